From an optimization exercise on the open Yosys and OpenROAD flow, aimed at small area; shortcuts taken in it are not production practice.
Where RTL was checked, it was by simulation tests only, not by an equivalence proof against the original.
The runs stand in the order in which they began. Some may have run side by side, so a run need not build on the results above it, and the first need not be the original design.
Some runs may be left out. An edit can pass the tests and still lose a function that they never use.
Function not checked in run 1: the RTL went through the layout flow alone.
Power figures rest on the tool's default switching activity, not on a simulated workload.

$ cat flow/run.sh
#!/bin/bash
# synth_recipe.tcl (not shown) runs the flow's synth.tcl, then flattens the netlist and writes it again
# the make line also repeats each setting of config.mk as NAME=value (left out here)
make -C /OpenROAD-flow-scripts/flow DESIGN_CONFIG=/design/flow/config.mk WORK_HOME=/design/flow/orfs CLKGATE_MAP_FILE= SYNTH_SCRIPT=/design/flow/synth_recipe.tcl finish
$ cat flow/config.mk
export PLATFORM = sky130hd
export DESIGN_NAME = id_stage
export DESIGN_NICKNAME = id_stage
export VERILOG_FILES = /design/flow/design.v
export SDC_FILE = /design/flow/constraint.sdc
export NUM_CORES = 4
export LEC_CHECK = 0
export CAP_MARGIN = 20
export CORE_MARGIN = 2
export CORE_UTILIZATION = 40
export SLEW_MARGIN = 20
$ cat flow/constraint.sdc
create_clock -name core_clock -period 10.0 [get_ports {clk}]
set_input_delay 2.0000 -clock core_clock [delete_from_list [all_inputs] [get_ports {clk}]]
set_output_delay 2.0000 -clock core_clock [all_outputs]
set_load 0.01 [all_outputs]
$ cat flow/design.v
`default_nettype none
package riscv_isa_pkg;
	localparam int xlen      = 32;   
	localparam int reg_idx_w = 5;
	localparam int reg_count = 1 << reg_idx_w;   
	localparam int opcode_w  = 7;
	localparam int funct3_w  = 3;
	localparam int funct7_w  = 7;
	localparam int imm12_w   = 12;   
	typedef logic [xlen-1:0]      word_t;
	typedef logic [reg_idx_w-1:0] reg_idx_t;
	typedef logic [funct3_w-1:0]  funct3_t;
	typedef logic [funct7_w-1:0]  funct7_t;
	localparam reg_idx_t zero_reg = '0;   
	localparam int opcode_lsb = 0;
	localparam int rd_lsb     = 7;
	localparam int funct3_lsb = 12;
	localparam int rs1_lsb    = 15;
	localparam int rs2_lsb    = 20;
	localparam int imm12_lsb  = 20;   
	localparam int funct7_lsb = 25;
	typedef enum logic [opcode_w-1:0] {
		r_type   = 7'b0110011,   
		i_arith  = 7'b0010011,   
		i_load   = 7'b0000011,
		s_type   = 7'b0100011,   
		b_type   = 7'b1100011,   
		j_type   = 7'b1101111,   
		i_jalr   = 7'b1100111,
		u_lui    = 7'b0110111,
		u_auipc  = 7'b0010111,
		i_system = 7'b1110011    
	} opcode_e;
	localparam funct3_t funct3_add_sub = 3'd0;
	localparam funct3_t funct3_sll     = 3'd1;
	localparam funct3_t funct3_slt     = 3'd2;
	localparam funct3_t funct3_sltu    = 3'd3;
	localparam funct3_t funct3_xor     = 3'd4;
	localparam funct3_t funct3_srl_sra = 3'd5;
	localparam funct3_t funct3_or      = 3'd6;
	localparam funct3_t funct3_and     = 3'd7;
	localparam funct3_t funct3_lw   = 3'd2;   
	localparam funct3_t funct3_sw   = 3'd2;   
	localparam funct3_t funct3_jalr = 3'd0;
	localparam funct7_t funct7_base = 7'h00;
	localparam funct7_t funct7_alt  = 7'h20;   
	localparam logic [imm12_w-1:0] ebreak_imm = 12'h001;   
endpackage
`default_nettype wire
`default_nettype none
package id_ctrl_pkg;
	typedef enum logic [4:0] {
		alu_add,
		alu_sub,
		alu_xor,
		alu_or,
		alu_and,
		alu_sll,
		alu_srl,
		alu_sra,
		alu_slt,    
		alu_sltu    
	} alu_func_e;
	typedef enum logic [1:0] {
		opa_rega,   
		opa_pc,
		opa_zero    
	} opa_sel_e;
	typedef enum logic [1:0] {
		opb_regb,   
		opb_imm,
		opb_four    
	} opb_sel_e;
	typedef struct packed {
		opa_sel_e  opa_sel;
		opb_sel_e  opb_sel;
		alu_func_e alu_func;
		logic      rd_mem;          
		logic      wr_mem;          
		logic      cond_branch;
		logic      uncond_branch;   
		logic      reg_wr;          
		logic      illegal;
		logic      valid_inst;      
	} id_ctrl_t;
	localparam id_ctrl_t ctrl_nop = {opa_rega, opb_regb, alu_add, 7'b0000000};
	typedef enum logic [1:0] {
		fwd_regfile,
		fwd_id_ex,    
		fwd_ex_mem,
		fwd_mem_wb
	} fwd_src_e;
	typedef struct packed {
		logic [4:0]              dest_idx;   
		logic                    rd_mem;     
	} stage_dest_t;
	typedef struct packed {
		logic [4:0]              dest_idx;   
		logic                    reg_wr;
		logic                    valid_inst;
		logic [31:0]             data;       
	} wb_port_t;
endpackage
`default_nettype wire
`timescale 1ns/1ns
`default_nettype none
module inst_decoder (
	input  riscv_isa_pkg::word_t  inst,
	input  logic                  valid_inst_in,   
	output id_ctrl_pkg::id_ctrl_t ctrl,
	output logic                  dest_is_rd       
);
	riscv_isa_pkg::opcode_e opcode;
	riscv_isa_pkg::funct3_t funct3;
	riscv_isa_pkg::funct7_t funct7;
	function automatic id_ctrl_pkg::alu_func_e base_alu(input riscv_isa_pkg::funct3_t f3);
		case (f3)
			riscv_isa_pkg::funct3_add_sub: base_alu = id_ctrl_pkg::alu_add;
			riscv_isa_pkg::funct3_sll:     base_alu = id_ctrl_pkg::alu_sll;
			riscv_isa_pkg::funct3_slt:     base_alu = id_ctrl_pkg::alu_slt;
			riscv_isa_pkg::funct3_sltu:    base_alu = id_ctrl_pkg::alu_sltu;
			riscv_isa_pkg::funct3_xor:     base_alu = id_ctrl_pkg::alu_xor;
			riscv_isa_pkg::funct3_srl_sra: base_alu = id_ctrl_pkg::alu_srl;
			riscv_isa_pkg::funct3_or:      base_alu = id_ctrl_pkg::alu_or;
			riscv_isa_pkg::funct3_and:     base_alu = id_ctrl_pkg::alu_and;
			default:                       base_alu = id_ctrl_pkg::alu_add;
		endcase
	endfunction
	assign opcode = riscv_isa_pkg::opcode_e'(
		inst[riscv_isa_pkg::opcode_lsb +: riscv_isa_pkg::opcode_w]);
	assign funct3 = inst[riscv_isa_pkg::funct3_lsb +: riscv_isa_pkg::funct3_w];
	assign funct7 = inst[riscv_isa_pkg::funct7_lsb +: riscv_isa_pkg::funct7_w];
	assign dest_is_rd = ctrl.reg_wr;   
	always_comb begin
		ctrl = id_ctrl_pkg::ctrl_nop;
		case (opcode)
			riscv_isa_pkg::r_type: begin
				ctrl.reg_wr = 1'b1;
				if (funct7 == riscv_isa_pkg::funct7_base) begin
					ctrl.alu_func = base_alu(funct3);
				end else if (funct7 == riscv_isa_pkg::funct7_alt &&
					funct3 == riscv_isa_pkg::funct3_add_sub) begin
					ctrl.alu_func = id_ctrl_pkg::alu_sub;
				end else if (funct7 == riscv_isa_pkg::funct7_alt &&
					funct3 == riscv_isa_pkg::funct3_srl_sra) begin
					ctrl.alu_func = id_ctrl_pkg::alu_sra;
				end else begin
					ctrl.illegal = 1'b1;   
				end
			end
			riscv_isa_pkg::i_arith: begin
				ctrl.opb_sel  = id_ctrl_pkg::opb_imm;
				ctrl.reg_wr   = 1'b1;
				ctrl.alu_func = base_alu(funct3);
				if (funct3 == riscv_isa_pkg::funct3_sll) begin
					ctrl.illegal = (funct7 != riscv_isa_pkg::funct7_base);
				end else if (funct3 == riscv_isa_pkg::funct3_srl_sra) begin
					if (funct7 == riscv_isa_pkg::funct7_alt)
						ctrl.alu_func = id_ctrl_pkg::alu_sra;
					else
						ctrl.illegal = (funct7 != riscv_isa_pkg::funct7_base);
				end
			end
			riscv_isa_pkg::i_load: begin
				ctrl.opb_sel = id_ctrl_pkg::opb_imm;   
				ctrl.rd_mem  = 1'b1;
				ctrl.reg_wr  = 1'b1;
				ctrl.illegal = (funct3 != riscv_isa_pkg::funct3_lw);
			end
			riscv_isa_pkg::s_type: begin
				ctrl.opb_sel = id_ctrl_pkg::opb_imm;
				if (funct3 == riscv_isa_pkg::funct3_sw)
					ctrl.wr_mem = 1'b1;
				else
					ctrl.illegal = 1'b1;
			end
			riscv_isa_pkg::b_type: begin
				ctrl.opa_sel     = id_ctrl_pkg::opa_pc;   
				ctrl.opb_sel     = id_ctrl_pkg::opb_imm;
				ctrl.cond_branch = 1'b1;
				ctrl.illegal     = (funct3[2:1] == 2'b01);   
			end
			riscv_isa_pkg::j_type: begin
				ctrl.opa_sel       = id_ctrl_pkg::opa_pc;
				ctrl.opb_sel       = id_ctrl_pkg::opb_four;   
				ctrl.uncond_branch = 1'b1;
				ctrl.reg_wr        = 1'b1;
			end
			riscv_isa_pkg::i_jalr: begin
				ctrl.opa_sel       = id_ctrl_pkg::opa_pc;
				ctrl.opb_sel       = id_ctrl_pkg::opb_four;
				ctrl.uncond_branch = 1'b1;
				ctrl.reg_wr        = 1'b1;
				ctrl.illegal       = (funct3 != riscv_isa_pkg::funct3_jalr);
			end
			riscv_isa_pkg::u_lui: begin
				ctrl.opa_sel = id_ctrl_pkg::opa_zero;
				ctrl.opb_sel = id_ctrl_pkg::opb_imm;
				ctrl.reg_wr  = 1'b1;
			end
			riscv_isa_pkg::u_auipc: begin
				ctrl.opa_sel = id_ctrl_pkg::opa_pc;
				ctrl.opb_sel = id_ctrl_pkg::opb_imm;
				ctrl.reg_wr  = 1'b1;
			end
			riscv_isa_pkg::i_system: begin
				ctrl.illegal = (inst[riscv_isa_pkg::imm12_lsb +: riscv_isa_pkg::imm12_w]
					!= riscv_isa_pkg::ebreak_imm) || (funct3 != '0) ||
					(inst[riscv_isa_pkg::rs1_lsb +: riscv_isa_pkg::reg_idx_w] != '0) ||
					(inst[riscv_isa_pkg::rd_lsb +: riscv_isa_pkg::reg_idx_w] != '0);
			end
			default: ctrl.illegal = 1'b1;   
		endcase
		ctrl.valid_inst = valid_inst_in & ~ctrl.illegal;
	end
endmodule
`default_nettype wire
`timescale 1ns/1ns
`default_nettype none
module imm_gen (
	input  riscv_isa_pkg::word_t inst,
	output riscv_isa_pkg::word_t immediate
);
	riscv_isa_pkg::opcode_e opcode;
	riscv_isa_pkg::word_t   i_imm;   
	riscv_isa_pkg::word_t   s_imm;   
	riscv_isa_pkg::word_t   b_imm;   
	riscv_isa_pkg::word_t   u_imm;   
	riscv_isa_pkg::word_t   j_imm;   
	assign opcode = riscv_isa_pkg::opcode_e'(
		inst[riscv_isa_pkg::opcode_lsb +: riscv_isa_pkg::opcode_w]);
	assign i_imm = {{20{inst[31]}}, inst[31:20]};
	assign s_imm = {{20{inst[31]}}, inst[31:25], inst[11:7]};
	assign b_imm = {{20{inst[31]}}, inst[7], inst[30:25], inst[11:8], 1'b0};   
	assign u_imm = {inst[31:12], 12'b0};
	assign j_imm = {{12{inst[31]}}, inst[19:12], inst[20], inst[30:21], 1'b0};
	always_comb begin
		case (opcode)
			riscv_isa_pkg::s_type:  immediate = s_imm;
			riscv_isa_pkg::b_type:  immediate = b_imm;
			riscv_isa_pkg::j_type:  immediate = j_imm;
			riscv_isa_pkg::u_lui,
			riscv_isa_pkg::u_auipc: immediate = u_imm;
			default:                immediate = i_imm;   
		endcase
	end
endmodule
`default_nettype wire
`timescale 1ns/1ns
`default_nettype none
module regfile (
	input  logic                    clk,
	input  logic                    rst_n,
	input  riscv_isa_pkg::reg_idx_t rda_idx,
	input  riscv_isa_pkg::reg_idx_t rdb_idx,
	output riscv_isa_pkg::word_t    rda_data,
	output riscv_isa_pkg::word_t    rdb_data,
	input  id_ctrl_pkg::wb_port_t   wb         
);
	riscv_isa_pkg::word_t [riscv_isa_pkg::reg_count-1:0] regs;   
	logic                 wr_en;
	assign wr_en = wb.valid_inst && wb.reg_wr && (wb.dest_idx != riscv_isa_pkg::zero_reg);
	always_ff @(posedge clk) begin
		if (!rst_n) begin
			for (int i = 0; i < riscv_isa_pkg::reg_count; i++) begin
				regs[i] <= '0;
			end
		end else if (wr_en) begin
			regs[wb.dest_idx] <= wb.data;   
		end
	end
	assign rda_data = (rda_idx == riscv_isa_pkg::zero_reg) ? '0 : regs[rda_idx];
	assign rdb_data = (rdb_idx == riscv_isa_pkg::zero_reg) ? '0 : regs[rdb_idx];
endmodule
`default_nettype wire
`timescale 1ns/1ns
`default_nettype none
module operand_forward (
	input  riscv_isa_pkg::reg_idx_t  ra_idx,
	input  riscv_isa_pkg::reg_idx_t  rb_idx,
	input  id_ctrl_pkg::stage_dest_t id_ex,
	input  id_ctrl_pkg::stage_dest_t ex_mem,
	input  id_ctrl_pkg::wb_port_t    mem_wb,
	input  riscv_isa_pkg::word_t     ex_alu_result,       
	input  riscv_isa_pkg::word_t     ex_mem_alu_result,
	input  riscv_isa_pkg::word_t     rf_ra,
	input  riscv_isa_pkg::word_t     rf_rb,
	output riscv_isa_pkg::word_t     ra_value,
	output riscv_isa_pkg::word_t     rb_value,
	output logic                     stall_en
);
	logic [2:0]            ra_hit;    
	logic [2:0]            rb_hit;
	logic [2:0]            fwd_ok;    
	id_ctrl_pkg::fwd_src_e ra_src;
	id_ctrl_pkg::fwd_src_e rb_src;
	function automatic logic dest_hit(input riscv_isa_pkg::reg_idx_t idx,
		input riscv_isa_pkg::reg_idx_t dest);
		dest_hit = (dest != riscv_isa_pkg::zero_reg) && (idx == dest);   
	endfunction
	function automatic id_ctrl_pkg::fwd_src_e pick_src(input logic [2:0] usable);
		if (usable[0])
			pick_src = id_ctrl_pkg::fwd_id_ex;
		else if (usable[1])
			pick_src = id_ctrl_pkg::fwd_ex_mem;
		else if (usable[2])
			pick_src = id_ctrl_pkg::fwd_mem_wb;
		else
			pick_src = id_ctrl_pkg::fwd_regfile;
	endfunction
	function automatic riscv_isa_pkg::word_t src_value(input id_ctrl_pkg::fwd_src_e src,
		input riscv_isa_pkg::word_t rf_value);
		case (src)
			id_ctrl_pkg::fwd_id_ex:  src_value = ex_alu_result;
			id_ctrl_pkg::fwd_ex_mem: src_value = ex_mem_alu_result;
			id_ctrl_pkg::fwd_mem_wb: src_value = mem_wb.data;
			default:                 src_value = rf_value;
		endcase
	endfunction
	assign ra_hit = {dest_hit(ra_idx, mem_wb.dest_idx), dest_hit(ra_idx, ex_mem.dest_idx),
		dest_hit(ra_idx, id_ex.dest_idx)};
	assign rb_hit = {dest_hit(rb_idx, mem_wb.dest_idx), dest_hit(rb_idx, ex_mem.dest_idx),
		dest_hit(rb_idx, id_ex.dest_idx)};
	always_comb begin
		fwd_ok = {1'b1, ~ex_mem.rd_mem, ~id_ex.rd_mem};   
		ra_src = pick_src(ra_hit & fwd_ok);
		rb_src = pick_src(rb_hit & fwd_ok);
	end
	assign ra_value = src_value(ra_src, rf_ra);
	assign rb_value = src_value(rb_src, rf_rb);
	assign stall_en = (|ra_hit && ra_src == id_ctrl_pkg::fwd_regfile) ||
		(|rb_hit && rb_src == id_ctrl_pkg::fwd_regfile);
endmodule
`default_nettype wire
`timescale 1ns/1ns
`default_nettype none
module id_stage (
	input  logic                     clk,
	input  logic                     rst_n,
	input  riscv_isa_pkg::word_t     if_id_ir,            
	input  riscv_isa_pkg::word_t     if_id_pc,
	input  logic                     if_id_valid_inst,
	input  logic [5:0]               id_ex,               
	input  logic [5:0]               ex_mem,              
	input  riscv_isa_pkg::word_t     ex_alu_result,
	input  riscv_isa_pkg::word_t     ex_mem_alu_result,
	input  logic [38:0]              mem_wb,              
	output logic [15:0]              ctrl,                
	output riscv_isa_pkg::reg_idx_t  dest_idx,            
	output riscv_isa_pkg::funct3_t   funct3,              
	output riscv_isa_pkg::word_t     ra_value,
	output riscv_isa_pkg::word_t     rb_value,
	output riscv_isa_pkg::word_t     immediate,
	output riscv_isa_pkg::word_t     pc_add_opa,          
	output logic                     stall_en
);
	riscv_isa_pkg::reg_idx_t ra_idx;
	riscv_isa_pkg::reg_idx_t rb_idx;
	riscv_isa_pkg::reg_idx_t rd_idx;
	logic                    dest_is_rd;
	logic                    is_jalr;
	riscv_isa_pkg::word_t    rf_ra;   
	riscv_isa_pkg::word_t    rf_rb;
	id_ctrl_pkg::stage_dest_t id_ex_s;   
	id_ctrl_pkg::stage_dest_t ex_mem_s;
	id_ctrl_pkg::wb_port_t    mem_wb_s;
	id_ctrl_pkg::id_ctrl_t    ctrl_s;
	assign id_ex_s  = id_ex;
	assign ex_mem_s = ex_mem;
	assign mem_wb_s = mem_wb;
	assign ctrl     = ctrl_s;
	assign ra_idx = if_id_ir[riscv_isa_pkg::rs1_lsb +: riscv_isa_pkg::reg_idx_w];
	assign rb_idx = if_id_ir[riscv_isa_pkg::rs2_lsb +: riscv_isa_pkg::reg_idx_w];
	assign rd_idx = if_id_ir[riscv_isa_pkg::rd_lsb +: riscv_isa_pkg::reg_idx_w];
	assign funct3 = if_id_ir[riscv_isa_pkg::funct3_lsb +: riscv_isa_pkg::funct3_w];
	assign dest_idx = dest_is_rd ? rd_idx : riscv_isa_pkg::zero_reg;
	assign is_jalr = (if_id_ir[riscv_isa_pkg::opcode_lsb +: riscv_isa_pkg::opcode_w]
		== riscv_isa_pkg::i_jalr);
	assign pc_add_opa = is_jalr ? ra_value : if_id_pc;   
	inst_decoder inst_decoder_inst (
		.inst          (if_id_ir),
		.valid_inst_in (if_id_valid_inst),
		.ctrl          (ctrl_s),
		.dest_is_rd    (dest_is_rd)
	);
	imm_gen imm_gen_inst (
		.inst      (if_id_ir),
		.immediate (immediate)
	);
	regfile regfile_inst (
		.clk      (clk),
		.rst_n    (rst_n),
		.rda_idx  (ra_idx),
		.rdb_idx  (rb_idx),
		.rda_data (rf_ra),
		.rdb_data (rf_rb),
		.wb       (mem_wb_s)
	);
	operand_forward operand_forward_inst (
		.ra_idx            (ra_idx),
		.rb_idx            (rb_idx),
		.id_ex             (id_ex_s),
		.ex_mem            (ex_mem_s),
		.mem_wb            (mem_wb_s),
		.ex_alu_result     (ex_alu_result),
		.ex_mem_alu_result (ex_mem_alu_result),
		.rf_ra             (rf_ra),
		.rf_rb             (rf_rb),
		.ra_value          (ra_value),
		.rb_value          (rb_value),
		.stall_en          (stall_en)
	);
endmodule
`default_nettype wire
==> flow_summary.html, run 1 <==
<table>
<tr><th>Metric</th><th>Value</th></tr>
<tr><th colspan="2">Placement</th></tr>
<tr><td>Placed cell count</td><td>7,516</td></tr>
<tr><td>Buffers added on ports</td><td>333</td></tr>
<tr><td>Final weighted congestion in routability-driven placement</td><td>0.8664</td></tr>
<tr><td>HPWL reported at the end of detailed placement</td><td>129,400 um</td></tr>
<tr><th colspan="2">Drt</th></tr>
<tr><td>Average wire per cell in the routed design</td><td>29.95 um</td></tr>
<tr><td>Iteration count of the initial detailed-routing pass</td><td>5</td></tr>
<tr><td>First DRT Iteration DRCs</td><td>6,096</td></tr>
<tr><td>Via total after detailed routing</td><td>47,720</td></tr>
<tr><td>Sum of met2 wire segment lengths after detailed routing</td><td>102,100 um</td></tr>
<tr><td>Overall routed net length</td><td>231,300 um</td></tr>
<tr><td>Wire length on met3</td><td>25,040 um</td></tr>
<tr><td>Detail-routed via count per cell</td><td>6.179</td></tr>
<tr><td>WL met1</td><td>94,090 um</td></tr>
<tr><td>Antenna Violating Nets Remaining</td><td>0</td></tr>
<tr><td>Top layer reached by signal wires</td><td>met5</td></tr>
<tr><td>Remaining design rule violation count</td><td>0</td></tr>
<tr><th colspan="2">Clock network</th></tr>
<tr><td>Buffers from clock root to sink, at most</td><td>3</td></tr>
<tr><td>Setup repair bufs after CTS</td><td>0</td></tr>
<tr><td>TritonCTS clock tree</td><td>built</td></tr>
<tr><td>Clock latency of the later-clocked register in the worst-skew pair</td><td>0.71 ns</td></tr>
<tr><td>Clock slew seen by the registers of the worst setup and hold paths</td><td>0.06 ns</td></tr>
<tr><td>TritonCTS buffer count</td><td>111</td></tr>
<tr><td>Clock H-tree levels</td><td>3</td></tr>
<tr><td>Number of resized instances in the post-cts repair step</td><td>0</td></tr>
<tr><td>Clock tree root buffer cell</td><td>clkbuf_16</td></tr>
<tr><td>TritonCTS sink count</td><td>1,024</td></tr>
<tr><td>Hold buffer count at cts</td><td>0</td></tr>
<tr><th colspan="2">Finish</th></tr>
<tr><td>Count of nets after finishing</td><td>5,924</td></tr>
<tr><td>Largest registers in the final layout</td><td>regfile_inst.regs x1024</td></tr>
<tr><td>Register with the highest flop count</td><td>regfile_inst.regs</td></tr>
<tr><td>Number of flip-flops under the largest register name</td><td>1,024</td></tr>
<tr><td>Post-synthesis to final-layout area growth</td><td>14.46%</td></tr>
<tr><td>Filler Cell Count</td><td>13,130</td></tr>
<tr><td>Finished Layout Cells</td><td>7,723</td></tr>
<tr><td>Final core utilization</td><td>0.4620</td></tr>
<tr><td>Fraction of layout instances using a drive strength above 1</td><td>0.1533</td></tr>
<tr><th colspan="2">Floorplanning</th></tr>
<tr><td>Floorplan die area</td><td>146,300 um2</td></tr>
<tr><td>Count of standard-cell rows</td><td>138</td></tr>
<tr><td>Die width</td><td>382.5 um</td></tr>
<tr><td>I/O pin total</td><td>335</td></tr>
<tr><td>Height of the chip</td><td>382.5 um</td></tr>
<tr><td>Effective utilization at floorplan</td><td>0.4037</td></tr>
<tr><td>Core ar.</td><td>141,900 um2</td></tr>
<tr><th colspan="2">Synthesis</th></tr>
<tr><td>Count of unique library cells instantiated by Yosys</td><td>65</td></tr>
<tr><td>Yosys reg bits</td><td>1,024</td></tr>
<tr><td>Synth area leaders</td><td>dfxtp_1 36%, mux4_2 18%, mux2i_1 12%, nand2_1 6.9%, nor2b_1 5.7%</td></tr>
<tr><td>Portion of the post-synthesis area used by sequential elements</td><td>0.3578</td></tr>
<tr><td>Share of the synthesized area in the top cell type</td><td>0.3578</td></tr>
<tr><td>Cell taking the most area after synthesis</td><td>dfxtp_1</td></tr>
<tr><td>Post-synth net total</td><td>5,993</td></tr>
<tr><td>Avg Synthesized Cell Area</td><td>9.863 um2</td></tr>
<tr><td>Commonest register cell after synthesis</td><td>dfxtp_1</td></tr>
<tr><td>Number of flops mapped to enable cells by yosys</td><td>0</td></tr>
<tr><td>Summed instance area of the synthesized netlist</td><td>57,290 um2</td></tr>
<tr><td>Yosys synthesis warning count</td><td>4</td></tr>
<tr><td>Gate count of the mapped netlist</td><td>5,809</td></tr>
<tr><td>Share of async-settable or async-resettable flops after synthesis</td><td>0</td></tr>
<tr><th colspan="2">Outcome</th></tr>
<tr><td>Result of the run</td><td>timing/DRC/antenna clean</td></tr>
<tr><th colspan="2">Critical path</th></tr>
<tr><td>Highest fanout seen on the critical path</td><td>24</td></tr>
<tr><td>Cell-by-cell listing of the critical path</td><td>clkdlybuf4s50_1 &gt; xnor2_1 &gt; nand4b_1 &gt; buf_4 &gt; nor2_4 &gt; buf_4 &gt; nor4_2 &gt; buf_4 &gt; nand2_1 &gt; a31oi_1 &gt; clkdlybuf4s50_1</td></tr>
<tr><td>Class of the most critical setup path</td><td>in2out</td></tr>
<tr><td>Cell with the most instances on the worst path</td><td>buf_4</td></tr>
<tr><td>Buffers plus inverters on the worst setup path</td><td>5</td></tr>
<tr><td>CP peak stage delay</td><td>1.22 ns</td></tr>
<tr><td>Worst EP arrival</td><td>6.36 ns</td></tr>
<tr><td>Cell family with most CP delay</td><td>buffers and inverters</td></tr>
<tr><td>Kind of capture point of the worst setup path</td><td>output pin</td></tr>
<tr><td>CP max-delay cell</td><td>clkdlybuf4s50_1</td></tr>
<tr><td>Startpoint class of the critical path</td><td>primary input</td></tr>
<tr><td>Critical path required time</td><td>8.00 ns</td></tr>
<tr><th colspan="2">Global route</th></tr>
<tr><td>Vias in the first global route</td><td>44,860</td></tr>
<tr><td>Wire length of the first global-routing pass</td><td>328,400 um</td></tr>
<tr><td>Total global routing track utilization</td><td>0.3062</td></tr>
<tr><td>Number of antenna violations at the first check in global routing</td><td>11</td></tr>
<tr><td>Pin count of the biggest net entering global routing</td><td>302</td></tr>
<tr><td>Overflow left after global routing</td><td>0</td></tr>
<tr><th colspan="2">Timing</th></tr>
<tr><td>Post-route clock period utilization</td><td>0.8361</td></tr>
<tr><td>Transition time at the pin with the least slew margin</td><td>1.242 ns</td></tr>
<tr><td>Setup TNS</td><td>0 ns</td></tr>
<tr><td>Setup repair after global routing missed its margin</td><td>false</td></tr>
<tr><td>Final count of pins violating max slew</td><td>0</td></tr>
<tr><td>Period minus WS final</td><td>8.361 ns</td></tr>
<tr><td>Final setup violating endpoints</td><td>0</td></tr>
<tr><td>Timing-limited maximum frequency</td><td>119.6 MHz</td></tr>
<tr><td>Largest clock skew in the final design</td><td>0 ns</td></tr>
<tr><td>Hold slack final</td><td>0.4663 ns</td></tr>
<tr><td>Worst slew slack as a fraction of its limit</td><td>0.1718</td></tr>
<tr><td>Hold Vio Cnt, Final</td><td>0</td></tr>
<tr><th colspan="2">Pwr</th></tr>
<tr><td>Worst vdd ir</td><td>0.1455 mV</td></tr>
<tr><td>Total power divided by cell area</td><td>145.6 nW/um2</td></tr>
<tr><td>LEAKAGE</td><td>21.81 nW</td></tr>
<tr><td>PnR Total Power</td><td>9.551 mW</td></tr>
<tr><th colspan="2">Flow run</th></tr>
<tr><td>Count of max-cap constraint violations</td><td>0</td></tr>
<tr><th colspan="2">Hold path</th></tr>
<tr><td>Worst hold-check path type</td><td>reg2reg</td></tr>
</table>
[cell families after synthesis]
logic type | count (synthesis) | synth area share
AO/OA/AOI/OAI | 985 | 0.1284
XOR/XNOR | 32 | 0.004892
adder cells (fa/ha/maj) | 2 | 0.0004367
buffers and inverters | 678 | 0.04894
flip-flops | 1024 | 0.3578
multiplexers | 1174 | 0.3034
other | 1 | 0.00006545
AND/OR/NAND/NOR | 1913 | 0.1561
[worst reg2reg max path, delay by kind of cell, from the launching register on]
kind            cells  cell delay, ns
compound gates      1            0.22
simple gates        1            0.06
flops               1            0.36
[layout by cell type, fill, tap and decap left out, types with 10 or more instances in the layout]
| cell type | Yosys | final |
|---|---|---|
| clkbuf_1 | 457 | 27 |
| a31oi_1 | 10 | 10 |
| dfxtp_1 | 1024 | 1024 |
| mux2i_1 | 705 | 705 |
| a22oi_1 | 95 | 95 |
| mux4_2 | 448 | 448 |
| o21ai_0 | 14 | 14 |
| xor2_1 | 10 | 10 |
| xnor2_1 | 22 | 22 |
| a31o_2 | 10 | 10 |
| inv_1 | 28 | 28 |
| a21boi_1 | 83 | 83 |
| a21o_1 | 23 | 23 |
| a221oi_1 | 33 | 33 |
| a22o_1 | 26 | 26 |
| nor3_1 | 32 | 29 |
| clkbuf_16 | 0 | 113 |
| nor2b_1 | 524 | 520 |
| or2_2 | 11 | 11 |
| o22ai_2 | 20 | 20 |
| and2_1 | 49 | 47 |
| nor2_1 | 156 | 131 |
| a311oi_1 | 22 | 22 |
| buf_4 | 23 | 126 |
| clkdlybuf4s50_1 | 0 | 324 |
| o22ai_1 | 129 | 129 |
| mux2_2 | 19 | 19 |
| a211oi_1 | 30 | 30 |
| clkinv_2 | 0 | 18 |
| nand3_1 | 19 | 19 |
| nand2_1 | 1054 | 1044 |
| nor2_4 | 0 | 30 |
| a21oi_1 | 43 | 43 |
| o221ai_1 | 32 | 32 |
| clkbuf_8 | 0 | 33 |
| a21boi_0 | 397 | 397 |
[cell type report]
| class | count | area, um2 | area share |
|---|---|---|---|
| Antenna cell | 2 | 5.005 | 0.00007632 |
| Clock inverter | 31 | 406.6 | 0.006201 |
| Clock buffer | 173 | 3383 | 0.05159 |
| Timing Repair Buffer | 468 | 4496 | 0.06855 |
| Tap cell | 1890 | 2365 | 0.03606 |
| Multi-Input combinational cell | 4107 | 34320 | 0.5233 |
| Inverter | 28 | 105.1 | 0.001603 |
| Sequential cell | 1024 | 20500 | 0.3126 |
[where the power goes]
part / internal, mW / total [mW] / switching (mW)
logic: 0.430 / 1.10 / 0.667
registers: 4.10 / 4.11 / 0.0134
clock network: 2.54 / 4.34 / 1.80
[routing by layer]
metal,GRT usage,up-vias
met5,0,-
met4,0.1232,10
met3,0.06887,529
met2,0.4684,2791
met1,0.4182,23820
li1,-,20570
[synthesized netlist by cell type (33+ instances only)]
master / count
a21boi_1: 83
mux2i_1: 705
dfxtp_1: 1024
buf_1: 42
clkbuf_1: 457
a21oi_1: 43
nand2_1: 1054
a21boi_0: 397
nor2_1: 156
a221oi_1: 33
a22oi_1: 95
and2_1: 49
mux4_2: 448
nor2b_1: 524
buf_2: 126
o22ai_1: 129
[stage by stage]
| step | cell area (um2) | setup WS (ns) |
|---|---|---|
| finish | 65580 | 1.639 |
| global route | 65570 | 1.643 |
| CTS | 65550 | 1.817 |
| detailed placement | 61760 | 1.786 |
| global placement | 61750 | 1.546 |
| floorplan | 57290 | 3.925 |
[path summary, 6_finish.rpt]
check,startpoint,end,slack (ns),cells past startpoint
max,if_id_ir[18],pc_add_opa[8],1.64,11
min,regfile_inst.regs[937],regfile_inst.regs[937],0.47,2
max reg2reg,regfile_inst.regs[494],regfile_inst.regs[494],9.28,2
min reg2reg,regfile_inst.regs[937],regfile_inst.regs[937],0.47,2
==> run 2, diff against run 1 <==
--- a/flow/design.v
+++ b/flow/design.v
@@ -253,22 +253,18 @@
 	input  logic                    rst_n,
-	input  riscv_isa_pkg::reg_idx_t rda_idx,
-	input  riscv_isa_pkg::reg_idx_t rdb_idx,
-	output riscv_isa_pkg::word_t    rda_data,
-	output riscv_isa_pkg::word_t    rdb_data,
-	input  id_ctrl_pkg::wb_port_t   wb         
+	input  id_ctrl_pkg::wb_port_t   wb,        
+	output logic [31*32-1:0]        regs_q     
 );
-	riscv_isa_pkg::word_t [riscv_isa_pkg::reg_count-1:0] regs;   
-	logic                 wr_en;
+	logic        wr_en;
+	logic [31:0] wdata;
 	assign wr_en = wb.valid_inst && wb.reg_wr && (wb.dest_idx != riscv_isa_pkg::zero_reg);
-	always_ff @(posedge clk) begin
-		if (!rst_n) begin
-			for (int i = 0; i < riscv_isa_pkg::reg_count; i++) begin
-				regs[i] <= '0;
-			end
-		end else if (wr_en) begin
-			regs[wb.dest_idx] <= wb.data;   
+	assign wdata = wb.data & {32{rst_n}};
+	for (genvar i = 1; i < 32; i++) begin : g_reg
+		logic        en;
+		logic [31:0] q;
+		assign en = ~rst_n | (wr_en && wb.dest_idx == i);
+		always_ff @(posedge clk) begin
+			if (en) q <= wdata;   
 		end
+		assign regs_q[(i-1)*32 +: 32] = q;
 	end
-	assign rda_data = (rda_idx == riscv_isa_pkg::zero_reg) ? '0 : regs[rda_idx];
-	assign rdb_data = (rdb_idx == riscv_isa_pkg::zero_reg) ? '0 : regs[rdb_idx];
 endmodule
@@ -277,2 +273,44 @@
 `default_nettype none
+module of_aoi222 (
+	input  logic a1, a2, b1, b2, c1, c2,
+	output logic y
+);
+	assign y = ~((a1 & a2) | (b1 & b2) | (c1 & c2));
+endmodule
+module of_nand2 (
+	input  logic a, b,
+	output logic y
+);
+	assign y = ~(a & b);
+endmodule
+module of_nand4 (
+	input  logic a, b, c, d,
+	output logic y
+);
+	assign y = ~(a & b & c & d);
+endmodule
+module of_or3 (
+	input  logic a, b, c,
+	output logic y
+);
+	assign y = a | b | c;
+endmodule
+module of_read_bit (
+	input  logic [33:0] d,
+	input  logic [33:0] sel,
+	output logic        y
+);
+	logic [11:0] r_n;   
+	logic [2:0]  p;
+	for (genvar j = 0; j < 11; j++) begin : g_trio
+		of_aoi222 u_aoi (.a1(sel[3*j]), .a2(d[3*j]), .b1(sel[3*j+1]), .b2(d[3*j+1]),
+			.c1(sel[3*j+2]), .c2(d[3*j+2]), .y(r_n[j]));
+	end
+	of_nand2 u_last (.a(sel[33]), .b(d[33]), .y(r_n[11]));
+	for (genvar k = 0; k < 3; k++) begin : g_grp
+		of_nand4 u_nand (.a(r_n[4*k]), .b(r_n[4*k+1]), .c(r_n[4*k+2]), .d(r_n[4*k+3]),
+			.y(p[k]));
+	end
+	of_or3 u_out (.a(p[0]), .b(p[1]), .c(p[2]), .y(y));
+endmodule
 module operand_forward (
@@ -285,4 +323,3 @@
 	input  riscv_isa_pkg::word_t     ex_mem_alu_result,
-	input  riscv_isa_pkg::word_t     rf_ra,
-	input  riscv_isa_pkg::word_t     rf_rb,
+	input  logic [31*32-1:0]         regs_q,              
 	output riscv_isa_pkg::word_t     ra_value,
@@ -291,43 +328,39 @@
 );
-	logic [2:0]            ra_hit;    
-	logic [2:0]            rb_hit;
-	logic [2:0]            fwd_ok;    
-	id_ctrl_pkg::fwd_src_e ra_src;
-	id_ctrl_pkg::fwd_src_e rb_src;
-	function automatic logic dest_hit(input riscv_isa_pkg::reg_idx_t idx,
-		input riscv_isa_pkg::reg_idx_t dest);
-		dest_hit = (dest != riscv_isa_pkg::zero_reg) && (idx == dest);   
+	logic [33:0] ra_sel, rb_sel;
+	logic        ra_stall, rb_stall;
+	function automatic logic [34:0] pick(
+		input riscv_isa_pkg::reg_idx_t idx,
+		input id_ctrl_pkg::stage_dest_t s0,
+		input id_ctrl_pkg::stage_dest_t s1,
+		input logic [4:0] d2);
+		logic h0, h1, h2, u0, u1, u2, rf;
+		logic [33:0] sel;
+		h0 = (s0.dest_idx != 5'd0) && (s0.dest_idx == idx);
+		h1 = (s1.dest_idx != 5'd0) && (s1.dest_idx == idx);
+		h2 = (d2 != 5'd0) && (d2 == idx);
+		u0 = h0 & ~s0.rd_mem;
+		u1 = h1 & ~s1.rd_mem & ~u0;
+		u2 = h2 & ~(h0 & ~s0.rd_mem) & ~(h1 & ~s1.rd_mem);
+		rf = ~(u0 | u1 | u2);
+		for (int i = 1; i < 32; i++)
+			sel[i-1] = rf && idx == i;
+		sel[31] = u0;
+		sel[32] = u1;
+		sel[33] = u2;
+		pick = {rf & (h0 | h1 | h2), sel};
 	endfunction
-	function automatic id_ctrl_pkg::fwd_src_e pick_src(input logic [2:0] usable);
-		if (usable[0])
-			pick_src = id_ctrl_pkg::fwd_id_ex;
-		else if (usable[1])
-			pick_src = id_ctrl_pkg::fwd_ex_mem;
-		else if (usable[2])
-			pick_src = id_ctrl_pkg::fwd_mem_wb;
-		else
-			pick_src = id_ctrl_pkg::fwd_regfile;
-	endfunction
-	function automatic riscv_isa_pkg::word_t src_value(input id_ctrl_pkg::fwd_src_e src,
-		input riscv_isa_pkg::word_t rf_value);
-		case (src)
-			id_ctrl_pkg::fwd_id_ex:  src_value = ex_alu_result;
-			id_ctrl_pkg::fwd_ex_mem: src_value = ex_mem_alu_result;
-			id_ctrl_pkg::fwd_mem_wb: src_value = mem_wb.data;
-			default:                 src_value = rf_value;
-		endcase
-	endfunction
-	assign ra_hit = {dest_hit(ra_idx, mem_wb.dest_idx), dest_hit(ra_idx, ex_mem.dest_idx),
-		dest_hit(ra_idx, id_ex.dest_idx)};
-	assign rb_hit = {dest_hit(rb_idx, mem_wb.dest_idx), dest_hit(rb_idx, ex_mem.dest_idx),
-		dest_hit(rb_idx, id_ex.dest_idx)};
-	always_comb begin
-		fwd_ok = {1'b1, ~ex_mem.rd_mem, ~id_ex.rd_mem};   
-		ra_src = pick_src(ra_hit & fwd_ok);
-		rb_src = pick_src(rb_hit & fwd_ok);
+	assign {ra_stall, ra_sel} = pick(ra_idx, id_ex, ex_mem, mem_wb.dest_idx);
+	assign {rb_stall, rb_sel} = pick(rb_idx, id_ex, ex_mem, mem_wb.dest_idx);
+	for (genvar b = 0; b < 32; b++) begin : g_bit
+		logic [33:0] d;
+		for (genvar i = 0; i < 31; i++) begin : g_reg
+			assign d[i] = regs_q[i*32 + b];
+		end
+		assign d[31] = ex_alu_result[b];
+		assign d[32] = ex_mem_alu_result[b];
+		assign d[33] = mem_wb.data[b];
+		of_read_bit u_ra (.d(d), .sel(ra_sel), .y(ra_value[b]));
+		of_read_bit u_rb (.d(d), .sel(rb_sel), .y(rb_value[b]));
 	end
-	assign ra_value = src_value(ra_src, rf_ra);
-	assign rb_value = src_value(rb_src, rf_rb);
-	assign stall_en = (|ra_hit && ra_src == id_ctrl_pkg::fwd_regfile) ||
-		(|rb_hit && rb_src == id_ctrl_pkg::fwd_regfile);
+	assign stall_en = ra_stall | rb_stall;
 endmodule
@@ -361,4 +394,3 @@
 	logic                    is_jalr;
-	riscv_isa_pkg::word_t    rf_ra;   
-	riscv_isa_pkg::word_t    rf_rb;
+	logic [31*32-1:0]        regs_q;   
 	id_ctrl_pkg::stage_dest_t id_ex_s;   
@@ -392,7 +424,4 @@
 		.rst_n    (rst_n),
-		.rda_idx  (ra_idx),
-		.rdb_idx  (rb_idx),
-		.rda_data (rf_ra),
-		.rdb_data (rf_rb),
-		.wb       (mem_wb_s)
+		.wb       (mem_wb_s),
+		.regs_q   (regs_q)
 	);
@@ -406,4 +435,3 @@
 		.ex_mem_alu_result (ex_mem_alu_result),
-		.rf_ra             (rf_ra),
-		.rf_rb             (rf_rb),
+		.regs_q            (regs_q),
 		.ra_value          (ra_value),
--- a/flow/config.mk
+++ b/flow/config.mk
@@ -9,3 +9,5 @@
 export CORE_MARGIN = 2
-export CORE_UTILIZATION = 40
+export CORE_UTILIZATION = 55
+export CTS_BUF_LIST = sky130_fd_sc_hd__clkbuf_4 sky130_fd_sc_hd__clkbuf_8
 export SLEW_MARGIN = 20
+export SYNTH_HIERARCHICAL = 1
==> flow_summary.html, run 2 <==
<table>
<tr><th>Metric</th><th>Value</th></tr>
<tr><th colspan="2">Floorplanning</th></tr>
<tr><td>Die width</td><td>280.4 um (-27%)</td></tr>
<tr><td>Height of the chip</td><td>280.4 um (-27%)</td></tr>
<tr><td>Core ar.</td><td>75,820 um2 (-47%)</td></tr>
<tr><td>Count of standard-cell rows</td><td>101 (-27%)</td></tr>
<tr><td>Effective utilization at floorplan</td><td>0.5541 (+0.1504)</td></tr>
<tr><td>I/O pin total</td><td>335 (unchanged)</td></tr>
<tr><td>Floorplan die area</td><td>78,610 um2 (-46%)</td></tr>
<tr><th colspan="2">Timing</th></tr>
<tr><td>Worst slew slack as a fraction of its limit</td><td>0.1880 (+0.01622)</td></tr>
<tr><td>Final setup violating endpoints</td><td>0 (unchanged)</td></tr>
<tr><td>Timing-limited maximum frequency</td><td>104.7 MHz (-12%)</td></tr>
<tr><td>Period minus WS final</td><td>9.553 ns (+1.192 ns)</td></tr>
<tr><td>Post-route clock period utilization</td><td>0.9553 (+0.1192)</td></tr>
<tr><td>Final count of pins violating max slew</td><td>0 (unchanged)</td></tr>
<tr><td>Final WS setup</td><td>0.4470 ns (-1.192 ns)</td></tr>
<tr><td>Setup repair after global routing missed its margin</td><td>false</td></tr>
<tr><td>Setup TNS</td><td>0 ns (unchanged)</td></tr>
<tr><td>Hold Vio Cnt, Final</td><td>0 (unchanged)</td></tr>
<tr><td>Transition time at the pin with the least slew margin</td><td>1.218 ns (-0.02433 ns)</td></tr>
<tr><th colspan="2">Placement</th></tr>
<tr><td>Final weighted congestion in routability-driven placement</td><td>0.9415 (+8.7%)</td></tr>
<tr><td>HPWL reported at the end of detailed placement</td><td>103,400 um (-20%)</td></tr>
<tr><td>Post-Place Worst Slack</td><td>0.7193 ns (-1.067 ns)</td></tr>
<tr><td>Buffers added on ports</td><td>333 (unchanged)</td></tr>
<tr><td>Placed cell count</td><td>3,885 (-48%)</td></tr>
<tr><th colspan="2">Drt</th></tr>
<tr><td>Antenna Violating Nets Remaining</td><td>0 (unchanged)</td></tr>
<tr><td>Via total after detailed routing</td><td>34,740 (-27%)</td></tr>
<tr><td>First DRT Iteration DRCs</td><td>9,813 (+61%)</td></tr>
<tr><td>Remaining design rule violation count</td><td>0 (unchanged)</td></tr>
<tr><td>Average wire per cell in the routed design</td><td>41.95 um (+40%)</td></tr>
<tr><td>Iteration count of the initial detailed-routing pass</td><td>14 (+9)</td></tr>
<tr><td>Overall routed net length</td><td>174,900 um (-24%)</td></tr>
<tr><td>Detail-routed via count per cell</td><td>8.332 (+35%)</td></tr>
<tr><th colspan="2">Global route</th></tr>
<tr><td>Wire length of the first global-routing pass</td><td>238,800 um (-27%)</td></tr>
<tr><td>Number of antenna violations at the first check in global routing</td><td>14 (+3)</td></tr>
<tr><td>Total global routing track utilization</td><td>0.4343 (+0.1282)</td></tr>
<tr><td>Vias in the first global route</td><td>33,940 (-24%)</td></tr>
<tr><td>Grt peak-use layer</td><td>met2</td></tr>
<tr><td>Met1 usage</td><td>0.5289 (+0.1106)</td></tr>
<tr><td>Grt met2 use</td><td>0.6460 (+0.1776)</td></tr>
<tr><td>Met3 Use GR</td><td>0.1884 (+0.1195)</td></tr>
<tr><td>Overflow left after global routing</td><td>0 (unchanged)</td></tr>
<tr><td>Pin count of the biggest net entering global routing</td><td>40 (-87%)</td></tr>
<tr><th colspan="2">Synthesis</th></tr>
<tr><td>Xor/xnor share of the synthesized area</td><td>0.006254 (+0.001362)</td></tr>
<tr><td>Avg Synthesized Cell Area</td><td>16.87 um2 (+71%)</td></tr>
<tr><td>Cell taking the most area after synthesis</td><td>edfxtp_1</td></tr>
<tr><td>Portion of the post-synthesis area used by sequential elements</td><td>0.7090 (+0.3512)</td></tr>
<tr><td>Synth area leaders</td><td>edfxtp_1 71%, a222oi_1 17%, nand4_1 2.9%, mux2_4 1.1%, or3_1 0.98%</td></tr>
<tr><td>Main combinational cell family by area after synthesis</td><td>compound AO/OA/AOI/OAI gates</td></tr>
<tr><td>Synthesized-area fraction occupied by and/or/nand/nor cells</td><td>0.08363 (-0.07245)</td></tr>
<tr><td>Yosys synthesis warning count</td><td>10 (+6)</td></tr>
<tr><td>Adder-cell share of the synthesized area</td><td>0 (-0.0004368)</td></tr>
<tr><td>Number of flops mapped to enable cells by yosys</td><td>992 (+992)</td></tr>
<tr><td>Yosys reg bits</td><td>992 (-3.1%)</td></tr>
<tr><td>Most frequently used cell type in the post-synthesis netlist</td><td>edfxtp_1</td></tr>
<tr><td>Share of cell area taken by muxes after synthesis</td><td>0.01173 (-0.2917)</td></tr>
<tr><td>Count of unique library cells instantiated by Yosys</td><td>66 (+1.5%)</td></tr>
<tr><td>Post-synth net total</td><td>2,672 (-55%)</td></tr>
<tr><td>Gate count of the mapped netlist</td><td>2,490 (-57%)</td></tr>
<tr><td>Top cells by count, synth</td><td>992 x edfxtp_1, 704 x a222oi_1, 197 x nand4_1</td></tr>
<tr><td>Summed instance area of the synthesized netlist</td><td>42,010 um2 (-27%)</td></tr>
<tr><td>Share of the synthesized area in the top cell type</td><td>0.7090 (+0.3512)</td></tr>
<tr><td>Post-synthesis compound-gate area fraction</td><td>0.1809 (+0.05253)</td></tr>
<tr><td>Share of async-settable or async-resettable flops after synthesis</td><td>0 (unchanged)</td></tr>
<tr><td>Commonest register cell after synthesis</td><td>edfxtp_1</td></tr>
<tr><th colspan="2">Critical path</th></tr>
<tr><td>Class of the most critical setup path</td><td>in2out</td></tr>
<tr><td>Critical path required time</td><td>8.00 ns (about the same)</td></tr>
<tr><td>Worst setup startpoint</td><td>mem_wb[35]</td></tr>
<tr><td>Worst EP arrival</td><td>7.55 ns (+1.19 ns)</td></tr>
<tr><td>Highest fanout seen on the critical path</td><td>16 (-33%)</td></tr>
<tr><td>Kind of capture point of the worst setup path</td><td>output pin</td></tr>
<tr><td>Startpoint class of the critical path</td><td>primary input</td></tr>
<tr><th colspan="2">Finish</th></tr>
<tr><td>Most frequent cells in the layout</td><td>992 x edfxtp_1, 704 x a222oi_1, 332 x clkdlybuf4s50_1, 197 x nand4_1, 160 x clkbuf_8</td></tr>
<tr><td>Filler Cell Count</td><td>5,252 (-60%)</td></tr>
<tr><td>Post-synthesis to final-layout area growth</td><td>21.73%</td></tr>
<tr><td>Largest registers in the final layout</td><td>regfile_inst.g.q x992</td></tr>
<tr><td>Sequential Area</td><td>29,790 um2 (+45%)</td></tr>
<tr><td>Finished Layout Cells</td><td>4,170 (-46%)</td></tr>
<tr><td>Count of nets after finishing</td><td>3,252 (-45%)</td></tr>
<tr><td>Most frequent standard cell in the layout excluding fill and tap cells</td><td>edfxtp_1</td></tr>
<tr><td>Number of flip-flops under the largest register name</td><td>992 (-3.1%)</td></tr>
<tr><td>Fraction of layout instances using a drive strength above 1</td><td>0.1708 (+0.01748)</td></tr>
<tr><td>Register with the highest flop count</td><td>regfile_inst.g.q</td></tr>
<tr><td>Area occupied by multi-input gates</td><td>12,630 um2 (-63%)</td></tr>
<tr><th colspan="2">Clock network</th></tr>
<tr><td>Buffers from clock root to sink, at most</td><td>3 (unchanged)</td></tr>
<tr><td>Clock slew seen by the registers of the worst setup and hold paths</td><td>0.06 ns (about the same)</td></tr>
<tr><td>Setup repair bufs after CTS</td><td>0 (unchanged)</td></tr>
<tr><td>Hold buffer count at cts</td><td>0 (unchanged)</td></tr>
<tr><td>Clock tree root buffer cell</td><td>clkbuf_8</td></tr>
<tr><td>TritonCTS buffer count</td><td>159 (+43%)</td></tr>
<tr><td>Clock H-tree levels</td><td>4 (+1)</td></tr>
<tr><td>Number of resized instances in the post-cts repair step</td><td>0 (unchanged)</td></tr>
<tr><td>TritonCTS clock tree</td><td>built</td></tr>
<tr><td>TritonCTS sink count</td><td>992 (-3.1%)</td></tr>
<tr><th colspan="2">Hold path</th></tr>
<tr><td>Worst hold-check path type</td><td>in2reg</td></tr>
<tr><td>Hold-critical path depth</td><td>2 (unchanged)</td></tr>
<tr><td>End of the worst hold path</td><td>regfile_inst.g_reg[31].q[30]</td></tr>
<tr><td>Worst Min Path Start</td><td>rst_n</td></tr>
<tr><th colspan="2">Pwr</th></tr>
<tr><td>PnR Total Power</td><td>9.602 mW (+0.53%)</td></tr>
<tr><td>Worst vdd ir</td><td>0.1302 mV (-11%)</td></tr>
<tr><td>Total power divided by cell area</td><td>187.7 nW/um2 (+29%)</td></tr>
<tr><td>LEAKAGE</td><td>16.67 nW (-24%)</td></tr>
<tr><th colspan="2">Flow run</th></tr>
<tr><td>Count of max-cap constraint violations</td><td>0 (unchanged)</td></tr>
<tr><th colspan="2">Outcome</th></tr>
<tr><td>Result of the run</td><td>timing/DRC/antenna clean</td></tr>
</table>
-- run 2: modules after synthesis, one instance, submodules excluded, a selection --
| module | area, um2 | flip-flops and latches | copies in the design | cells inside |
|---|---|---|---|---|
| inst_decoder | 543.0 | 0 | 1 | 92 |
| id_stage | 616.8 | 0 | 1 | 46 |
| of_nand2 | 3.754 | 0 | 64 | 1 |
| of_aoi222 | 10.01 | 0 | 704 | 1 |
| imm_gen | 379.1 | 0 | 1 | 50 |
| of_nand4 | 6.256 | 0 | 192 | 1 |
| operand_forward | 1245 | 0 | 1 | 195 |
| regfile | 30340 | 992 | 1 | 1083 |
| of_or3 | 6.256 | 0 | 64 | 1 |
-- run 2: report_power, final --
group | internal (mW) | switching, mW
Sequential | 4.98 | 0.179
Combinational | 0.383 | 0.677
Clock | 1.76 | 1.63
Total | 7.12 | 2.48
-- run 2: routing by layer --
| metal | wire (um) | vias to the layer above |
|---|---|---|
| met4 | 10760 | 12 |
| met1 | 56110 | 16790 |
| li1 | - | 13360 |
| met2 | 76260 | 3847 |
| met5 | 95 | - |
| met3 | 31710 | 733 |
-- run 2: layout make-up --
cell class	count	share of cell area
sequential	992	0.5824
multi-input combinational	1437	0.2470
timing repair buffer	476	0.08651
clock buffer	220	0.05186
tap	978	0.02393
clock inverter	56	0.007657
antenna	7	0.0003425
inverter	4	0.0002936
-- run 2: worst max path at each step --
| stage | endpoint | slack (ns) |
|---|---|---|
| floorplan | rb_value[0] | 1.30 |
| global placement | pc_add_opa[22] | 0.80 |
| detailed placement | pc_add_opa[22] | 0.72 |
| CTS | pc_add_opa[22] | 0.70 |
| global route | pc_add_opa[22] | 0.47 |
| finish | pc_add_opa[22] | 0.45 |
-- run 2: cell families after synthesis --
family                 count (synthesis)
multiplexers                          34
AND/OR/NAND/NOR                      585
XOR/XNOR                              30
flip-flops                           992
buffers and inverters                 61
AO/OA/AOI/OAI                        787
other                                  1
-- run 2: worst max-delay path: stages --
cell and delay [ns]:
clkdlybuf4s50_1 0.70, or4_1 0.64, nor2_1 0.24, nor4_1 0.15
or4b_1 0.91, nor3_4 1.01, buf_4 0.41, a222oi_1 0.15
nand4_1 0.36, or3_1 0.25, mux2_4 0.16, clkdlybuf4s50_1 0.53
-- run 2: stage by stage --
step | hold WS, ns | util | cell area (um2)
floorplan | 2.558 | - | 42010
global placement | 3.075 | 0.6337 | 48050
detailed placement | 3.086 | 0.6337 | 48050
CTS | 2.223 | 0.6739 | 51100
global route | 2.029 | 0.6744 | 51140
finish | 2.055 | 0.6745 | 51140
==> run 3, diff against run 2 <==
--- a/flow/design.v
+++ b/flow/design.v
@@ -285,2 +285,8 @@
 endmodule
+module of_nor2 (
+	input  logic a, b,
+	output logic y
+);
+	assign y = ~(a | b);
+endmodule
 module of_nand4 (
@@ -330,3 +336,3 @@
 	logic        ra_stall, rb_stall;
-	function automatic logic [34:0] pick(
+	function automatic logic [15:0] pick(
 		input riscv_isa_pkg::reg_idx_t idx,
@@ -336,3 +342,4 @@
 		logic h0, h1, h2, u0, u1, u2, rf;
-		logic [33:0] sel;
+		logic [3:0] lo_n;
+		logic [7:0] hi_n;
 		h0 = (s0.dest_idx != 5'd0) && (s0.dest_idx == idx);
@@ -344,11 +351,18 @@
 		rf = ~(u0 | u1 | u2);
-		for (int i = 1; i < 32; i++)
-			sel[i-1] = rf && idx == i;
-		sel[31] = u0;
-		sel[32] = u1;
-		sel[33] = u2;
-		pick = {rf & (h0 | h1 | h2), sel};
+		for (int k = 0; k < 4; k++)
+			lo_n[k] = ~(idx[1:0] == k);
+		for (int m = 0; m < 8; m++)
+			hi_n[m] = ~(rf && idx[4:2] == m);
+		pick = {rf & (h0 | h1 | h2), u2, u1, u0, hi_n, lo_n};
 	endfunction
-	assign {ra_stall, ra_sel} = pick(ra_idx, id_ex, ex_mem, mem_wb.dest_idx);
-	assign {rb_stall, rb_sel} = pick(rb_idx, id_ex, ex_mem, mem_wb.dest_idx);
+	logic [3:0] ra_lo_n, rb_lo_n;
+	logic [7:0] ra_hi_n, rb_hi_n;
+	assign {ra_stall, ra_sel[33:31], ra_hi_n, ra_lo_n} = pick(ra_idx, id_ex, ex_mem,
+		mem_wb.dest_idx);
+	assign {rb_stall, rb_sel[33:31], rb_hi_n, rb_lo_n} = pick(rb_idx, id_ex, ex_mem,
+		mem_wb.dest_idx);
+	for (genvar i = 1; i < 32; i++) begin : g_sel
+		of_nor2 u_ra (.a(ra_lo_n[i % 4]), .b(ra_hi_n[i / 4]), .y(ra_sel[i-1]));
+		of_nor2 u_rb (.a(rb_lo_n[i % 4]), .b(rb_hi_n[i / 4]), .y(rb_sel[i-1]));
+	end
 	for (genvar b = 0; b < 32; b++) begin : g_bit
@@ -369,2 +383,8 @@
 `default_nettype none
+module id_a22o (
+	input  logic a1, a2, b1, b2,
+	output logic y
+);
+	assign y = (a1 & a2) | (b1 & b2);
+endmodule
 module id_stage (
@@ -410,3 +430,6 @@
 		== riscv_isa_pkg::i_jalr);
-	assign pc_add_opa = is_jalr ? ra_value : if_id_pc;   
+	for (genvar b = 0; b < 32; b++) begin : g_pc_add
+		id_a22o u_sel (.a1(is_jalr), .a2(ra_value[b]), .b1(~is_jalr), .b2(if_id_pc[b]),
+			.y(pc_add_opa[b]));
+	end
 	inst_decoder inst_decoder_inst (
==> flow/flow/run.sh (new file) <==
#!/bin/bash
# The standard layout (standard.sh, whose synthesis is unchanged), with three
# changes to placement and clock tree: each port is buffered by the smallest
# buffer cell, high-fanout nets get one buffer each before the resizer's repair
# (see pre_resize.tcl), and the clock tree uses clusters of up to 16 flip-flops
# per clkbuf_8 without dummy balancing loads. Each ORFS step writes its own log
# under orfs/logs; make's output goes to flow_make.log.
set -euo pipefail
here=$(pwd)
bash standard.sh \
	BUFFER_PORTS_ARGS="-buffer_cell sky130_fd_sc_hd__buf_1" \
	PRE_RESIZE_TCL="$here/flow/pre_resize.tcl" \
	CTS_ARGS="-sink_clustering_enable -repair_clock_nets -dont_use_dummy_load -buf_list sky130_fd_sc_hd__clkbuf_8 -sink_clustering_size 16 -sink_clustering_max_diameter 60" \
	finish > flow_make.log 2>&1
==> flow/flow/fanout_buffers.tcl (new file) <==
# Give each high-fanout signal net one buffer of a fixed size at its loads' centre
proc fix_fanout {cell minfo} {
  set block [ord::get_db_block]
  set n 0
  foreach net [$block getNets] {
    set st [$net getSigType]
    if {$st ne "SIGNAL"} continue
    if {[llength [$net getBTerms]] > 0} continue
    set is_clk 0
    foreach it [$net getITerms] { if {[$it isClocked] || [[$it getMTerm] getSigType] eq "CLOCK"} { set is_clk 1; break } }
    if {$is_clk} continue
    set loads {}
    set drv ""
    foreach it [$net getITerms] {
      if {[$it isOutputSignal]} { set drv $it } elseif {[$it isInputSignal]} { lappend loads $it }
    }
    if {$drv eq "" || [llength $loads] < $minfo} continue
    set sx 0; set sy 0
    foreach it $loads { set b [[$it getInst] getBBox]; set sx [expr $sx + ([$b xMin]+[$b xMax])/2.0]; set sy [expr $sy + ([$b yMin]+[$b yMax])/2.0] }
    set k [llength $loads]
    set dbu [[$block getDataBase] getDbuPerMicron]
    set x [expr $sx / $k / $dbu]; set y [expr $sy / $k / $dbu]
    insert_buffer -buffer_cell $cell -net [get_nets -quiet [$net getName]] -location [list $x $y]
    incr n
  }
  puts "fix_fanout: buffered $n nets with $cell"
}
==> flow/flow/pre_resize.tcl (new file) <==
# Before the resizer's repair: one buffer for each net that fans out to many
# cells (register enables, read selects, write data), placed at the centre of
# its loads. repair_design then fixes whatever is left.
source [file join [file dirname [info script]] fanout_buffers.tcl]
fix_fanout sky130_fd_sc_hd__buf_4 12
==> flow/standard.sh (new file) <==
#!/bin/bash
# synth_recipe.tcl (not shown) runs the flow's synth.tcl, then flattens the netlist and writes it again
# the make line also repeats each setting of config.mk as NAME=value (left out here)
make -C /OpenROAD-flow-scripts/flow DESIGN_CONFIG=/design/flow/config.mk WORK_HOME=/design/flow/orfs CLKGATE_MAP_FILE= SYNTH_SCRIPT=/design/flow/synth_recipe.tcl "${@:-finish}"
--- a/flow/config.mk
+++ b/flow/config.mk
@@ -9,4 +9,7 @@
 export CORE_MARGIN = 2
-export CORE_UTILIZATION = 55
-export CTS_BUF_LIST = sky130_fd_sc_hd__clkbuf_4 sky130_fd_sc_hd__clkbuf_8
+export CORE_UTILIZATION = 40
+export CTS_BUF_LIST = sky130_fd_sc_hd__clkbuf_8
+export CTS_CLUSTER_DIAMETER = 60
+export CTS_CLUSTER_SIZE = 16
+export GPL_TIMING_DRIVEN = 0
 export SLEW_MARGIN = 20
removed: flow/run.sh
==> flow_summary.html, run 3 <==
<table>
<tr><th>Metric</th><th>Value</th></tr>
<tr><th colspan="2">Synthesis</th></tr>
<tr><td>Avg Synthesized Cell Area</td><td>16.95 um2 (+0.47%)</td></tr>
<tr><td>Yosys synthesis warning count</td><td>10 (unchanged)</td></tr>
<tr><td>Number of flops mapped to enable cells by yosys</td><td>992 (unchanged)</td></tr>
<tr><td>Cell taking the most area after synthesis</td><td>edfxtp_1</td></tr>
<tr><td>Top cells by count, synth</td><td>992 x edfxtp_1, 704 x a222oi_1, 196 x nand4_1</td></tr>
<tr><td>Commonest register cell after synthesis</td><td>edfxtp_1</td></tr>
<tr><td>Share of async-settable or async-resettable flops after synthesis</td><td>0 (unchanged)</td></tr>
<tr><td>Yosys reg bits</td><td>992 (unchanged)</td></tr>
<tr><td>Synth area leaders</td><td>edfxtp_1 72%, a222oi_1 17%, nand4_1 2.9%, or3_1 1.0%, nand2_1 0.82%</td></tr>
<tr><td>Count of unique library cells instantiated by Yosys</td><td>64 (-3.0%)</td></tr>
<tr><td>Share of the synthesized area in the top cell type</td><td>0.7167 (+0.007619)</td></tr>
<tr><td>Portion of the post-synthesis area used by sequential elements</td><td>0.7167 (+0.007619)</td></tr>
<tr><td>Gate count of the mapped netlist</td><td>2,452 (-1.5%)</td></tr>
<tr><td>Post-synth net total</td><td>2,634 (-1.4%)</td></tr>
<tr><td>Most frequently used cell type in the post-synthesis netlist</td><td>edfxtp_1</td></tr>
<tr><td>Summed instance area of the synthesized netlist</td><td>41,570 um2 (-1.1%)</td></tr>
<tr><th colspan="2">Floorplanning</th></tr>
<tr><td>I/O pin total</td><td>335 (unchanged)</td></tr>
<tr><td>Height of the chip</td><td>326.4 um (+16%)</td></tr>
<tr><td>Effective utilization at floorplan</td><td>0.4022 (-0.1519)</td></tr>
<tr><td>Die width</td><td>326.4 um (+16%)</td></tr>
<tr><td>Core ar.</td><td>103,300 um2 (+36%)</td></tr>
<tr><td>Floorplan die area</td><td>106,500 um2 (+35%)</td></tr>
<tr><td>Count of standard-cell rows</td><td>118 (+17%)</td></tr>
<tr><th colspan="2">Drt</th></tr>
<tr><td>First DRT Iteration DRCs</td><td>11,180 (+14%)</td></tr>
<tr><td>Average wire per cell in the routed design</td><td>44.39 um (+5.8%)</td></tr>
<tr><td>Antenna Violating Nets Remaining</td><td>0 (unchanged)</td></tr>
<tr><td>Via total after detailed routing</td><td>35,290 (+1.6%)</td></tr>
<tr><td>Remaining design rule violation count</td><td>0 (unchanged)</td></tr>
<tr><td>Iteration count of the initial detailed-routing pass</td><td>19 (+5)</td></tr>
<tr><td>Detail-routed via count per cell</td><td>8.041 (-3.5%)</td></tr>
<tr><td>Overall routed net length</td><td>194,800 um (+11%)</td></tr>
<tr><th colspan="2">Finish</th></tr>
<tr><td>Post-synthesis to final-layout area growth</td><td>12.19%</td></tr>
<tr><td>Largest registers in the final layout</td><td>regfile_inst.g.q x992</td></tr>
<tr><td>Most frequent cells in the layout</td><td>992 x edfxtp_1, 704 x a222oi_1, 332 x buf_1, 196 x nand4_1, 141 x buf_4</td></tr>
<tr><td>Most frequent standard cell in the layout excluding fill and tap cells</td><td>edfxtp_1</td></tr>
<tr><td>Count of nets after finishing</td><td>3,178 (-2.3%)</td></tr>
<tr><td>Fraction of layout instances using a drive strength above 1</td><td>0.08717 (-0.08363)</td></tr>
<tr><td>Number of flip-flops under the largest register name</td><td>992 (unchanged)</td></tr>
<tr><td>Final core utilization</td><td>0.4512 (-0.2233)</td></tr>
<tr><td>Register with the highest flop count</td><td>regfile_inst.g.q</td></tr>
<tr><th colspan="2">Critical path</th></tr>
<tr><td>Kind of capture point of the worst setup path</td><td>output pin</td></tr>
<tr><td>Class of the most critical setup path</td><td>in2out</td></tr>
<tr><td>CP peak stage delay</td><td>0.72 ns (-0.29 ns)</td></tr>
<tr><td>Startpoint class of the critical path</td><td>primary input</td></tr>
<tr><td>Critical path required time</td><td>8.00 ns (about the same)</td></tr>
<tr><td>CP max-delay cell</td><td>buf_4</td></tr>
<tr><td>Worst EP arrival</td><td>7.02 ns (-0.53 ns)</td></tr>
<tr><td>Highest fanout seen on the critical path</td><td>37 (+21)</td></tr>
<tr><td>Cell-by-cell listing of the critical path</td><td>buf_1 &gt; clkbuf_1 &gt; xnor2_1 &gt; nand3_1 &gt; nor4_4 &gt; buf_4 &gt; nor4b_4 &gt; nand2_1 &gt; nor2_1 &gt; buf_4 &gt; a222oi_1 &gt; nand4_1 &gt; or3_1 &gt; buf_1</td></tr>
<tr><th colspan="2">Clock network</th></tr>
<tr><td>Setup repair bufs after CTS</td><td>0 (unchanged)</td></tr>
<tr><td>TritonCTS buffer count</td><td>76 (-52%)</td></tr>
<tr><td>Hold buffer count at cts</td><td>0 (unchanged)</td></tr>
<tr><td>Buffers from clock root to sink, at most</td><td>3 (unchanged)</td></tr>
<tr><td>Clock tree root buffer cell</td><td>clkbuf_8</td></tr>
<tr><td>Clock H-tree levels</td><td>3 (-1)</td></tr>
<tr><td>TritonCTS clock tree</td><td>built</td></tr>
<tr><td>Number of resized instances in the post-cts repair step</td><td>0 (unchanged)</td></tr>
<tr><td>TritonCTS sink count</td><td>992 (unchanged)</td></tr>
<tr><td>Clock slew seen by the registers of the worst setup and hold paths</td><td>0.10 ns (+0.04 ns)</td></tr>
<tr><th colspan="2">Hold path</th></tr>
<tr><td>Worst hold-check path type</td><td>in2reg</td></tr>
<tr><th colspan="2">Timing</th></tr>
<tr><td>Worst slew slack as a fraction of its limit</td><td>0.09085 (-0.09718)</td></tr>
<tr><td>Post-route clock period utilization</td><td>0.9024 (-0.05287)</td></tr>
<tr><td>Timing-limited maximum frequency</td><td>110.8 MHz (+5.9%)</td></tr>
<tr><td>Hold Vio Cnt, Final</td><td>0 (unchanged)</td></tr>
<tr><td>Final setup violating endpoints</td><td>0 (unchanged)</td></tr>
<tr><td>Transition time at the pin with the least slew margin</td><td>1.349 ns (+0.1315 ns)</td></tr>
<tr><td>Final count of pins violating max slew</td><td>0 (unchanged)</td></tr>
<tr><td>Period minus WS final</td><td>9.024 ns (-0.5287 ns)</td></tr>
<tr><td>Setup repair after global routing missed its margin</td><td>false</td></tr>
<tr><th colspan="2">Global route</th></tr>
<tr><td>Total global routing track utilization</td><td>0.3505 (-0.08385)</td></tr>
<tr><td>Number of antenna violations at the first check in global routing</td><td>24 (+10)</td></tr>
<tr><td>Overflow left after global routing</td><td>0 (unchanged)</td></tr>
<tr><td>Wire length of the first global-routing pass</td><td>260,900 um (+9.3%)</td></tr>
<tr><td>Vias in the first global route</td><td>33,560 (-1.1%)</td></tr>
<tr><td>Pin count of the biggest net entering global routing</td><td>38 (-5.0%)</td></tr>
<tr><th colspan="2">Placement</th></tr>
<tr><td>Final weighted congestion in routability-driven placement</td><td>1.003 (+6.5%)</td></tr>
<tr><td>HPWL reported at the end of detailed placement</td><td>108,200 um (+4.7%)</td></tr>
<tr><td>Buffers added on ports</td><td>332 (-0.30%)</td></tr>
<tr><th colspan="2">Pwr</th></tr>
<tr><td>Int Power</td><td>5.881 mW (-17%)</td></tr>
<tr><td>Share of power burned in registers</td><td>0.640 (+0.103)</td></tr>
<tr><td>Net switching fraction of the power</td><td>0.2682 (+0.009535)</td></tr>
<tr><td>Total power divided by cell area</td><td>172.3 nW/um2 (-8.2%)</td></tr>
<tr><td>Clock power share</td><td>0.244 (-0.109)</td></tr>
<tr><td>Net Switching</td><td>2.155 mW (-13%)</td></tr>
<tr><td>Worst vdd ir</td><td>0.1100 mV (-16%)</td></tr>
<tr><td>LEAKAGE</td><td>14.57 nW (-13%)</td></tr>
<tr><td>Combinational Power Share</td><td>0.117 (+0.007)</td></tr>
<tr><td>PnR Total Power</td><td>8.037 mW (-16%)</td></tr>
<tr><th colspan="2">Outcome</th></tr>
<tr><td>Result of the run</td><td>timing/DRC/antenna clean</td></tr>
<tr><th colspan="2">Flow run</th></tr>
<tr><td>Count of max-cap constraint violations</td><td>0 (unchanged)</td></tr>
</table>
run 3: cell types whose count changed in the layout (fill, tap and decap cells not counted), sizes merged, moves of 9 or more:
cell and delta:
or4 -10, mux2 -32, nor2 +51, clkinv -43, nor4 -9, buf +344
inv -13, nor3 -44, clkdlybuf4s50 -332, a22o +32, clkbuf -132
run 3: power groups by stage:
stage	Sequential, mW	Combinational (mW)	Clock [mW]
after CTS	5.13	0.885	1.95
after floorplan	5.18	0.409	0
after global placement	5.23	0.817	0
final	5.14	0.938	1.96
after detailed placement	5.22	0.882	0
after global routing	5.17	0.941	2.08
run 3: metal layers:
metal / wire length (um) / GRT usage
met5: 1069 / 0.05146
met1: 62850 / 0.4261
met2: 80030 / 0.5006
met4: 11480 / 0.1742
met3: 39400 / 0.1884
run 3: through the flow:
step / cells / hold slack, ns / setup slack (ns) / TNS [ns] / area [um2]
floorplan: 2452 / 2.558 / 2.505 / 0 / 41570
CTS: 4374 / 1.941 / 1.394 / 0 / 46590
detailed placement: 4298 / 2.697 / 1.399 / 0 / 45550
finish: 4389 / 1.970 / 0.9758 / 0 / 46630
global placement: 4164 / 2.728 / -2.889 / -225.75 / 44540
global route: 4379 / 1.992 / 1.084 / 0 / 46610
run 3: worst paths after layout:
check,start,cells past startpoint,to,slack (ns)
worst max-delay path,if_id_ir[20],14,rb_value[27],0.98
worst min-delay path,mem_wb[20],3,regfile_inst.g_reg[9].q[20],1.97
run 3: critical path, delay by kind of cell:
| family | cells | cell delay [ns] |
|---|---|---|
| compound gates | 1 | 0.53 |
| simple gates | 7 | 2.11 |
| buf+inv | 5 | 2.15 |
| xor+xnor | 1 | 0.17 |
run 3: final cells by class:
| class | count | area (um2) |
|---|---|---|
| antenna | 15 | 37.54 |
| buffer | 34 | 192.7 |
| clock buffer | 76 | 1046 |
| fill | 9066 | 56710 |
| inverter | 1 | 3.754 |
| multi-input combinational | 1425 | 11590 |
| sequential | 992 | 29790 |
| tap | 1380 | 1727 |
| timing repair buffer | 466 | 2252 |
run 3: per-module statistics from Yosys, one instance, submodules excluded, excerpt:
| module | flip-flops and latches | copies in the design |
|---|---|---|
| id_a22o | 0 | 32 |
| operand_forward | 0 | 1 |
| of_nand4 | 0 | 192 |
| inst_decoder | 0 | 1 |
| regfile | 992 | 1 |
| of_aoi222 | 0 | 704 |
| of_nand2 | 0 | 64 |
| imm_gen | 0 | 1 |
| id_stage | 0 | 1 |
| of_or3 | 0 | 64 |
| of_nor2 | 0 | 62 |
run 3: cells by family after synthesis:
kind of cell	count (synthesis)	synth area share
other	1	0.00009022
AO/OA/AOI/OAI	815	0.1892
multiplexers	2	0.0004816
flip-flops	992	0.7167
XOR/XNOR	31	0.006532
buffers and inverters	35	0.004696
AND/OR/NAND/NOR	576	0.08239

## separate check: timing with driven ports
How much do the figures lean on ideal ports? The routed layouts below were timed once more, with nothing changed but the port constraints. Step 1: set_driving_cell puts a clkbuf_16 on clk and a buf_2 on each other input, an assumption about the parent block. Step 2 adds t to the input delays and takes it off the output delays; t is the mean of the earliest and latest rising clock arrival at the registers after step 1. Input paths then give back, and output paths get back, about the clock's delay inside the block. a / b / c = no drivers / after step 1 / after step 2; a / b = the first two.
run | t (ns) | setup slack, ns | worst hold slack (ns) | worst slew at a driven data input, ns
run 1 | 0.790 | 1.639 / 1.605 / 1.605 | 0.466 / 0.466 / 0.466 | 0.16
run 2 | 0.869 | 0.447 / 0.411 / 0.411 | 2.055 / 2.017 / 2.886 | 0.15
run 3 | 0.774 | 0.976 / 0.942 / 0.942 | 1.970 / 1.935 / 2.709 | 0.12
After both steps every run listed still meets setup and hold. The setup slack of run 2, which loses most, moves by -0.036 ns with the drivers and by -0.036 ns with both steps.
